From an optimization exercise on the open Yosys and OpenROAD flow, aimed at small area, a short achievable clock period and few clock cycles per item; shortcuts taken in it are not production practice.
Function was checked by simulation only, so behaviour that the tests miss may differ from the original.
Runs are listed by start time; runs that overlapped did not see each other's results, and the first one shown may already differ from the original design.
Some runs may be left out. An edit can pass the tests and still lose a function that they never use.
Power figures rest on the tool's default switching activity, not on a simulated workload.

==> design/flow/design.v <==
`timescale 1ns/1ps
module mult_div_ctrl #(
  parameter int DATA_WIDTH = 32,
  parameter int CNT_WIDTH  = 6
) (
  input  logic                      clk,
  input  logic                      rst,
  input  logic                      flush,
  input  logic                      stall_hold,
  input  logic [5:0]                funct,
  input  logic [DATA_WIDTH-1:0]     operand_1,
  input  logic [DATA_WIDTH-1:0]     operand_2,
  output logic                      mult_div_done,
  output logic [2*DATA_WIDTH-1:0]   mult_div_result
);
  localparam int W = DATA_WIDTH;
  localparam logic [5:0] FUNCT_MULT  = 6'h18;
  localparam logic [5:0] FUNCT_MULTU = 6'h19;
  localparam logic [5:0] FUNCT_DIV   = 6'h1A;
  localparam logic [5:0] FUNCT_DIVU  = 6'h1B;
  typedef enum logic [1:0] {
    S_IDLE = 2'd0,
    S_MUL  = 2'd1,
    S_DIV  = 2'd2,
    S_DONE = 2'd3
  } state_t;
  state_t               r_state;
  state_t               w_state_next;
  logic                 r_done;
  logic [CNT_WIDTH-1:0] r_cnt;
  logic [W-1:0]         r_rem;
  logic [W-1:0]         r_q;
  logic [W-1:0]         r_dvsr;
  logic                 r_sign_q;
  logic                 r_sign_r;
  logic [2*W-1:0]       r_result;
  logic                 w_is_mult;
  logic                 w_is_div;
  logic                 w_is_signed;
  logic                 w_start;
  logic                 w_s1;
  logic                 w_s2;
  logic                 w_sq;
  logic [W-1:0]         w_neg1;
  logic [W-1:0]         w_neg2;
  logic [W-1:0]         w_mag1;
  logic [W-1:0]         w_mag2;
  logic                 w_res_we;
  logic [2*W-1:0]       w_res_d;
  assign w_is_mult   = (funct == FUNCT_MULT) || (funct == FUNCT_MULTU);
  assign w_is_div    = (funct == FUNCT_DIV)  || (funct == FUNCT_DIVU);
  assign w_is_signed = (funct == FUNCT_MULT) || (funct == FUNCT_DIV);
  assign w_start     = (r_state == S_IDLE) && (w_is_mult || w_is_div) && !flush;
  assign w_s1   = w_is_signed & operand_1[W-1];
  assign w_s2   = w_is_signed & operand_2[W-1];
  assign w_sq   = w_s1 ^ w_s2;
  assign w_neg1 = -operand_1;
  assign w_neg2 = -operand_2;
  assign w_mag1 = w_s1 ? w_neg1 : operand_1;
  assign w_mag2 = w_s2 ? w_neg2 : operand_2;
  logic [W:0]   w_rem_shift;
  logic [W-1:0] w_diff;
  logic         w_ge;
  logic [W-1:0] w_rem_next;
  logic [W-1:0] w_q_next;
  logic [W-1:0] w_quot_final;
  logic [W-1:0] w_rem_final;
  logic         w_last;
  assign w_rem_shift  = {r_rem, r_q[W-1]};
  assign w_ge         = (w_rem_shift >= {1'b0, r_dvsr});
  assign w_diff       = w_rem_shift[W-1:0] - r_dvsr;
  assign w_rem_next   = w_ge ? w_diff : w_rem_shift[W-1:0];
  assign w_q_next     = {r_q[W-2:0], w_ge};
  assign w_quot_final = r_sign_q ? -w_q_next   : w_q_next;
  assign w_rem_final  = r_sign_r ? -w_rem_next : w_rem_next;
  assign w_last       = (r_cnt == CNT_WIDTH'(W - 1));
  logic [2*W-1:0] w_prod_mag;
  logic [2*W-1:0] w_prod_final;
  assign w_prod_mag   = {{W{1'b0}}, w_mag1} * {{W{1'b0}}, w_mag2};
  assign w_prod_final = w_sq ? -w_prod_mag : w_prod_mag;
  always_comb begin
    w_state_next = r_state;
    w_res_we     = 1'b0;
    w_res_d      = '0;
    case (r_state)
      S_IDLE: begin
        if (w_start) begin
          if (w_is_div) begin
            if (operand_2 == '0) begin
              w_state_next = S_DONE;
              w_res_we     = 1'b1;
              w_res_d      = {operand_1, {W{1'b1}}};
            end else begin
              w_state_next = S_DIV;
            end
          end else begin
            w_state_next = S_DONE;
            w_res_we     = 1'b1;
            w_res_d      = w_prod_final;
          end
        end
      end
      S_DIV: begin
        if (w_last) begin
          w_state_next = S_DONE;
          w_res_we     = 1'b1;
          w_res_d      = {w_rem_final, w_quot_final};
        end
      end
      S_MUL: begin
        w_state_next = S_IDLE;
      end
      S_DONE: begin
        if (!stall_hold) w_state_next = S_IDLE;
      end
      default: w_state_next = S_IDLE;
    endcase
    if (flush) begin
      w_state_next = S_IDLE;
      w_res_we     = 1'b0;
    end
  end
  always_ff @(posedge clk or posedge rst) begin
    if (rst) begin
      r_state <= S_IDLE;
      r_done  <= 1'b0;
    end else begin
      r_state <= w_state_next;
      r_done  <= (w_state_next == S_DONE);
    end
  end
  always_ff @(posedge clk or posedge rst) begin
    if (rst) begin
      r_result <= '0;
    end else if (w_res_we) begin
      r_result <= w_res_d;
    end
  end
  always_ff @(posedge clk or posedge rst) begin
    if (rst) begin
      r_cnt    <= '0;
      r_rem    <= '0;
      r_q      <= '0;
      r_dvsr   <= '0;
      r_sign_q <= 1'b0;
      r_sign_r <= 1'b0;
    end else if (w_start) begin
      r_cnt    <= '0;
      r_rem    <= '0;
      r_q      <= w_is_div ? w_mag1 : w_mag2;
      r_dvsr   <= w_mag2;
      r_sign_q <= w_sq;
      r_sign_r <= w_s1;
    end else if (r_state == S_DIV) begin
      r_rem <= w_rem_next;
      r_q   <= w_q_next;
      r_cnt <= r_cnt + 1'b1;
    end
  end
  assign mult_div_done   = r_done;
  assign mult_div_result = r_result;
endmodule
==> design/flow/run.sh <==
#!/bin/bash
# synth_recipe.tcl (not shown) runs the flow's synth.tcl, then flattens the netlist and writes it again
# the make line also repeats each setting of config.mk as NAME=value (left out here)
make -C /OpenROAD-flow-scripts/flow DESIGN_CONFIG=/design/flow/config.mk WORK_HOME=/design/flow/orfs CLKGATE_MAP_FILE= SYNTH_SCRIPT=/design/flow/synth_recipe.tcl finish
==> design/flow/config.mk <==
export PLATFORM = sky130hd
export DESIGN_NAME = mult_div_ctrl
export DESIGN_NICKNAME = mult_div_ctrl
export VERILOG_FILES = /design/flow/design.v
export SDC_FILE = /design/flow/constraint.sdc
export NUM_CORES = 4
export LEC_CHECK = 0
export CAP_MARGIN = 20
export CORE_MARGIN = 2
export CORE_UTILIZATION = 40
export SLEW_MARGIN = 20
==> design/flow/constraint.sdc <==
create_clock -name core_clock -period 14.0 [get_ports {clk}]
set_input_delay 2.8000 -clock core_clock [delete_from_list [all_inputs] [get_ports {clk}]]
set_output_delay 2.8000 -clock core_clock [all_outputs]
set_load 0.01 [all_outputs]
==> results of run 1 <==
-- cell type report --
cell class                 instances  area (µm²)  share of cell area (%)
multi-input combinational       4435       39600                   71.09
clock buffer                      18       439.2                  0.7884
antenna                            6       15.01                 0.02695
sequential                       171        4279                   7.682
tap                             1612        2017                   3.621
timing repair buffer             645        5500                   9.874
inverter                         965        3627                   6.512
clock inverter                    14       229.0                  0.4110
-- cells by family after synthesis --
group	after synthesis	synth area share [%]
compound gates	892	11.76
xor+xnor	276	5.033
fa+ha+maj	1198	45.23
buf+inv	1286	10.08
flops	171	8.909
mux	38	0.8023
simple gates	2031	18.19
-- how the worst max path moves through the flow --
| stage | from | endpoint | slack, ps | cells past startpoint |
|---|---|---|---|---|
| 2_1_floorplan | operand_1[3] | r_result[60] | 810 | 38 |
| 3_3_place_gp | funct[3] | r_result[55] | -520 | 40 |
| 3_5_place_dp | funct[3] | r_result[58] | -330 | 40 |
| 4_1_cts | funct[3] | r_result[58] | 90 | 40 |
| 5_1_grt | operand_1[4] | r_result[55] | -4 | 38 |
| 6_report | funct[3] | r_result[55] | 370 | 42 |
-- cells in the mapped netlist, drive strengths merged, types with 33 or more instances --
cell,n
a211oi,33
a21o,36
a21oi,248
a31oi,63
and2,34
clkbuf,300
dfrtp,171
fa,897
ha,301
inv,964
mux2i,34
nand2,805
nand3,82
nand4,63
nor2,782
nor3,76
o21ai,254
or3,35
xnor2,154
xor2,122
-- metrics by stage --
stage	cell area, µm²	hold slack, ps	utilization, %	instances	setup TNS, ps
5_1_grt	55700	509.5	46.61	7864	-3.759
2_1_floorplan	48030	449.8	-	5892	0
4_1_cts	55520	488.4	46.46	7856	0
3_5_place_dp	54850	470.5	45.90	7824	-4864
6_report	55700	480.8	46.62	7866	0
3_3_place_gp	54840	464.9	45.89	7824	-10130
-- flip-flops by register name, summed over array words and instances (netlist names) --
register,flops
r_done,1
r_result,64
r_dvsr,32
r_rem,32
r_sign_q,1
r_sign_r,1
r_cnt,6
r_q,32
r_state,2
-- critical path: cells and delay by family --
kind	cells	cell delay (ps)
XOR/XNOR	1	370
adder cells (fa/ha/maj)	9	4120
buffers and inverters	15	2720
multiplexers	1	350
AO/OA/AOI/OAI	7	1360
AND/OR/NAND/NOR	9	2220
-- routing by layer --
metal  vias up  part of all wire (%)  global-route usage [%]
met2      1809                    45                   50.93
met5         -                 0.016                       0
li1      19320                     -                       -
met1     22440                    42                   44.64
met3       349                   7.4                   4.697
met4         4                   5.1                   13.72
-- what timing repair did --
item	4_1_cts	5_1_grt
gates resized for setup	0	28
setup endpoints to repair	0	28
hold endpoints to repair	0	0
hold buffers	0	0
setup buffers	0	3
==> results by group, run 1 <==
Run status
  • Status: complete, no violations

Synthesis
  • Post-synth EDFFs: 0
  • Count of cell types in the netlist: a little under 100
  • Cell Area, Synth: 48030 µm²
  • FFs w/ async S/R, synth: 100.0%
  • Share of the synthesized area in the top cell type: ~37%
  • Synthesized area per cell: roughly 8.2 µm²
  • Register area share after synthesis: between 8 and 9%
  • Yosys top cell by area: fa_1
  • Syn. warnings: 1
  • Syn Nets: between 7000 and 8000
  • Top post-synthesis cells by area: fa_1 (37%), dfrtp_1 (8.9%), ha_1 (7.8%)
  • Register bit total from synthesis: between 150 and 200
  • Most used DFF post-synth: dfrtp_1
  • Post-synthesis cell count: between 5000 and 6000

Placement
  • Final HPWL DP: 167100 µm
  • Pre-CTS WS: -332.3 ps
  • Routability Congestion: 0.9959
  • Input/output buffers: between 100 and 150

STA
  • Final Max Tran Viols: 0
  • Relative slew slack: 20.36%
  • Number of failing hold endpoints at the final stage: 0
  • Post-layout min period: roughly 14000 ps
  • Slew @ Worst Pin: around 1200 ps
  • Max Clock Freq: 73.35 MHz
  • Final setup vio count: 0
  • Period utilisation layout: between 90% and 100%
  • Final worst slack: 365.8 ps
  • Worst clock skew: roughly 18 ps

Global routing
  • Vias in the first global route: between 40000 and 50000
  • GRT Total Usage: 32.39%
  • Initial antenna violation count: 10
  • Largest net degree at the start of global routing: 100
  • First-pass GRT wire length: between 200000 and 300000 µm
  • Total gr overflow: 0

Worst setup path
  • Reg2reg start: r_q[31]
  • Worst-path maximum fanout: 16
  • Worst path max stage delay: 570 ps
  • Critical Path AT: ~14000 ps
  • Most frequent CP cell: buf_4
  • FF-to-FF path depth: 17
  • CP max-delay cell: fa_1
  • Startpoint Class: input port
  • Nature of the critical path endpoint: flop
  • R2R Setup Slk: 7060 ps
  • RR Endpoint: r_result[56]
  • Worst Path Required: about 14000 ps
  • Crit path kind: input port to flop

Clock network
  • CTS Sinks: 171
  • Max Root-Sink Buffers: 2
  • TritonCTS Buffers: 17
  • Clock latency on the worst-skew pair: between 400 and 500 ps
  • # H-tree levels: 4
  • CTS tree: built
  • Clk root buf: clkbuf_16
  • Worst-path clk slew: 70 ps

Die
  • Core area: around 120000 µm²
  • Die width: roughly 350 µm
  • Die extent in y: approximately 350 µm
  • I/O pin total: roughly 140
  • Starting density of the core: approximately two fifths
  • Row count: 127
  • Die area: 122900 µm²

Finish
  • # fillers: 11920
  • Area grow syn2layout: 15.97%
  • Final Net Count: approximately 7500
  • Leading cell type in the layout, fill and taps excluded: inv_1
  • Commonest non-fill, non-tap cells in the layout: inv_1 (963), fa_1 (897), nand2_1 (803)
  • Share of post-route cells with drive strength above 1: 10.87%

Drt
  • Wire per inst: 25.06 µm
  • DRC: 0
  • Drt pass-1 iters: 8
  • Via count: around 44000
  • DR vias/cell: about 5.6
  • DR iter-0 viols: about 4200
  • Detail Route Antenna Nets: 0
  • Post-Route WL: 197100 µm

Worst hold path
  • Hold Startpoint: r_result[27]
  • WHS Endpoint: r_result[27]
  • Worst hold-check path type: flop to flop
  • Hold Path Depth: 2

Flow run
  • Total of max-cap violations: 0
Testbench counts, summed over its fixed seeds: cycles 28,800, items 2,048.
Power of run 1 is left out: the tool's default activity adds up to more than one toggle a clock period on the data nets, which glitch-free logic cannot reach.
==> run 2: changes to the inputs <==
==> design/flow/design.v (replaced) <==
`timescale 1ns/1ps
module mult_div_ctrl #(
  parameter int DATA_WIDTH = 32,
  parameter int CNT_WIDTH  = 6
) (
  input  logic                      clk,
  input  logic                      rst,
  input  logic                      flush,
  input  logic                      stall_hold,
  input  logic [5:0]                funct,
  input  logic [DATA_WIDTH-1:0]     operand_1,
  input  logic [DATA_WIDTH-1:0]     operand_2,
  output logic                      mult_div_done,
  output logic [2*DATA_WIDTH-1:0]   mult_div_result
);
  localparam logic [2:0] S_IDLE = 3'd0;
  localparam logic [2:0] S_MUL  = 3'd1;
  localparam logic [2:0] S_CORR = 3'd2;
  localparam logic [2:0] S_DPRE = 3'd3;
  localparam logic [2:0] S_DIV  = 3'd4;
  localparam logic [2:0] S_DONE = 3'd5;
  logic [2:0]  r_state;
  logic [2:0]  w_state_next;
  logic        r_done;
  logic [33:0] r_a;       
  logic [31:0] r_b;       
  logic [33:0] r_m;       
  logic        r_bm1;     
  logic [5:0]  r_cnt;
  logic        r_sn;      
  logic        r_negq;    
  logic        r_corr;    
  logic w_is_op, w_is_div, w_signed, w_start;
  assign w_is_op  = (funct[5:2] == 4'b0110);
  assign w_is_div = funct[1];
  assign w_signed = ~funct[0];
  assign w_start  = (r_state == S_IDLE) && w_is_op && !flush;
  logic        w_mul;
  logic [2:0]  w_g0, w_g1;
  logic        w_one0, w_two0, w_neg0, w_one1, w_two1, w_neg1;
  logic [37:0] w_m, w_a, w_x0, w_x1, w_pp0, w_pp1, w_cs_s, w_cs_c, w_sum;
  logic        w_zero, w_ge;
  assign w_mul = (r_state == S_MUL);
  assign w_g0  = {r_b[1], r_b[0], r_bm1};
  assign w_g1  = {r_b[3], r_b[2], r_b[1]};
  assign w_one0 = w_mul ? (w_g0[1] ^ w_g0[0]) : 1'b1;
  assign w_two0 = w_mul & ((w_g0 == 3'b011) | (w_g0 == 3'b100));
  assign w_neg0 = w_mul ? (w_g0[2] & ~(w_g0[1] & w_g0[0]))
                        : ((r_state != S_CORR) & ~r_negq);
  assign w_one1 = w_mul & (w_g1[1] ^ w_g1[0]);
  assign w_two1 = w_mul & ((w_g1 == 3'b011) | (w_g1 == 3'b100));
  assign w_neg1 = w_mul & w_g1[2] & ~(w_g1[1] & w_g1[0]);
  assign w_m  = {{4{r_m[33]}}, r_m};
  assign w_a  = {{4{r_a[33]}}, r_a};
  assign w_x0 = ({38{w_one0}} & w_m) | ({38{w_two0}} & {w_m[36:0], 1'b0});
  assign w_x1 = ({38{w_one1}} & w_m) | ({38{w_two1}} & {w_m[36:0], 1'b0});
  assign w_pp0 = w_x0 ^ {38{w_neg0}};
  assign w_pp1 = {w_x1[35:0] ^ {36{w_neg1}}, w_neg1, w_neg1};
  assign w_cs_s = w_a ^ w_pp0 ^ w_pp1;
  assign w_cs_c = {(w_a[36:0] & w_pp0[36:0]) | (w_a[36:0] & w_pp1[36:0]) | (w_pp0[36:0] & w_pp1[36:0]), w_neg0};
  assign w_sum  = w_cs_s + w_cs_c + {37'd0, w_neg1};
  assign w_zero = (w_sum == 38'd0);
  assign w_ge   = r_sn ? (w_sum[37] | w_zero) : ~w_sum[37];
  function automatic logic [5:0] bitlen(input logic [31:0] x);
    bitlen = 6'd0;
    for (int i = 0; i < 32; i++) if (x[i]) bitlen = i + 1;
  endfunction
  logic [5:0]  w_bn, w_bd, w_k;
  logic [33:0] w_m_align;
  logic        w_dzero;
  assign w_bn      = bitlen(r_b ^ {32{r_sn}}) + {5'd0, r_sn};
  assign w_bd      = bitlen(r_m[31:0] ^ {32{r_m[33]}});
  assign w_k       = w_bn - w_bd;
  assign w_m_align = r_m << w_k;
  assign w_dzero   = (r_m == 34'd0);
  always_comb begin
    w_state_next = r_state;
    case (r_state)
      S_IDLE: if (w_start) w_state_next = w_is_div ? S_DPRE : S_MUL;
      S_MUL:  if (r_cnt == 6'd0) w_state_next = r_corr ? S_CORR : S_DONE;
      S_CORR: w_state_next = S_DONE;
      S_DPRE: w_state_next = (w_dzero || !w_ge) ? S_DONE : S_DIV;
      S_DIV:  if (r_cnt == 6'd0) w_state_next = S_DONE;
      S_DONE: if (!stall_hold) w_state_next = S_IDLE;
      default: w_state_next = S_IDLE;
    endcase
    if (flush) w_state_next = S_IDLE;
  end
  always_ff @(posedge clk or posedge rst) begin
    if (rst) begin
      r_state <= S_IDLE;
      r_done  <= 1'b0;
    end else begin
      r_state <= w_state_next;
      r_done  <= (w_state_next == S_DONE);
    end
  end
  always_ff @(posedge clk) begin
    case (r_state)
      S_IDLE: begin
        r_a    <= w_is_div ? {{2{w_signed & operand_1[31]}}, operand_1} : 34'd0;
        r_m    <= {{2{w_signed & operand_2[31]}}, operand_2};
        r_b    <= operand_1;
        r_bm1  <= 1'b0;
        r_cnt  <= 6'd7;
        r_sn   <= w_signed & operand_1[31];
        r_negq <= w_signed & (operand_1[31] ^ operand_2[31]);
        r_corr <= ~w_signed & operand_1[31];
      end
      S_MUL: begin
        r_a   <= w_sum[37:4];
        r_b   <= {w_sum[3:0], r_b[31:4]};
        r_bm1 <= r_b[3];
        r_cnt <= r_cnt - 6'd1;
      end
      S_CORR: begin
        r_a <= w_sum[33:0];
      end
      S_DPRE: begin
        if (w_dzero) begin
          r_b <= 32'hFFFF_FFFF;
        end else if (!w_ge) begin
          r_b <= 32'd0;
        end else begin
          if (r_negq) r_a <= w_sum[33:0];
          r_b   <= {32{r_negq}};
          r_m   <= w_m_align;
          r_cnt <= w_k;
        end
      end
      S_DIV: begin
        if (w_ge) r_a <= w_sum[33:0];
        r_b   <= {r_b[30:0], w_ge ^ r_negq};
        r_m   <= {r_m[33], r_m[33:1]};
        r_cnt <= r_cnt - 6'd1;
      end
      default: ;
    endcase
  end
  assign mult_div_done   = r_done;
  assign mult_div_result = {r_a[31:0], r_b};
endmodule
--- a/design/flow/config.mk
+++ b/design/flow/config.mk
@@ -6,4 +6,5 @@
 export NUM_CORES = 4
 export LEC_CHECK = 0
+export ABC_CLOCK_PERIOD_IN_PS = 3500
 export CAP_MARGIN = 20
 export CORE_MARGIN = 2
==> run 2 against run 1 <==
Routed wire length shrank 75%. Via count fell by 70%. Sequential share of layout area is 14 points higher. Critical path depth shrank 18. Non-clock buffer count fell by 480.
==> results by group, run 2 <==
Worst setup path
  • Most frequent CP cell: or4_1
  • Nature of the critical path endpoint: flop
  • Buf/Inv on CP: 1
  • Worst-path maximum fanout: 34
  • Crit path kind: flop to flop
  • Critical path cell sequence: nor3b_4 > nand2_2 > a22oi_1 > xnor2_1 > fa_1 > ha_1 > and3_4 > nor3b_2 > o211ai_1 > a2111oi_0 > nor2_1 > xnor2_2 > or4_1 > or4_1 > or4_1 > or4_4 > nand2_2 > ha_1 > nand2_1 > nand3_1 > buf_4 > a21oi_1 > o21ai_0 > o21a_1
  • Critical path's top delay family: simple AND/OR/NAND/NOR gates
  • Worst Path Required: ~14000 ps
  • Reg2reg start: r_state[1]
  • R2R Setup Slk: 5720 ps
  • RR Endpoint: r_b[28]
  • Worst path max stage delay: approximately 660 ps
  • FF-to-FF path depth: 24
  • CP max-delay cell: dfrtp_1
  • Startpoint Class: flop
  • Critical Path AT: roughly 8600 ps

Clock network
  • Cts repair resizes: 0
  • Setup Fix Bufs, Post-CTS: 0
  • CTS tree: built
  • CTS Sinks: roughly 110
  • Worst-path clk slew: 60 ps
  • # H-tree levels: 4
  • Clk root buf: clkbuf_16
  • Clock latency on the worst-skew pair: 440 ps
  • CTS hold repair buffers: 0
  • TritonCTS Buffers: 17
  • Max Root-Sink Buffers: 2

Drt
  • Post-Route WL: 49420 µm
  • DRC: 0
  • Detail Route Antenna Nets: 0
  • DR iter-0 viols: about 1600
  • Wire per inst: approximately 24 µm
  • DR vias/cell: 6.333
  • Drt pass-1 iters: 6
  • Via count: 13240

Worst hold path
  • Hold Path Depth: 2
  • Worst hold-check path type: flop to flop
  • Hold Startpoint: r_corr
  • WHS Endpoint: r_state[1]

STA
  • Slew @ Worst Pin: around 860 ps
  • Worst clock skew: 16.62 ps
  • Min Hold Slack: 585.6 ps
  • Final worst slack: about 5700 ps
  • Relative slew slack: ~43%
  • Post-layout min period: between 8000 and 9000 ps
  • Number of failing hold endpoints at the final stage: 0
  • RSZ-0062 raised after global routing: no
  • Max Clock Freq: approximately 120 MHz
  • Sum Neg Setup Slack: 0 ps
  • Period utilisation layout: ~59%
  • Final Max Tran Viols: 0
  • Final setup vio count: 0

Finish
  • # fillers: 3306
  • Final instance area: about 16000 µm²
  • ANT cells: 0
  • Top Registers: r_a (34), r_m (34), r_b (32)
  • Commonest non-fill, non-tap cells in the layout: nand2_1 (155), nor2_1 (148), clkdlybuf4s50_1 (138)
  • Post-layout util: approximately 47%
  • Finished Layout Cells: 2091
  • Final Net Count: 1797
  • Leading cell type in the layout, fill and taps excluded: nand2_1
  • Area grow syn2layout: 15.47%
  • Share of post-route cells with drive strength above 1: 6.817%

Power and ir drop
  • Worst vdd ir: about 0.10 mV
  • P_leak: 6.082 nW
  • P per Cell Area: roughly 150 nW/µm²
  • Total power: between 2 and 2.5 mW

Synthesis
  • Most used DFF post-synth: edfxtp_1
  • Count of cell types in the netlist: 81
  • Share of the synthesized area in the top cell type: between 20% and 30%
  • Yosys top cell by area: edfxtp_1
  • Post-synthesis cell count: between 1500 and 2000
  • Cell Area, Synth: 13520 µm²
  • Register area share after synthesis: about 25%
  • Synth cell count leaders: nand2_1 (157), nor2_1 (151), a22oi_1 (115)
  • Synthesized area per cell: 8.408 µm²
  • FFs w/ async S/R, synth: 3.509%
  • Register bit total from synthesis: roughly 110
  • Post-synth EDFFs: 110
  • Syn Nets: 1775
  • Top post-synthesis cells by area: edfxtp_1 (24%), xnor2_1 (6.7%), a22oi_1 (6.4%)
  • Syn. warnings: 1
  • Most common cell in the netlist: nand2_1

Die
  • Row count: 67
  • Die area: ~35000 µm²
  • I/O pin total: ~140
  • Die extent in y: 187.9 µm
  • Core area: ~33000 µm²
  • Die width: 187.9 µm
  • Starting density of the core: around two fifths

Flow run
  • Total of max-cap violations: 0

Global routing
  • Largest net degree at the start of global routing: 70
  • Total gr overflow: 0
  • Initial antenna violation count: 0
  • GRT Total Usage: roughly 28%
  • First-pass GRT wire length: 75180 µm
  • Vias in the first global route: between 10000 and 15000

Placement
  • Placed Cells: roughly 2100
  • Input/output buffers: around 140
  • Final HPWL DP: between 30000 and 40000 µm
  • Routability Congestion: 0.9611
  • Placement Cell Area: 14990 µm²
  • Pre-CTS WS: 5463 ps

Run status
  • Status: complete, no violations
-- run 2: final cells by class --
type                            instances  area [µm²]  share of cell area (%)
Timing Repair Buffer                  165        1584                   10.15
Inverter                               53       198.9                   1.274
Sequential cell                       114        3403                   21.80
Multi-Input combinational cell       1279        9248                   59.23
Tap cell                              448       560.5                   3.590
Clock inverter                         14       188.9                   1.210
Clock buffer                           18       429.2                   2.749
-- run 2: power breakdown --
group	total (mW)	switching [mW]	internal, mW
clock	0.484	0.187	0.297
combinational	1.45	0.917	0.536
sequential	0.479	0.0706	0.408
total	2.41	1.17	1.24
-- run 2: routing by layer --
| metal | track usage (%) | share of wire (%) | up-vias |
|---|---|---|---|
| met4 | 8.783 | 2.6 | 0 |
| met5 | 0 | 0 | - |
| li1 | - | - | 6037 |
| met2 | 41.30 | 44 | 724 |
| met3 | 5.334 | 9.3 | 69 |
| met1 | 39.91 | 44 | 6412 |
-- run 2: kinds of logic after synthesis --
| family | after synthesis | share of synthesized area [%] |
|---|---|---|
| AO/OA/AOI/OAI | 522 | 26.98 |
| buffers and inverters | 215 | 6.950 |
| flip-flops | 114 | 25.17 |
| XOR/XNOR | 129 | 8.468 |
| adder cells (fa/ha/maj) | 93 | 10.77 |
| AND/OR/NAND/NOR | 490 | 16.82 |
| multiplexers | 45 | 4.840 |
-- run 2: worst max path at each step --
stage,from,to,depth (start not counted)
after detailed placement,r_state[1],r_b[28],24
after global routing,r_state[1],r_b[28],24
final,r_state[1],r_b[28],24
after global placement,r_state[1],r_b[28],25
after floorplan,r_b[0],r_m[0],21
after CTS,r_state[1],r_b[28],24
-- run 2: tightest hold or removal path: stages, from the launching register on --
cell,delay (ps)
edfxtp_1,370
a32oi_1,100
nor2_1,80
Testbench counts for the RTL of run 2, summed over its fixed seeds: cycles 20,135, items 2,048.
==> run 3: changes to the inputs <==
==> design/flow/design.v (replaced) <==
`timescale 1ns/1ps
module mult_div_ctrl #(
  parameter int DATA_WIDTH = 32,
  parameter int CNT_WIDTH  = 6
) (
  input  logic                      clk,
  input  logic                      rst,
  input  logic                      flush,
  input  logic                      stall_hold,
  input  logic [5:0]                funct,
  input  logic [DATA_WIDTH-1:0]     operand_1,
  input  logic [DATA_WIDTH-1:0]     operand_2,
  output logic                      mult_div_done,
  output logic [2*DATA_WIDTH-1:0]   mult_div_result
);
  logic s_idle, s_mul, s_corr, s_dpre, s_div, s_done;
  logic n_idle, n_mul, n_corr, n_dpre, n_div, n_done;
  logic [33:0] r_a;       
  logic [31:0] r_b;       
  logic [33:0] r_m;       
  logic [5:0]  r_cnt;
  logic        r_sn;      
  logic        r_negq;    
  logic        r_corr;    
  logic r_one0, r_two0, r_neg0, r_one1, r_two1, r_neg1, r_c0, r_cin;
  logic w_is_op, w_is_div, w_signed, w_start, w_negq_in;
  assign w_is_op   = (funct[5:2] == 4'b0110);
  assign w_is_div  = funct[1];
  assign w_signed  = ~funct[0];
  assign w_start   = s_idle && w_is_op && !flush;
  assign w_negq_in = w_signed & (operand_1[31] ^ operand_2[31]);
  function automatic logic [2:0] booth(input logic [2:0] g);
    booth[2] = g[1] ^ g[0];
    booth[1] = (g == 3'b011) | (g == 3'b100);
    booth[0] = g[2] & ~(g[1] & g[0]);
  endfunction
  logic [37:0] w_m, w_a, w_x0, w_x1, w_pp0, w_pp1, w_cs_s, w_cs_c, w_sum;
  logic [38:0] w_add;
  logic        w_allp, w_take;
  assign w_m  = {{4{r_m[33]}}, r_m};
  assign w_a  = {{4{r_a[33]}}, r_a};
  assign w_x0 = ({38{r_one0}} & w_m) | ({38{r_two0}} & {w_m[36:0], 1'b0});
  assign w_x1 = ({38{r_one1}} & w_m) | ({38{r_two1}} & {w_m[36:0], 1'b0});
  assign w_pp0 = w_x0 ^ {38{r_neg0}};
  assign w_pp1 = {w_x1[35:0] ^ {36{r_neg1}}, r_neg1, r_neg1};
  assign w_cs_s = w_a ^ w_pp0 ^ w_pp1;
  assign w_cs_c = {(w_a[36:0] & w_pp0[36:0]) | (w_a[36:0] & w_pp1[36:0]) | (w_pp0[36:0] & w_pp1[36:0]), r_c0};
  assign w_add  = {w_cs_s, 1'b1} + {w_cs_c, r_cin};
  assign w_sum  = w_add[38:1];
  assign w_allp = &(w_cs_s[36:0] ^ w_cs_c[36:0]);
  assign w_take = r_sn ? (w_sum[37] ^ w_allp) : ~w_sum[37];
  function automatic logic [5:0] bitlen(input logic [31:0] x);
    bitlen = 6'd0;
    for (int i = 0; i < 32; i++) if (x[i]) bitlen = i + 1;
  endfunction
  logic [5:0]  w_bn, w_bd, w_k;
  logic [33:0] w_m_align;
  logic        w_dzero;
  assign w_bn      = bitlen(r_b ^ {32{r_sn}}) + {5'd0, r_sn};
  assign w_bd      = bitlen(r_m[31:0] ^ {32{r_m[33]}});
  assign w_k       = w_bn - w_bd;
  assign w_m_align = r_m << w_k;
  assign w_dzero   = (r_m == 34'd0);
  logic w_cnt0;
  assign w_cnt0 = (r_cnt == 6'd0);
  always_comb begin
    n_idle = 1'b0; n_mul = 1'b0; n_corr = 1'b0; n_dpre = 1'b0; n_div = 1'b0; n_done = 1'b0;
    if (flush) begin
      n_idle = 1'b1;
    end else begin
      if (s_idle) begin
        if (w_is_op) begin
          n_dpre = w_is_div;
          n_mul  = ~w_is_div;
        end else begin
          n_idle = 1'b1;
        end
      end
      if (s_mul) begin
        n_mul  = ~w_cnt0;
        n_corr = w_cnt0 & r_corr;
        n_done = w_cnt0 & ~r_corr;
      end
      if (s_corr) n_done = 1'b1;
      if (s_dpre) begin
        n_div  = ~w_dzero & w_take;
        n_done = w_dzero | ~w_take;
      end
      if (s_div) begin
        n_div  = ~w_cnt0;
        n_done = w_cnt0;
      end
      if (s_done) begin
        n_done = stall_hold;
        n_idle = ~stall_hold;
      end
    end
  end
  always_ff @(posedge clk or posedge rst) begin
    if (rst) begin
      s_idle <= 1'b1;
      s_mul  <= 1'b0;
      s_corr <= 1'b0;
      s_dpre <= 1'b0;
      s_div  <= 1'b0;
      s_done <= 1'b0;
    end else begin
      s_idle <= n_idle;
      s_mul  <= n_mul;
      s_corr <= n_corr;
      s_dpre <= n_dpre;
      s_div  <= n_div;
      s_done <= n_done;
    end
  end
  logic [2:0] w_bt0_in, w_bt1_in, w_bt0, w_bt1;
  assign w_bt0_in = booth({operand_1[1:0], 1'b0});
  assign w_bt1_in = booth(operand_1[3:1]);
  assign w_bt0    = booth(r_b[5:3]);
  assign w_bt1    = booth(r_b[7:5]);
  always_ff @(posedge clk) begin
    if (s_idle) begin
      if (w_is_div) begin
        {r_one0, r_two0, r_neg0} <= {1'b1, 1'b0, ~w_negq_in};
        {r_one1, r_two1, r_neg1} <= {1'b0, 1'b0, w_negq_in};
        r_c0  <= 1'b0;
        r_cin <= 1'b1;
      end else begin
        {r_one0, r_two0, r_neg0} <= w_bt0_in;
        {r_one1, r_two1, r_neg1} <= w_bt1_in;
        r_c0  <= w_bt0_in[0];
        r_cin <= w_bt1_in[0];
      end
    end else if (s_mul) begin
      if (w_cnt0) begin
        {r_one0, r_two0, r_neg0} <= 3'b100;
        {r_one1, r_two1, r_neg1} <= 3'b000;
        r_c0  <= 1'b0;
        r_cin <= 1'b0;
      end else begin
        {r_one0, r_two0, r_neg0} <= w_bt0;
        {r_one1, r_two1, r_neg1} <= w_bt1;
        r_c0  <= w_bt0[0];
        r_cin <= w_bt1[0];
      end
    end
  end
  always_ff @(posedge clk) begin
    if (s_idle) begin
      r_a    <= w_is_div ? {{2{w_signed & operand_1[31]}}, operand_1} : 34'd0;
      r_m    <= {{2{w_signed & operand_2[31]}}, operand_2};
      r_b    <= operand_1;
      r_cnt  <= 6'd7;
      r_sn   <= w_signed & operand_1[31];
      r_negq <= w_negq_in;
      r_corr <= ~w_signed & operand_1[31];
    end
    if (s_mul) begin
      r_a   <= w_sum[37:4];
      r_b   <= {w_sum[3:0], r_b[31:4]};
      r_cnt <= r_cnt - 6'd1;
    end
    if (s_corr) begin
      r_a <= w_sum[33:0];
    end
    if (s_dpre) begin
      if (w_take && r_negq) r_a <= w_sum[33:0];
      r_b   <= w_dzero ? 32'hFFFF_FFFF : {32{w_take & r_negq}};
      r_m   <= w_m_align;
      r_cnt <= w_k;
    end
    if (s_div) begin
      if (w_take) r_a <= w_sum[33:0];
      r_b   <= {r_b[30:0], w_take ^ r_negq};
      r_m   <= {r_m[33], r_m[33:1]};
      r_cnt <= r_cnt - 6'd1;
    end
  end
  always_ff @(posedge clk or posedge rst) begin
    if (rst) mult_div_done <= 1'b0;
    else     mult_div_done <= n_done;
  end
  assign mult_div_result = {r_a[31:0], r_b};
endmodule
==> run 3 against run 2 <==
Global-route usage is 1.1 points higher. Combinational power rose by 75%. Core utilization decreased by 0.48 points. Hold slack got worse by 44 ps. Synthesized area is 5.9% higher. Sequential power grew 12%. Flip-flop and latch count is 9 higher. Non-clock buffer count rose by 1. Setup slack improved by 1300 ps. Largest power group unchanged.
==> results by group, run 3 <==
Run status
  • Status: complete, no violations

Clock network
  • Cts repair resizes: 0
  • CTS Sinks: 123
  • TritonCTS Buffers: 17
  • # H-tree levels: 4
  • Max Root-Sink Buffers: 2
  • CTS hold repair buffers: 0
  • Worst-path clk slew: 60 ps
  • Clock latency on the worst-skew pair: between 400 and 500 ps
  • Clk root buf: clkbuf_16
  • Setup Fix Bufs, Post-CTS: 0
  • CTS tree: built

Drt
  • Via count: about 14000
  • Post-Route WL: 53390 µm
  • DRC: 0
  • Wire per inst: between 20 and 25 µm
  • Detail Route Antenna Nets: 0
  • DR vias/cell: approximately 6.4
  • Drt pass-1 iters: 8
  • DR iter-0 viols: about 1700

Synthesis
  • Cell Area, Synth: 14310 µm²
  • Post-synthesis mux area share: a little under a tenth
  • FFs w/ async S/R, synth: 4.878%
  • XOR/XNOR Fraction of Synth Area: a little under 8%
  • Syn Nets: between 1500 and 2000
  • Post-synthesis cell count: approximately 1700
  • Synth cell count leaders: nand2_1 (163), clkbuf_1 (143), a21oi_1 (128)
  • Yosys top cell by area: edfxtp_1
  • Register bit total from synthesis: ~120
  • Post-synth EDFFs: between 80 and 90
  • Syn. warnings: 1
  • Synthesized-area fraction occupied by adder cells: 10.35%
  • Largest family of logic cells by synthesized area: compound AO/OA/AOI/OAI gates
  • Post-synthesis compound-gate area fraction: 27.00%
  • Most common cell in the netlist: nand2_1
  • Most used DFF post-synth: edfxtp_1
  • Share of the synthesized area in the top cell type: 17.41%
  • Count of cell types in the netlist: between 80 and 90
  • Synthesized area per cell: 8.268 µm²
  • Top post-synthesis cells by area: edfxtp_1 (17%), xnor2_1 (6.2%), fa_1 (5.5%)
  • Register area share after synthesis: 23.23%
  • Simple-gate portion of the synthesized area: between 10% and 20%

Worst setup path
  • Worst-path maximum fanout: 47
  • Reg2reg start: r_sn
  • R2R Setup Slk: 7020 ps
  • FF-to-FF path depth: 23
  • RR Endpoint: r_m[19]
  • Critical Path AT: just over 7000 ps
  • Nature of the critical path endpoint: flop
  • Crit path kind: flop to flop
  • Startpoint Class: flop
  • Worst Path Required: between 10000 and 15000 ps

Die
  • Die extent in y: a little under 200 µm
  • Die width: between 150 and 200 µm
  • Starting density of the core: slightly above 40%
  • Core area: about 35000 µm²
  • Die area: 37310 µm²
  • Row count: about 70
  • I/O pin total: about 140

Finish
  • Share of post-route cells with drive strength above 1: under 10%
  • Final instance area: between 15000 and 20000 µm²
  • Leading cell type in the layout, fill and taps excluded: nand2_1
  • # fillers: 3473
  • ANT cells: 0
  • Multi-input gate area: 9970 µm²
  • Top Registers: r_a (34), r_m (34), r_b (32)
  • Final Net Count: 1894
  • Storage cell area: 3329 µm²
  • Area grow syn2layout: 14.24%
  • Post-layout util: roughly 46%
  • Commonest non-fill, non-tap cells in the layout: nand2_1 (163), clkdlybuf4s50_1 (138), a21oi_1 (128)
  • Finished Layout Cells: between 2000 and 2500

STA
  • Sum Neg Setup Slack: 0 ps
  • Final worst slack: roughly 7000 ps
  • Period utilisation layout: between 40 and 50%
  • Max Clock Freq: 143.3 MHz
  • Slew @ Worst Pin: between 900 and 1000 ps
  • Relative slew slack: 33.61%
  • Post-layout min period: approximately 7000 ps
  • Worst clock skew: 11.71 ps
  • Number of failing hold endpoints at the final stage: 0
  • RSZ-0062 raised after global routing: no
  • Final Max Tran Viols: 0
  • Final setup vio count: 0
  • Min Hold Slack: between 500 and 600 ps

Worst hold path
  • Hold Path Depth: 2
  • Hold Startpoint: r_corr
  • WHS Endpoint: s_corr
  • Worst hold-check path type: flop to flop

Global routing
  • Initial antenna violation count: 0
  • First-pass GRT wire length: approximately 81000 µm
  • Largest net degree at the start of global routing: 78
  • GRT Total Usage: between 20% and 30%
  • Total gr overflow: 0
  • Vias in the first global route: approximately 13000

Power and ir drop
  • P per Cell Area: 220.6 nW/µm²
  • Seq pwr share: between 10 and 15%
  • Combinational power share: a little over two thirds
  • Total power: roughly 3.6 mW
  • Worst vdd ir: ~0.16 mV
  • Internal: 1.730 mW
  • Sw Share: a little over half
  • Clock power frac: between 10% and 20%
  • Switching power: about 1.9 mW
  • P_leak: 6.259 nW

Placement
  • Final HPWL DP: approximately 39000 µm
  • Placed Cells: between 2000 and 2500
  • Pre-CTS WS: 7065 ps
  • Input/output buffers: about 140
  • Placement Cell Area: ~16000 µm²
  • Routability Congestion: a little over 0.9

Flow run
  • Total of max-cap violations: 0
-- run 3: cell count changes in the layout (fill, tap and decap cells not counted), sizes merged, moves of 12 or more --
cell    change
a21o       +12
mux2i      +48
o22a       +27
or3        +12
a21oi      +47
dfxtp      +34
o221ai     -21
edfxtp     -27
nor2       -34
o21ai      +13
a22oi      -31
mux2       +18
-- run 3: routing by layer --
layer	global-route usage, %	vias up	share of wire (%)
met4	7.867	0	2.2
met2	45.30	747	46
met1	40.61	6786	43
met5	0	-	0
li1	-	6368	-
met3	4.434	93	8.9
-- run 3: worst max path at each step --
stage / slack (ps) / depth (start not counted) / endpoint / from
after detailed placement: 7070 / 23 / r_m[19] / r_sn
after global placement: 7160 / 23 / r_m[19] / r_sn
final: 7020 / 23 / r_m[19] / r_sn
after floorplan: 8130 / 23 / r_m[32] / r_sn
after CTS: 7030 / 23 / r_m[19] / r_sn
after global routing: 6570 / 25 / r_m[28] / r_sn
-- run 3: cell families after synthesis --
kind of cell,Yosys count
adder cells (fa/ha/maj),95
multiplexers,110
flip-flops,123
XOR/XNOR,127
AND/OR/NAND/NOR,461
buffers and inverters,248
AO/OA/AOI/OAI,567
-- run 3: power by group through the flow --
stage / registers (mW) / logic, mW / clock network [mW]
after floorplan: 0.478 / 1.83 / 0
after global placement: 0.541 / 2.46 / 0
after detailed placement: 0.541 / 2.47 / 0
after CTS: 0.534 / 2.49 / 0.533
after global routing: 0.543 / 2.75 / 0.546
final: 0.538 / 2.54 / 0.532
-- run 3: critical path: stages, from the launching register on --
cell	delay (ps)
edfxtp_1	760
buf_4	390
xnor2_1	150
nand3_1	90
nor3_1	180
a21oi_1	60
a211oi_1	370
o311ai_0	290
a41o_1	300
a21boi_0	170
a2bb2oi_1	260
ha_1	270
inv_1	60
ha_1	150
inv_1	70
fa_4	1270
mux2_2	420
nor2_1	90
a21oi_1	60
mux2i_1	220
o21ai_0	170
a22o_1	240
a311oi_1	480
a21oi_1	100
-- run 3: area by class of cell --
type,count,area share (%)
inverters,57,1.309
repair buffers,166,9.734
well taps,461,3.528
clock buffers,17,2.602
flip-flops and latches,123,20.36
multi-input cells,1360,60.97
clock inverters,15,1.492
Testbench counts for the RTL of run 3, summed over its fixed seeds: cycles 20,135, items 2,048.
==> run 4: changes to the inputs <==
==> design/flow/design.v (replaced) <==
`timescale 1ns/1ps
module mult_div_ctrl #(
  parameter int DATA_WIDTH = 32,
  parameter int CNT_WIDTH  = 6
) (
  input  logic                      clk,
  input  logic                      rst,
  input  logic                      flush,
  input  logic                      stall_hold,
  input  logic [5:0]                funct,
  input  logic [DATA_WIDTH-1:0]     operand_1,
  input  logic [DATA_WIDTH-1:0]     operand_2,
  output logic                      mult_div_done,
  output logic [2*DATA_WIDTH-1:0]   mult_div_result
);
  logic s_idle, s_mul, s_corr, s_dpre, s_dpre2, s_div, s_fix, s_done;
  logic n_idle, n_mul, n_corr, n_dpre, n_dpre2, n_div, n_fix, n_done;
  logic [33:0] r_a;       
  logic [31:0] r_b;       
  logic [33:0] r_m;       
  logic [5:0]  r_cnt;
  logic [5:0]  r_bn;      
  logic [5:0]  r_bd;      
  logic        r_sn;      
  logic        r_negq;    
  logic        r_corr;    
  logic        r_take;    
  logic r_one0, r_two0, r_neg0, r_one1, r_two1, r_neg1, r_c0, r_cin;
  logic w_is_op, w_is_div, w_signed, w_start, w_negq_in, w_ext1, w_ext2;
  assign w_is_op   = (funct[5:2] == 4'b0110);
  assign w_is_div  = funct[1];
  assign w_signed  = ~funct[0];
  assign w_ext1    = w_signed & operand_1[31];
  assign w_ext2    = w_signed & operand_2[31];
  assign w_negq_in = w_ext1 ^ w_ext2;
  function automatic logic [2:0] booth(input logic [2:0] g);
    booth[2] = g[1] ^ g[0];
    booth[1] = (g == 3'b011) | (g == 3'b100);
    booth[0] = g[2] & ~(g[1] & g[0]);
  endfunction
  function automatic logic [5:0] bitlen(input logic [31:0] x);
    bitlen = 6'd0;
    for (int i = 0; i < 32; i++) if (x[i]) bitlen = i + 1;
  endfunction
  logic [37:0] w_m, w_a, w_x0, w_x1, w_pp0, w_pp1, w_cs_s, w_cs_c, w_sum;
  logic [38:0] w_add;
  logic        w_allp, w_take;
  assign w_m  = {{4{r_m[33]}}, r_m};
  assign w_a  = {{4{r_a[33]}}, r_a};
  assign w_x0 = ({38{r_one0}} & w_m) | ({38{r_two0}} & {w_m[36:0], 1'b0});
  assign w_x1 = ({38{r_one1}} & w_m) | ({38{r_two1}} & {w_m[36:0], 1'b0});
  assign w_pp0 = w_x0 ^ {38{r_neg0}};
  assign w_pp1 = {w_x1[35:0] ^ {36{r_neg1}}, r_neg1, r_neg1};
  assign w_cs_s = w_a ^ w_pp0 ^ w_pp1;
  assign w_cs_c = {(w_a[36:0] & w_pp0[36:0]) | (w_a[36:0] & w_pp1[36:0]) | (w_pp0[36:0] & w_pp1[36:0]), r_c0};
  assign w_add  = {w_cs_s, 1'b1} + {w_cs_c, r_cin};
  assign w_sum  = w_add[38:1];
  assign w_allp = &(w_cs_s[36:0] ^ w_cs_c[36:0]);
  assign w_take = r_sn ? (w_sum[37] ^ w_allp) : ~w_sum[37];
  logic [5:0]  w_k;
  logic [33:0] w_m_align;
  logic        w_dzero;
  assign w_k       = r_bn - r_bd;
  assign w_m_align = r_m << w_k;
  assign w_dzero   = (r_m == 34'd0);
  logic w_cnt0;
  assign w_cnt0 = (r_cnt == 6'd0);
  always_comb begin
    n_idle = 1'b0; n_mul = 1'b0; n_corr = 1'b0; n_dpre = 1'b0; n_dpre2 = 1'b0;
    n_div = 1'b0; n_fix = 1'b0; n_done = 1'b0;
    if (flush) begin
      n_idle = 1'b1;
    end else begin
      if (s_idle) begin
        if (w_is_op) begin
          n_dpre = w_is_div;
          n_mul  = ~w_is_div;
        end else begin
          n_idle = 1'b1;
        end
      end
      if (s_mul) begin
        n_mul  = ~w_cnt0;
        n_corr = w_cnt0 & r_corr;
        n_done = w_cnt0 & ~r_corr;
      end
      if (s_corr) n_done = 1'b1;
      if (s_dpre) begin
        n_dpre2 = ~w_dzero & r_negq;
        n_div   = ~w_dzero & ~r_negq & w_take;
        n_done  = w_dzero | (~r_negq & ~w_take);
      end
      if (s_dpre2) begin
        n_div  = r_take;
        n_done = ~r_take;
      end
      if (s_div) begin
        n_div  = ~w_cnt0;
        n_fix  = w_cnt0 & ~w_take;
        n_done = w_cnt0 & w_take;
      end
      if (s_fix) n_done = 1'b1;
      if (s_done) begin
        n_done = stall_hold;
        n_idle = ~stall_hold;
      end
    end
  end
  always_ff @(posedge clk or posedge rst) begin
    if (rst) begin
      s_idle  <= 1'b1;
      s_mul   <= 1'b0;
      s_corr  <= 1'b0;
      s_dpre  <= 1'b0;
      s_dpre2 <= 1'b0;
      s_div   <= 1'b0;
      s_fix   <= 1'b0;
      s_done  <= 1'b0;
    end else begin
      s_idle  <= n_idle;
      s_mul   <= n_mul;
      s_corr  <= n_corr;
      s_dpre  <= n_dpre;
      s_dpre2 <= n_dpre2;
      s_div   <= n_div;
      s_fix   <= n_fix;
      s_done  <= n_done;
    end
  end
  function automatic logic [7:0] divctl(input logic inv);
    divctl = {1'b1, 1'b0, inv, 1'b0, 1'b0, ~inv, 1'b0, 1'b1};
  endfunction
  logic [2:0] w_bt0_in, w_bt1_in, w_bt0, w_bt1;
  assign w_bt0_in = booth({operand_1[1:0], 1'b0});
  assign w_bt1_in = booth(operand_1[3:1]);
  assign w_bt0    = booth(r_b[5:3]);
  assign w_bt1    = booth(r_b[7:5]);
  always_ff @(posedge clk) begin
    if (s_idle) begin
      if (w_is_div)
        {r_one0, r_two0, r_neg0, r_one1, r_two1, r_neg1, r_c0, r_cin} <= divctl(~w_negq_in);
      else
        {r_one0, r_two0, r_neg0, r_one1, r_two1, r_neg1, r_c0, r_cin} <=
          {w_bt0_in, w_bt1_in, w_bt0_in[0], w_bt1_in[0]};
    end
    if (s_mul) begin
      if (w_cnt0)   
        {r_one0, r_two0, r_neg0, r_one1, r_two1, r_neg1, r_c0, r_cin} <= 8'b1000_0000;
      else
        {r_one0, r_two0, r_neg0, r_one1, r_two1, r_neg1, r_c0, r_cin} <=
          {w_bt0, w_bt1, w_bt0[0], w_bt1[0]};
    end
    if (s_dpre && r_negq) begin
      if (w_take)
        {r_one0, r_two0, r_neg0, r_one1, r_two1, r_neg1, r_c0, r_cin} <= 8'b0000_0000;
      else
        {r_one0, r_two0, r_neg0, r_one1, r_two1, r_neg1, r_c0, r_cin} <= divctl(r_negq);
    end
    if (s_dpre2) begin
      {r_one0, r_two0, r_neg0, r_one1, r_two1, r_neg1, r_c0, r_cin} <= divctl(~r_negq);
    end
    if (s_div) begin
      {r_one0, r_two0, r_neg0, r_one1, r_two1, r_neg1, r_c0, r_cin} <= divctl(w_take ^ r_negq);
    end
  end
  always_ff @(posedge clk) begin
    if (s_idle) begin
      r_a    <= w_is_div ? {{2{w_ext1}}, operand_1} : 34'd0;
      r_m    <= {{2{w_ext2}}, operand_2};
      r_b    <= operand_1;
      r_cnt  <= 6'd7;
      r_bn   <= bitlen({w_ext1, operand_1[31:1]} ^ operand_1) + {5'd0, w_ext1};
      r_bd   <= bitlen({w_ext2, operand_2[31:1]} ^ operand_2);
      r_sn   <= w_ext1;
      r_negq <= w_negq_in;
      r_corr <= ~w_signed & operand_1[31];
    end
    if (s_mul) begin
      r_a   <= w_sum[37:4];
      r_b   <= {w_sum[3:0], r_b[31:4]};
      r_cnt <= r_cnt - 6'd1;
    end
    if (s_corr || s_dpre2 || s_div || s_fix) begin
      r_a <= w_sum[33:0];
    end
    if (s_dpre) begin
      if (r_negq) r_a <= w_sum[33:0];
      else        r_m <= w_m_align;
      r_b    <= w_dzero ? 32'hFFFF_FFFF : 32'd0;
      r_cnt  <= w_k;
      r_take <= w_take;
    end
    if (s_dpre2) begin
      r_m <= w_m_align;
      r_b <= {32{r_take}};
    end
    if (s_div) begin
      r_b <= {r_b[30:0], w_take ^ r_negq};
      if (!w_cnt0) r_m <= {r_m[33], r_m[33:1]};
      r_cnt <= r_cnt - 6'd1;
    end
  end
  always_ff @(posedge clk or posedge rst) begin
    if (rst) mult_div_done <= 1'b0;
    else     mult_div_done <= n_done;
  end
  assign mult_div_result = {r_a[31:0], r_b};
endmodule
==> run 4 against run 3 <==
Synthesized area grew 3.3%. Hold slack lost 23 ps. Core utilization shrank 0.52 points. Via count grew 2.5%. Fmax grew 18%. Sequential power grew 5.4%. Routed wire length shrank 0.50%. Clock power shrank 13%. Die area grew 3.3%. Clock skew grew 1.6 ps. Sequential share of layout area shrank 0.11 points. Critical endpoint is now r_bn[4]. Highest routed layer unchanged.
==> results by group, run 4 <==
Power and ir drop
  • Internal: 1.585 mW
  • P_leak: ~6.6 nW
  • Sw Share: around half
  • Worst vdd ir: about 0.12 mV
  • Combinational power share: between 60% and 70%
  • Clock power frac: about 15%
  • Switching power: about 1.6 mW
  • Seq pwr share: 18.0%
  • P per Cell Area: ~190 nW/µm²

STA
  • Final setup vio count: 0
  • RSZ-0062 raised after global routing: no
  • Max Clock Freq: ~170 MHz
  • Number of failing hold endpoints at the final stage: 0
  • Slew @ Worst Pin: about 1100 ps
  • Relative slew slack: 27.76%
  • Post-layout min period: between 5000 and 6000 ps
  • Period utilisation layout: a little over two fifths
  • Worst clock skew: 13.26 ps
  • Final Max Tran Viols: 0
  • Sum Neg Setup Slack: 0 ps

Finish
  • # fillers: ~3600
  • Final instance area: 16680 µm²
  • Commonest non-fill, non-tap cells in the layout: clkdlybuf4s50_1 (138), o21ai_0 (136), nand2_1 (127)
  • Top Registers: r_a (34), r_m (34), r_b (32)
  • Final Net Count: ~1900
  • Area grow syn2layout: 12.81%
  • ANT cells: 0
  • Share of post-route cells with drive strength above 1: 6.351%
  • Leading cell type in the layout, fill and taps excluded: clkdlybuf4s50_1

Worst setup path
  • FF-to-FF path depth: 18
  • RR Endpoint: mult_div_done
  • Worst Path Required: around 14000 ps
  • Critical Path Start: operand_1[2]
  • Critical Path AT: 6120 ps
  • Worst-path maximum fanout: 8
  • Crit path kind: input port to flop
  • Reg2reg start: r_one1
  • Nature of the critical path endpoint: flop
  • Critical path endpoint: r_bn[4]
  • Startpoint Class: input port
  • R2R Setup Slk: approximately 8100 ps

Die
  • Die area: a little under 40000 µm²
  • Die extent in y: slightly below 200 µm
  • I/O pin total: 139
  • Starting density of the core: about 40%
  • Core area: 36520 µm²
  • Die width: between 150 and 200 µm
  • Row count: 70

Synthesis
  • Synth cell count leaders: clkbuf_1 (149), o21ai_0 (136), nand2_1 (128)
  • Count of cell types in the netlist: 83
  • Yosys top cell by area: edfxtp_1
  • Register area share after synthesis: 22.82%
  • Most common cell in the netlist: clkbuf_1
  • Post-synthesis cell count: between 1500 and 2000
  • Synthesized area per cell: roughly 8.2 µm²
  • Syn Nets: a little under 2000
  • FFs w/ async S/R, synth: under 10%
  • Syn. warnings: 1
  • Top post-synthesis cells by area: edfxtp_1 (12%), dfxtp_1 (9.9%), mux2i_1 (7.1%)
  • Register bit total from synthesis: roughly 140
  • Post-synth EDFFs: 57
  • Share of the synthesized area in the top cell type: 11.57%
  • Most used DFF post-synth: dfxtp_1
  • Cell Area, Synth: 14790 µm²

Placement
  • Routability Congestion: 0.9117
  • Input/output buffers: roughly 140
  • Placement Cell Area: ~16000 µm²
  • Final HPWL DP: between 30000 and 40000 µm

Clock network
  • TritonCTS Buffers: 17
  • Clock latency on the worst-skew pair: about 450 ps
  • CTS Sinks: about 140
  • Clk root buf: clkbuf_16
  • Cts repair resizes: 0
  • Setup Fix Bufs, Post-CTS: 0
  • Worst-path clk slew: about 70 ps
  • Max Root-Sink Buffers: 2
  • CTS hold repair buffers: 0
  • CTS tree: built
  • # H-tree levels: 4

Global routing
  • Largest net degree at the start of global routing: a little under 70
  • Total gr overflow: 0
  • GRT Total Usage: between 20% and 30%
  • Initial antenna violation count: 0
  • Vias in the first global route: roughly 14000
  • First-pass GRT wire length: between 80000 and 90000 µm

Drt
  • Drt pass-1 iters: 7
  • DRC: 0
  • DR iter-0 viols: ~1200
  • Wire per inst: about 23 µm
  • Detail Route Antenna Nets: 0
  • Post-Route WL: 53120 µm
  • Via count: between 10000 and 15000
  • DR vias/cell: between 6 and 7

Run status
  • Status: complete, no violations

Worst hold path
  • Worst hold-check path type: flop to flop

Flow run
  • Total of max-cap violations: 0
==> run 4: cell count changes in the layout (fill, tap and decap cells not counted), moves of 20 or more <==
cell,previous run,this run
o22a_1,27,2
o21ai_0,100,136
a22o_1,2,29
a21o_1,43,22
edfxtp_1,83,57
o21a_1,6,26
nand2_1,163,127
dfxtp_1,34,73
mux2i_1,74,105
==> run 4: cells by family (layout without fill, tap and decap cells) <==
logic type	Yosys count	count (layout)	synth area share [%]
flip-flops	138	138	22.82
XOR/XNOR	119	119	7.099
multiplexers	131	131	10.69
AO/OA/AOI/OAI	592	592	27.01
adder cells (fa/ha/maj)	93	93	9.849
AND/OR/NAND/NOR	458	458	14.80
buffers and inverters	271	264	7.742
==> run 4: critical path, cell delays in order <==
cell	delay, ps
clkdlybuf4s50_1	630
inv_1	80
ha_1	350
o21ai_0	110
a21boi_0	190
o21ai_0	120
a221oi_1	260
o21ai_0	120
a31oi_1	180
nand4_1	110
a311oi_1	290
nor3_1	110
ha_1	200
ha_1	240
a311oi_1	250
a211oi_1	80
==> run 4: cell type report <==
class                           instances  area (µm²)  area share, %
Tap cell                              468       585.6          3.510
Clock inverter                         13       143.9         0.8625
Inverter                               67       251.5          1.508
Timing Repair Buffer                  165        1584          9.495
Sequential cell                       138        3378          20.25
Multi-Input combinational cell       1393       10310          61.78
Clock buffer                           19       432.9          2.595
==> run 4: power groups by stage <==
stage / clock network [mW] / registers, mW / logic (mW)
floorplan: 0 / 0.518 / 1.58
global placement: 0 / 0.573 / 2.06
detailed placement: 0 / 0.572 / 2.07
CTS: 0.470 / 0.564 / 2.09
global route: 0.484 / 0.573 / 2.31
finish: 0.464 / 0.567 / 2.12
==> run 4: worst min path at each step <==
stage | from | end | slack (ps) | cells past startpoint
after global placement | mult_div_done | s_idle | 500 | 1
after floorplan | r_c0 | r_c0 | 480 | 2
after CTS | mult_div_done | s_idle | 520 | 1
after global routing | mult_div_done | s_idle | 540 | 1
final | mult_div_done | s_idle | 520 | 1
after detailed placement | mult_div_done | s_idle | 500 | 1
==> run 4: layer usage <==
layer | global-route usage (%) | wire length (µm) | vias up
met4 | 10.13 | 1586 | 0
met5 | 0 | 0 | -
met3 | 3.318 | 3500 | 79
met2 | 44.46 | 24860 | 627
li1 | - | - | 6626
met1 | 37.18 | 23170 | 7011
==> run 4: metrics by stage <==
step / power (mW) / hold WS [ps] / worst slack (ps) / utilization (%) / std cells
2_1_floorplan: 2.094 / 483.2 / 8726 / - / 1802
3_3_place_gp: 2.635 / 498.4 / 7680 / 44.09 / 2231
3_5_place_dp: 2.640 / 500.6 / 7626 / 44.09 / 2231
4_1_cts: 3.120 / 516.7 / 8087 / 45.67 / 2263
5_1_grt: 3.371 / 540.8 / 7687 / 45.68 / 2263
6_report: 3.152 / 519.2 / 8065 / 45.68 / 2263
Testbench counts for the RTL of run 4, summed over its fixed seeds: cycles 20,471, items 2,048.
==> run 5: changes to the inputs <==
--- a/design/flow/design.v
+++ b/design/flow/design.v
@@ -15,4 +15,5 @@
 );
   logic s_idle, s_mul, s_corr, s_dpre, s_dpre2, s_div, s_fix, s_done;
+  logic n_done_fast;
   logic n_idle, n_mul, n_corr, n_dpre, n_dpre2, n_div, n_fix, n_done;
   logic [33:0] r_a;       
@@ -61,5 +62,5 @@
   logic [33:0] w_m_align;
   logic        w_dzero;
-  assign w_k       = r_bn - r_bd;
+  assign w_k       = r_bn - r_bd + {5'd0, r_sn};
   assign w_m_align = r_m << w_k;
   assign w_dzero   = (r_m == 34'd0);
@@ -125,5 +126,5 @@
       s_div   <= n_div;
       s_fix   <= n_fix;
-      s_done  <= n_done;
+      s_done  <= n_done_fast;
     end
   end
@@ -136,31 +137,26 @@
   assign w_bt0    = booth(r_b[5:3]);
   assign w_bt1    = booth(r_b[7:5]);
+  logic [7:0] w_ctl_other, w_ctl_div;
+  always_comb begin
+    w_ctl_other = {r_one0, r_two0, r_neg0, r_one1, r_two1, r_neg1, r_c0, r_cin};
+    if (s_idle) begin
+      if (w_is_div) w_ctl_other = divctl(~w_negq_in);
+      else          w_ctl_other = {w_bt0_in, w_bt1_in, w_bt0_in[0], w_bt1_in[0]};
+    end
+    if (s_mul) begin
+      if (w_cnt0) w_ctl_other = 8'b1000_0000;   
+      else        w_ctl_other = {w_bt0, w_bt1, w_bt0[0], w_bt1[0]};
+    end
+    if (s_dpre && r_negq) w_ctl_other = divctl(r_negq);
+    if (s_dpre2) w_ctl_other = divctl(~r_negq);
+  end
+  assign w_ctl_div = (s_dpre && r_negq) ? 8'b0000_0000 : divctl(~r_negq);
   always_ff @(posedge clk) begin
-    if (s_idle) begin
-      if (w_is_div)
-        {r_one0, r_two0, r_neg0, r_one1, r_two1, r_neg1, r_c0, r_cin} <= divctl(~w_negq_in);
-      else
-        {r_one0, r_two0, r_neg0, r_one1, r_two1, r_neg1, r_c0, r_cin} <=
-          {w_bt0_in, w_bt1_in, w_bt0_in[0], w_bt1_in[0]};
-    end
-    if (s_mul) begin
-      if (w_cnt0)   
-        {r_one0, r_two0, r_neg0, r_one1, r_two1, r_neg1, r_c0, r_cin} <= 8'b1000_0000;
-      else
-        {r_one0, r_two0, r_neg0, r_one1, r_two1, r_neg1, r_c0, r_cin} <=
-          {w_bt0, w_bt1, w_bt0[0], w_bt1[0]};
-    end
-    if (s_dpre && r_negq) begin
-      if (w_take)
-        {r_one0, r_two0, r_neg0, r_one1, r_two1, r_neg1, r_c0, r_cin} <= 8'b0000_0000;
-      else
-        {r_one0, r_two0, r_neg0, r_one1, r_two1, r_neg1, r_c0, r_cin} <= divctl(r_negq);
-    end
-    if (s_dpre2) begin
-      {r_one0, r_two0, r_neg0, r_one1, r_two1, r_neg1, r_c0, r_cin} <= divctl(~r_negq);
-    end
-    if (s_div) begin
-      {r_one0, r_two0, r_neg0, r_one1, r_two1, r_neg1, r_c0, r_cin} <= divctl(w_take ^ r_negq);
-    end
+    if (s_div)
+      {r_one0, r_two0, r_neg0, r_one1, r_two1, r_neg1, r_c0, r_cin} <= w_take ? w_ctl_div : divctl(r_negq);
+    else if (s_dpre && r_negq && w_take)
+      {r_one0, r_two0, r_neg0, r_one1, r_two1, r_neg1, r_c0, r_cin} <= 8'b0000_0000;
+    else
+      {r_one0, r_two0, r_neg0, r_one1, r_two1, r_neg1, r_c0, r_cin} <= w_ctl_other;
   end
   always_ff @(posedge clk) begin
@@ -170,5 +166,5 @@
       r_b    <= operand_1;
       r_cnt  <= 6'd7;
-      r_bn   <= bitlen({w_ext1, operand_1[31:1]} ^ operand_1) + {5'd0, w_ext1};
+      r_bn   <= bitlen({w_ext1, operand_1[31:1]} ^ operand_1);
       r_bd   <= bitlen({w_ext2, operand_2[31:1]} ^ operand_2);
       r_sn   <= w_ext1;
@@ -201,8 +197,11 @@
     end
   end
-  always_ff @(posedge clk or posedge rst) begin
-    if (rst) mult_div_done <= 1'b0;
-    else     mult_div_done <= n_done;
-  end
+  logic w_done_base, w_done_take, w_done_keep;
+  assign w_done_base = ~flush & ((s_mul & w_cnt0 & ~r_corr) | s_corr | s_fix | (s_dpre2 & ~r_take) |
+                                 (s_dpre & w_dzero) | (s_done & stall_hold));
+  assign w_done_take = ~flush & s_div & w_cnt0;
+  assign w_done_keep = ~flush & s_dpre & ~r_negq;
+  assign n_done_fast = w_done_base | (w_take ? w_done_take : w_done_keep);
+  assign mult_div_done = s_done;
   assign mult_div_result = {r_a[31:0], r_b};
 endmodule
==> run 5 against run 4 <==
Die area fell by 0.25%. Design area fell by 0.16%. Core utilization barely moved. Critical path depth fell by 2. Count of clock-buffer cells in the layout did not move. Register-to-register slack improved by 750 ps. Critical path type is now flop to flop. Critical endpoint is now r_a[18]. Largest cell class unchanged. Highest routed layer unchanged.
==> results by group, run 5 <==
Clock network
  • Clk root buf: clkbuf_16
  • Worst-path clk slew: 60 ps
  • CTS Sinks: roughly 140
  • Cts repair resizes: 0
  • Max Root-Sink Buffers: 2
  • Clock latency on the worst-skew pair: 460 ps
  • TritonCTS Buffers: 17
  • CTS tree: built
  • Setup Fix Bufs, Post-CTS: 0
  • # H-tree levels: 4
  • CTS hold repair buffers: 0

Finish
  • Commonest non-fill, non-tap cells in the layout: a21oi_1 (171), nor2_1 (145), clkdlybuf4s50_1 (138)
  • Share of post-route cells with drive strength above 1: 4.894%
  • ANT cells: 0
  • # fillers: around 3600
  • Final Net Count: ~2000
  • Top Registers: r_a (34), r_m (34), r_b (32)
  • Leading cell type in the layout, fill and taps excluded: a21oi_1
  • Area grow syn2layout: 12.93%

Drt
  • Wire per inst: ~23 µm
  • Via count: ~15000
  • Drt pass-1 iters: 6
  • Post-Route WL: approximately 53000 µm
  • DR iter-0 viols: between 1000 and 1500
  • DR vias/cell: roughly 6.3
  • Met1 WL: about 24000 µm
  • DRC: 0
  • Detail Route Antenna Nets: 0
  • Met3 wire len: between 3000 and 4000 µm
  • Met2 WL: 23420 µm
  • Max layer used: met4

Worst setup path
  • Worst-path maximum fanout: 11
  • Startpoint Class: flop
  • Worst path max stage delay: around 730 ps
  • CP max-delay cell: a2111oi_0
  • Nature of the critical path endpoint: flop
  • Critical path cell sequence: a22oi_1 > xor2_1 > fa_1 > inv_1 > ha_1 > a211oi_1 > o21ai_0 > a41oi_1 > o311ai_0 > a2111oi_0 > nor2_1 > xnor2_1 > o21a_1 > o21ai_0
  • Critical Path AT: 5440 ps
  • Worst Path Required: roughly 14000 ps
  • Most frequent CP cell: o21ai_0
  • Crit path kind: flop to flop

Synthesis
  • Post-synth EDFFs: 63
  • Register area share after synthesis: between 20% and 30%
  • Synthesized area per cell: between 7 and 8 µm²
  • Syn Nets: 2018
  • Yosys top cell by area: edfxtp_1
  • Most used DFF post-synth: dfxtp_1
  • FFs w/ async S/R, synth: under 10%
  • Syn. warnings: 1
  • Share of the synthesized area in the top cell type: between 10% and 20%
  • Cell Area, Synth: roughly 15000 µm²
  • Register bit total from synthesis: ~140
  • Post-synthesis cell count: between 1500 and 2000
  • Top post-synthesis cells by area: edfxtp_1 (13%), dfxtp_1 (9.1%), mux2i_1 (7.7%)
  • Synth cell count leaders: a21oi_1 (171), clkbuf_1 (151), nor2_1 (146)
  • Count of cell types in the netlist: 77
  • Most common cell in the netlist: a21oi_1

Worst hold path
  • Worst hold-check path type: flop to flop

STA
  • Worst clock skew: roughly 19 ps
  • Min Hold Slack: 490.4 ps
  • RSZ-0062 raised after global routing: no
  • Sum Neg Setup Slack: 0 ps
  • Final Max Tran Viols: 0
  • Max Clock Freq: 195.1 MHz
  • Relative slew slack: 38.47%
  • Number of failing hold endpoints at the final stage: 0
  • Period utilisation layout: a little over a third
  • Post-layout min period: between 5000 and 6000 ps
  • Final setup vio count: 0
  • Slew @ Worst Pin: a little over 900 ps

Global routing
  • Vias in the first global route: between 10000 and 15000
  • Largest net degree at the start of global routing: slightly below 70
  • Initial antenna violation count: 0
  • First-pass GRT wire length: 81610 µm
  • Total gr overflow: 0
  • GRT Total Usage: a little over a quarter

Die
  • Row count: 70
  • Core area: around 36000 µm²
  • I/O pin total: between 100 and 150
  • Starting density of the core: approximately two fifths
  • Die width: between 150 and 200 µm
  • Die area: 38430 µm²
  • Die extent in y: ~200 µm

Placement
  • Input/output buffers: roughly 140
  • Final HPWL DP: just under 40000 µm
  • Routability Congestion: approximately 0.9

Run status
  • Status: complete, no violations

Flow run
  • Total of max-cap violations: 0
[run 5: path summary, 6_finish.rpt]
path,cells after the start,startpoint,slack (ps),to
min in group asynchronous,2,rst,2590,s_dpre
max in group asynchronous,2,rst,11120,s_idle
worst max register to register,14,r_m[1],8880,r_a[18]
worst max-delay path,14,r_m[1],8880,r_a[18]
worst min register to register,1,s_done,490,s_idle
worst min-delay path,1,s_done,490,s_idle
[run 5: area by class of cell]
| type | instances | area (µm²) | area share, % |
|---|---|---|---|
| sequential | 138 | 3438 | 20.64 |
| inverter | 65 | 244.0 | 1.465 |
| timing repair buffer | 165 | 1584 | 9.510 |
| tap | 468 | 585.6 | 3.516 |
| multi-input combinational | 1439 | 10200 | 61.27 |
| clock inverter | 13 | 166.4 | 0.9991 |
| clock buffer | 19 | 432.9 | 2.599 |
[run 5: kinds of logic after synthesis]
family,Yosys count,synth area share [%]
flops,138,23.29
simple gates,474,14.94
buf+inv,273,7.847
xor+xnor,118,7.109
compound gates,630,28.27
mux,123,8.585
fa+ha+maj,94,9.959
[run 5: stage by stage]
step	utilization, %	area (µm²)	cells	setup slack, ps
2_1_floorplan	-	14750	1850	9428
3_3_place_gp	44.07	16060	2275	8498
3_5_place_dp	44.07	16060	2275	8455
4_1_cts	45.71	16660	2307	8929
5_1_grt	45.71	16660	2307	8592
6_report	45.71	16660	2307	8875
[run 5: critical path: cells and delay by family (launching register included)]
| kind | cells | cell delay (ps) |
|---|---|---|
| AOI/OAI and AO/OA | 8 | 2600 |
| xor gates and xnor gates | 2 | 560 |
| adders and majority gates | 2 | 850 |
| buffers and inverters | 1 | 40 |
| DFF | 1 | 720 |
| and+or+nand+nor | 1 | 190 |
[run 5: routing by layer]
metal | vias to the layer above | global-route usage (%)
met1 | 7156 | 39.49
met5 | - | 0
met4 | 0 | 8.614
met2 | 648 | 42.28
li1 | 6744 | -
met3 | 83 | 4.229
Testbench counts for the RTL of run 5, summed over its fixed seeds: cycles 20,471, items 2,048.
Power of run 5 is not shown: the default activity estimate is doubtful for this run.
==> run 6: changes to the inputs <==
==> design/flow/flow/run.sh (new file) <==
#!/bin/bash
# Standard ORFS layout (standard.sh, all steps), with setup repair aiming for
# 9.5 ns of slack at the design's 14 ns clock. The make output is kept in standard_make.log;
# each tool's own log is under orfs/logs/.
set -euo pipefail
bash standard.sh SETUP_SLACK_MARGIN=9.5 finish > standard_make.log 2>&1
==> design/flow/standard.sh (new file) <==
#!/bin/bash
# synth_recipe.tcl (not shown) runs the flow's synth.tcl, then flattens the netlist and writes it again
# the make line also repeats each setting of config.mk as NAME=value (left out here)
make -C /OpenROAD-flow-scripts/flow DESIGN_CONFIG=/design/flow/config.mk WORK_HOME=/design/flow/orfs CLKGATE_MAP_FILE= SYNTH_SCRIPT=/design/flow/synth_recipe.tcl "${@:-finish}"
removed: design/flow/run.sh
==> run 6 against run 5 <==
Fmax rose by 13%. Setup slack improved by 580 ps. Sequential share of layout area fell by 0.44 points. Count of clock-buffer cells in the layout rose by 2. Global-route usage fell by 0.12 points. Clock skew rose by 0.84 ps. Non-clock buffer count rose by 10. Synthesized area did not move. Routed wire length rose by 0.81%. Synthesized cell count did not move. Via count fell by 0.34%. Register-to-register slack improved by 640 ps.
==> results by group, run 6 <==
Clock network
  • Worst-path clk slew: ~70 ps
  • Clk root buf: clkbuf_16
  • # H-tree levels: 4
  • TritonCTS Buffers: 17
  • CTS tree: built
  • CTS Sinks: between 100 and 150
  • Clock latency on the worst-skew pair: approximately 460 ps
  • Max Root-Sink Buffers: 2
  • CTS hold repair buffers: 0

Worst setup path
  • Worst Path Required: between 10000 and 15000 ps
  • Critical Path AT: 4860 ps
  • Crit path kind: input port to flop
  • Worst-path maximum fanout: 6
  • FF-to-FF path depth: 14
  • Nature of the critical path endpoint: flop
  • Startpoint Class: input port

Placement
  • Input/output buffers: 138
  • Placement Cell Area: 16060 µm²
  • Routability Congestion: between 0.9 and 1
  • Final HPWL DP: roughly 40000 µm

Synthesis
  • Post-synthesis cell count: approximately 1900
  • Top post-synthesis cells by area: edfxtp_1 (13%), dfxtp_1 (9.1%), mux2i_1 (7.7%)
  • Syn. warnings: 1
  • Register bit total from synthesis: 138
  • Cell Area, Synth: 14750 µm²
  • Synth cell count leaders: a21oi_1 (171), clkbuf_1 (151), nor2_1 (146)
  • Synthesized area per cell: 7.973 µm²
  • Post-synth EDFFs: between 60 and 70
  • Syn Nets: about 2000
  • Count of cell types in the netlist: between 70 and 80
  • Register area share after synthesis: 23.29%
  • Most used DFF post-synth: dfxtp_1
  • Most common cell in the netlist: a21oi_1
  • FFs w/ async S/R, synth: 5.797%
  • Share of the synthesized area in the top cell type: roughly 13%
  • Yosys top cell by area: edfxtp_1

Run status
  • Status: complete, no violations

Drt
  • Post-Route WL: between 50000 and 60000 µm
  • Via count: 14580
  • Max layer used: met4
  • DR vias/cell: between 6 and 7
  • Met3 wire len: approximately 3100 µm
  • Wire per inst: around 23 µm
  • DR iter-0 viols: 1407
  • Drt pass-1 iters: 8
  • Met2 WL: around 24000 µm
  • DRC: 0
  • Met1 WL: around 25000 µm
  • Detail Route Antenna Nets: 0

Die
  • Row count: 70
  • Starting density of the core: slightly above 40%
  • Die area: 38430 µm²
  • Core area: between 30000 and 40000 µm²
  • Die width: between 150 and 200 µm
  • Die extent in y: 196.0 µm
  • I/O pin total: about 140

Finish
  • Share of post-route cells with drive strength above 1: between 8 and 9%
  • Area grow syn2layout: 16.13%
  • Commonest non-fill, non-tap cells in the layout: a21oi_1 (168), nor2_1 (144), nand2_1 (134)
  • Leading cell type in the layout, fill and taps excluded: a21oi_1
  • Top Registers: r_a (34), r_m (34), r_b (32)
  • ANT cells: 0
  • # fillers: 3606
  • Final instance area: ~17000 µm²
  • Final Net Count: roughly 2000

Global routing
  • Largest net degree at the start of global routing: 85
  • First-pass GRT wire length: just over 80000 µm
  • GRT Total Usage: 27.36%
  • Vias in the first global route: between 10000 and 15000
  • Initial antenna violation count: 0
  • Total gr overflow: 0

Flow run
  • Total of max-cap violations: 0

STA
  • Final Max Tran Viols: 0
  • Min Hold Slack: between 500 and 600 ps
  • RSZ-0062 raised after global routing: yes
  • Post-layout min period: about 4500 ps
  • Worst clock skew: between 15 and 20 ps
  • Max Clock Freq: 220.2 MHz
  • Number of failing hold endpoints at the final stage: 0
  • Slew @ Worst Pin: 1075 ps
  • Period utilisation layout: about 32%
  • Relative slew slack: approximately 28%
  • Sum Neg Setup Slack: 0 ps
  • Final setup vio count: 0

Worst hold path
  • Hold Path Depth: 1
  • Worst hold-check path type: flop to flop
==> run 6: cell count changes in the layout (fill, tap and decap cells not counted), moves of 5 or more <==
cell             before  now
a22oi_1              75   68
a22oi_2               0    7
buf_4                27   32
clkdlybuf4s50_1     138  112
dfxtp_1              67   50
dfxtp_2               0   17
dlygate4sd2_1         0   10
dlymetal6s2s_1        0   13
ha_1                 55   43
ha_4                  0    8
==> run 6: cells by family after synthesis <==
kind of cell / share of synthesized area, %
AND/OR/NAND/NOR: 14.94
adder cells (fa/ha/maj): 9.959
AO/OA/AOI/OAI: 28.27
XOR/XNOR: 7.109
multiplexers: 8.585
flip-flops: 23.29
buffers and inverters: 7.847
==> run 6: worst max-delay path, cell delays in order <==
cell and delay [ps]:
clkdlybuf4s50_1 510, or3_1 410, o32a_1 360, a311oi_2 310, o21ba_2 180, o21ba_2 140, nor2_1 40, nor2_1 90
==> run 6: cell type report <==
type | instances | area (µm²) | share of cell area [%]
Multi-Input combinational cell | 1439 | 10500 | 61.32
Sequential cell | 138 | 3460 | 20.20
Timing Repair Buffer | 175 | 1752 | 10.23
Tap cell | 468 | 585.6 | 3.419
Clock buffer | 21 | 503.0 | 2.937
Inverter | 65 | 244.0 | 1.424
Clock inverter | 11 | 81.33 | 0.4748
==> run 6: layer usage <==
layer | vias to the layer above | GRT usage (%)
met2 | 552 | 42.61
met3 | 80 | 3.421
met1 | 7173 | 39.11
met4 | 0 | 9.287
met5 | - | 0
li1 | 6776 | -
==> run 6: what timing repair did <==
| action | CTS | global route |
|---|---|---|
| pin swaps | 8 | 23 |
| setup buffers | 0 | 9 |
| setup endpoints to repair | 23 | 23 |
| gates cloned | 0 | 1 |
| gates resized for setup | 45 | 88 |
==> run 6: final timing paths <==
| kind | startpoint | endpoint | slack, ps |
|---|---|---|---|
| setup / recovery | operand_2[8] | r_bd[2] | 9460 |
| hold / removal | s_done | s_idle | 540 |
| setup reg to reg | r_one1 | r_neg0 | 9520 |
| hold reg to reg | s_done | s_idle | 540 |
| max in group asynchronous | rst | s_idle | 11120 |
| min in group asynchronous | rst | s_dpre | 2590 |
==> run 6: stage by stage <==
| step | utilization (%) | setup slack, ps | std cells |
|---|---|---|---|
| 3_3_place_gp | 44.07 | 8631 | 2275 |
| 5_1_grt | 47.01 | 9426 | 2317 |
| 4_1_cts | 45.86 | 9489 | 2307 |
| 3_5_place_dp | 44.07 | 8562 | 2275 |
| 2_1_floorplan | - | 9477 | 1850 |
| 6_report | 47.01 | 9458 | 2317 |
Power of run 6 is not shown: the default activity estimate is doubtful for this run.
==> run 7: changes to the inputs <==
==> design/flow/flow/run.sh (replaced) <==
#!/bin/bash
# Standard ORFS layout (standard.sh, all steps), with setup repair aiming for
# 10 ns of slack at the design's 14 ns clock. The make output is kept in standard_make.log;
# each tool's own log is under orfs/logs/.
set -euo pipefail
bash standard.sh SETUP_SLACK_MARGIN=10 finish > standard_make.log 2>&1
==> run 7 against run 6 <==
Critical path depth up 7. Count of clock-buffer cells in the layout down 2. Final cell count increased by 3.4%. Die area did not move. Critical endpoint is now r_neg0. Sequential share of layout area fell by 1.4 points. Synthesized cell count unchanged. Setup slack gained 160 ps. First-iteration DRC count rose by 10%. Flip-flop and latch count stayed put. Core utilization up 4.1 points. Critical path type is now flop to flop. Design area grew 8.7%.
==> results by group, run 7 <==
Synthesis
  • Syn Nets: roughly 2000
  • Register area share after synthesis: a little under a quarter
  • Most common cell in the netlist: a21oi_1
  • Post-synthesis cell count: about 1900
  • Count of cell types in the netlist: 77
  • Synthesized area per cell: 7.973 µm²
  • Most used DFF post-synth: dfxtp_1
  • Syn. warnings: 1
  • Synth cell count leaders: a21oi_1 (171), clkbuf_1 (151), nor2_1 (146)
  • Share of the synthesized area in the top cell type: between 10% and 20%
  • Top post-synthesis cells by area: edfxtp_1 (13%), dfxtp_1 (9.1%), mux2i_1 (7.7%)
  • Yosys top cell by area: edfxtp_1
  • Cell Area, Synth: 14750 µm²
  • FFs w/ async S/R, synth: 5.797%
  • Post-synth EDFFs: 63
  • Register bit total from synthesis: approximately 140

Placement
  • Placement Cell Area: between 15000 and 20000 µm²
  • Routability Congestion: between 0.9 and 1
  • Final HPWL DP: 38760 µm
  • Pre-CTS WS: around 8500 ps
  • Input/output buffers: approximately 140

Drt
  • Drt pass-1 iters: 7
  • DR iter-0 viols: between 1500 and 2000
  • Detail Route Antenna Nets: 0
  • Wire per inst: about 23 µm
  • DRC: 0
  • Post-Route WL: 55390 µm
  • DR vias/cell: 6.285
  • Via count: approximately 15000

Finish
  • ANT cells: 0
  • Final Net Count: 2083
  • Leading cell type in the layout, fill and taps excluded: a21oi_1
  • Top Registers: r_a (34), r_m (34), r_b (32)
  • Commonest non-fill, non-tap cells in the layout: a21oi_1 (152), nand2_1 (133), nor2_1 (133)
  • Final instance area: approximately 19000 µm²
  • Area grow syn2layout: 26.18%
  • Share of post-route cells with drive strength above 1: 21.73%

Clock network
  • CTS Sinks: about 140
  • Clk root buf: clkbuf_16
  • Max Root-Sink Buffers: 2
  • Clock latency on the worst-skew pair: 460 ps
  • CTS hold repair buffers: 0
  • TritonCTS Buffers: 17
  • Worst-path clk slew: ~70 ps
  • CTS tree: built
  • # H-tree levels: 4

Global routing
  • GRT Max-Usage Layer: met2
  • Initial antenna violation count: 1
  • Met2 Use GR: 46.37%
  • Vias in the first global route: ~14000
  • GRT Total Usage: between 20% and 30%
  • First-pass GRT wire length: around 83000 µm
  • Total gr overflow: 0
  • Met3 GRT Util: 3.524%
  • Met1 GRT Util: a little under two fifths
  • Largest net degree at the start of global routing: 68

Worst setup path
  • Critical path endpoint: r_neg0
  • Worst Path Required: approximately 14000 ps
  • Reg2reg start: r_one1
  • Nature of the critical path endpoint: flop
  • Critical Path AT: between 4000 and 5000 ps
  • RR Endpoint: r_neg0
  • Worst-path maximum fanout: 6
  • Critical Path Start: r_one1
  • R2R Setup Slk: ~9600 ps
  • Startpoint Class: flop
  • FF-to-FF path depth: 15
  • Crit path kind: flop to flop

Die
  • Die width: approximately 200 µm
  • Die area: 38430 µm²
  • Core area: around 36000 µm²
  • Die extent in y: 196.0 µm
  • I/O pin total: ~140
  • Row count: 70
  • Starting density of the core: between 40% and 50%

STA
  • Post-layout min period: between 4000 and 5000 ps
  • Max Clock Freq: about 230 MHz
  • Period utilisation layout: 31.28%
  • Worst clock skew: ~16 ps
  • Final worst slack: 9621 ps
  • Final setup vio count: 0
  • Final Max Tran Viols: 0
  • Number of failing hold endpoints at the final stage: 0
  • RSZ-0062 raised after global routing: yes
  • Relative slew slack: a little over a third
  • Slew @ Worst Pin: about 960 ps
  • Sum Neg Setup Slack: 0 ps

Worst hold path
  • Worst hold-check path type: flop to flop

Run status
  • Status: complete, no violations

Flow run
  • Total of max-cap violations: 0
## run 7: cell counts after synthesis
No cell type changed its count.
## run 7: how the worst min path moves through the flow
stage                  end  startpoint  slack [ps]  depth (start not counted)
floorplan           r_take      s_dpre         450                          0
global placement    s_idle      s_done         460                          1
detailed placement  s_idle      s_done         460                          1
CTS                 s_idle      s_done         470                          1
global route        s_idle      s_done         490                          1
finish              s_idle      s_done         470                          1
## run 7: logic make-up after synthesis
family | share of synthesized area (%)
AO/OA/AOI/OAI | 28.27
XOR/XNOR | 7.109
adder cells (fa/ha/maj) | 9.959
buffers and inverters | 7.847
flip-flops | 23.29
multiplexers | 8.585
AND/OR/NAND/NOR | 14.94
## run 7: layer usage
| layer | up-vias | routed length, µm | part of all wire (%) |
|---|---|---|---|
| li1 | 6929 | - | - |
| met1 | 7372 | 23910 | 43 |
| met2 | 635 | 25740 | 46 |
| met3 | 120 | 3310 | 6.0 |
| met4 | 2 | 2422 | 4.4 |
| met5 | - | 11 | 0.020 |
## run 7: layout make-up
type	instances	area, µm²
Clock buffer	19	475.5
Inverter	65	266.5
Clock inverter	13	116.4
Fill cell	3484	17820
Multi-Input combinational cell	1439	11330
Sequential cell	138	3502
Tap cell	468	585.6
Timing Repair Buffer	254	2332
## run 7: timing repair
| action | 4_1_cts | 5_1_grt |
|---|---|---|
| gates cloned | 4 | 2 |
| setup buffers | 54 | 33 |
| setup endpoints to repair | 131 | 82 |
| pin swaps | 59 | 96 |
| gates resized for setup | 385 | 208 |
## run 7: through the flow
step / util, % / hold WS (ps) / std cells
2_1_floorplan: - / 448.9 / 1850
3_3_place_gp: 44.26 / 465.0 / 2271
3_5_place_dp: 44.26 / 461.5 / 2271
4_1_cts: 48.60 / 469.0 / 2361
5_1_grt: 51.08 / 488.1 / 2396
6_report: 51.08 / 470.7 / 2396
## run 7: critical path, cell delays in order, from the launching register on
cell and delay [ps]:
edfxtp_1 420, buf_12 170, buf_12 140, buf_16 140, a22oi_2 230, xnor2_2 150
fa_2 490, ha_4 200, a31o_1 250, a31o_1 260, a221o_1 380, a211oi_4 280
o31a_2 190, xnor3_2 320, a311o_1 300, a311oi_2 260
Power of run 7 is not shown: the default activity estimate is doubtful for this run.
==> run 8: changes to the inputs <==
==> design/flow/flow/run.sh (replaced) <==
#!/bin/bash
# Standard ORFS layout (standard.sh, all steps), with setup repair aiming for
# 10.5 ns of slack at the design's 14 ns clock. The make output is kept in standard_make.log;
# each tool's own log is under orfs/logs/.
set -euo pipefail
bash standard.sh SETUP_SLACK_MARGIN=10.5 finish > standard_make.log 2>&1
==> run 8 against run 7 <==
First-iteration DRC count rose by 2.1%. Final cell count rose by 4.1%. Core utilization rose by 4.8 points. Design area rose by 9.5%. Critical path type unchanged. Global-route usage rose by 2.1 points. Setup slack improved by 62 ps. Via count rose by 4.4%. Clock skew rose by 6.1 ps. Still clean on timing, DRC and antenna. Critical path depth rose by 1. Hold slack improved by 75 ps.
==> results by group, run 8 <==
Run status
  • Status: complete, no violations

Synthesis
  • Syn. warnings: 1
  • Synthesized area per cell: between 7 and 8 µm²
  • Count of cell types in the netlist: 77
  • Most common cell in the netlist: a21oi_1
  • Register bit total from synthesis: 138
  • Post-synthesis cell count: ~1900
  • Cell Area, Synth: between 10000 and 15000 µm²
  • Synth cell count leaders: a21oi_1 (171), clkbuf_1 (151), nor2_1 (146)
  • Syn Nets: approximately 2000
  • Register area share after synthesis: about a quarter
  • Most used DFF post-synth: dfxtp_1
  • Post-synth EDFFs: 63
  • Top post-synthesis cells by area: edfxtp_1 (13%), dfxtp_1 (9.1%), mux2i_1 (7.7%)
  • FFs w/ async S/R, synth: between 5 and 6%
  • Share of the synthesized area in the top cell type: 12.83%
  • Yosys top cell by area: edfxtp_1

STA
  • Final Max Tran Viols: 0
  • Worst clock skew: between 20 and 25 ps
  • Relative slew slack: between 20% and 30%
  • Post-layout min period: 4317 ps
  • Slew @ Worst Pin: 1153 ps
  • Sum Neg Setup Slack: 0 ps
  • Max Clock Freq: 231.6 MHz
  • Number of failing hold endpoints at the final stage: 0
  • RSZ-0062 raised after global routing: yes
  • Final setup vio count: 0
  • Period utilisation layout: 30.84%

Placement
  • Input/output buffers: between 100 and 150
  • Routability Congestion: 0.9155
  • Final HPWL DP: about 39000 µm

Worst setup path
  • Buf/Inv on CP: 3
  • CP Depth: 16
  • Nature of the critical path endpoint: flop
  • Critical path cell sequence: buf_6 > buf_8 > buf_16 > a22oi_2 > xnor2_1 > fa_1 > ha_4 > or2_4 > o31ai_4 > a211o_4 > o21ai_4 > a211oi_4 > o31a_2 > xnor3_2 > a311o_1 > a311oi_2
  • RR Endpoint: r_neg0
  • FF-to-FF path depth: 16
  • Crit path kind: flop to flop
  • Critical path's top delay family: compound AO/OA/AOI/OAI gates
  • CP max-delay cell: fa_1
  • R2R Setup Slk: 9680 ps
  • Critical Path AT: around 4600 ps
  • Reg2reg start: r_one0
  • Worst-path maximum fanout: 8
  • Worst Path Required: approximately 14000 ps
  • Worst path max stage delay: 490 ps
  • Startpoint Class: flop

Die
  • Core area: 36430 µm²
  • Row count: 70
  • Die width: 196.0 µm
  • Die area: around 38000 µm²
  • Die extent in y: between 150 and 200 µm
  • Starting density of the core: ~40%
  • I/O pin total: around 140

Clock network
  • Clock latency on the worst-skew pair: roughly 460 ps
  • CTS tree: built
  • CTS Sinks: between 100 and 150
  • Max Root-Sink Buffers: 2
  • Worst-path clk slew: ~80 ps
  • # H-tree levels: 4
  • Clk root buf: clkbuf_16
  • TritonCTS Buffers: 17

Finish
  • Leading cell type in the layout, fill and taps excluded: buf_4
  • Final Net Count: about 2200
  • Area grow syn2layout: 38.14%
  • # fillers: 3278
  • Post-layout util: a little under three fifths
  • Commonest non-fill, non-tap cells in the layout: buf_4 (160), a21oi_1 (134), nand2_1 (127)
  • ANT cells: 0
  • Share of post-route cells with drive strength above 1: between 30 and 40%
  • Top Registers: r_a (34), r_m (34), r_b (32)

Global routing
  • Initial antenna violation count: 0
  • Vias in the first global route: approximately 15000
  • First-pass GRT wire length: ~90000 µm
  • Largest net degree at the start of global routing: 83
  • GRT Total Usage: a little under a third
  • Total gr overflow: 0

Drt
  • Wire per inst: 24.13 µm
  • Via count: ~16000
  • Post-Route WL: 60210 µm
  • Detail Route Antenna Nets: 0
  • DR vias/cell: ~6.3
  • Drt pass-1 iters: 6
  • DR iter-0 viols: 1583
  • DRC: 0

Flow run
  • Total of max-cap violations: 0

Worst hold path
  • Hold Path Depth: 2
  • Worst hold-check path type: flop to flop
  • WHS Endpoint: s_idle
  • Hold Startpoint: s_done
run 8: cell counts after synthesis:
No cell type changed its count.
run 8: how the worst max path moves through the flow:
| stage | from | to |
|---|---|---|
| 6_report | r_one0 | r_neg0 |
| 4_1_cts | operand_1[0] | r_bn[0] |
| 3_3_place_gp | operand_1[2] | r_bn[0] |
| 2_1_floorplan | operand_1[2] | r_bn[0] |
| 5_1_grt | r_one0 | r_neg0 |
| 3_5_place_dp | operand_1[2] | r_bn[0] |
run 8: layer usage:
metal	part of all wire [%]	track usage (%)	vias to the layer above
li1	-	-	7126
met1	40	37.74	7672
met5	0	0	-
met3	7.2	4.642	161
met4	5.4	14.90	0
met2	47	50.76	761
run 8: worst register-to-register path: cells and delay by family (launching register included):
family	cells	cell delay [ps]
AOI/OAI and AO/OA	8	1800
and+or+nand+nor	1	140
buffers and inverters	3	440
xor gates and xnor gates	2	500
adders and majority gates	2	800
DFF	1	450
run 8: area by class of cell:
| class | instances | area (µm²) | area share, % |
|---|---|---|---|
| repair inverters | 1 | 7.507 | 0.03685 |
| well taps | 468 | 585.6 | 2.874 |
| multi-input cells | 1440 | 12000 | 58.90 |
| clock inverters | 13 | 132.6 | 0.6509 |
| clock buffers | 19 | 452.9 | 2.223 |
| flip-flops and latches | 138 | 3561 | 17.48 |
| repair buffers | 351 | 3359 | 16.49 |
| inverters | 65 | 274.0 | 1.345 |
run 8: cell families after synthesis:
group,Yosys count,synth area share (%)
mux,123,8.585
simple gates,474,14.94
fa+ha+maj,94,9.959
buf+inv,273,7.847
flops,138,23.29
compound gates,630,28.27
xor+xnor,118,7.109
run 8: repair_timing:
item                       in CTS  in global routing
setup buffers                 126                 51
hold buffers                    0                  0
pin swaps                     124                111
resized for setup             894                183
gates cloned                    9                  4
setup endpoints to repair     194                157
run 8: stage by stage:
stage | instance area, µm² | setup slack, ps | std cells | hold slack [ps]
after floorplan | 15420 | 9625 | 1850 | 448.9
after detailed placement | 16350 | 8573 | 2273 | 470.7
after global placement | 16350 | 8549 | 2273 | 457.5
final | 20370 | 9683 | 2495 | 545.5
after global routing | 20370 | 9568 | 2495 | 567.0
after CTS | 19240 | 9723 | 2440 | 530.7
Power of run 8 is not shown: the default activity estimate is doubtful for this run.
==> run 9: changes to the inputs <==
==> design/flow/flow/run.sh (replaced) <==
#!/bin/bash
# Standard ORFS layout (standard.sh, all steps), with setup repair aiming for
# 10 ns of slack at the design's 14 ns clock. The make output is kept in standard_make.log;
# each tool's own log is under orfs/logs/.
set -euo pipefail
bash standard.sh SETUP_SLACK_MARGIN=10 finish > standard_make.log 2>&1
--- a/design/flow/config.mk
+++ b/design/flow/config.mk
@@ -9,4 +9,4 @@
 export CAP_MARGIN = 20
 export CORE_MARGIN = 2
-export CORE_UTILIZATION = 40
+export CORE_UTILIZATION = 60
 export SLEW_MARGIN = 20
==> run 9 against run 8 <==
Flip-flop and latch count is the same. Register-to-register slack lost 100 ps. Design area shrank 13%. Global-route usage grew 10 points. Core utilization grew 17 points. Setup slack lost 100 ps. Non-clock buffer count shrank 132. Critical endpoint is now r_b[0]. Largest cell class unchanged.
==> results by group, run 9 <==
Worst setup path
  • Most frequent CP cell: a31o_1
  • Nature of the critical path endpoint: flop
  • Crit path kind: flop to flop
  • Critical Path AT: around 4600 ps
  • Worst Path Required: 14190 ps
  • Worst path max stage delay: 600 ps
  • R2R Setup Slk: 9580 ps
  • Worst-path maximum fanout: 8
  • Critical path cell sequence: buf_6 > buf_12 > a22oi_2 > xnor2_2 > fa_1 > ha_4 > a21o_1 > a31o_1 > a31o_1 > a221o_1 > a211oi_2 > o31a_2 > xnor3_2 > xnor2_1 > a22o_1
  • Startpoint Class: flop
  • CP max-delay cell: fa_1

Finish
  • Multi-input gate area: around 11000 µm²
  • Area grow syn2layout: 19.75%
  • Final instance area: approximately 18000 µm²
  • Commonest non-fill, non-tap cells in the layout: a21oi_1 (156), nor2_1 (137), nand2_1 (133)
  • Share of post-route cells with drive strength above 1: about 18%
  • Final Net Count: approximately 2000
  • Storage cell area: 3496 µm²
  • Leading cell type in the layout, fill and taps excluded: a21oi_1
  • # fillers: about 1900
  • Top Registers: r_a (34), r_m (34), r_b (32)

Clock network
  • CTS Sinks: 138
  • CTS hold repair buffers: 0
  • Clk root buf: clkbuf_16
  • Worst-path clk slew: around 70 ps
  • # H-tree levels: 4
  • CTS tree: built
  • TritonCTS Buffers: 17
  • Max Root-Sink Buffers: 2
  • Clock latency on the worst-skew pair: between 400 and 500 ps

Global routing
  • Largest net degree at the start of global routing: between 90 and 100
  • Vias in the first global route: about 14000
  • First-pass GRT wire length: 81780 µm
  • Initial antenna violation count: 1
  • GRT Total Usage: around 40%
  • Total gr overflow: 0

Synthesis
  • Post-synth EDFFs: 63
  • Syn. warnings: 1
  • Cell Area, Synth: 14750 µm²
  • FFs w/ async S/R, synth: 5.797%
  • Top post-synthesis cells by area: edfxtp_1 (13%), dfxtp_1 (9.1%), mux2i_1 (7.7%)
  • Post-synthesis cell count: around 1900
  • Synthesized area per cell: 7.973 µm²
  • Syn Nets: 2018
  • Most used DFF post-synth: dfxtp_1
  • Share of the synthesized area in the top cell type: roughly an eighth
  • Synth cell count leaders: a21oi_1 (171), clkbuf_1 (151), nor2_1 (146)
  • Most common cell in the netlist: a21oi_1
  • Register bit total from synthesis: 138
  • Register area share after synthesis: 23.29%
  • Count of cell types in the netlist: 77
  • Yosys top cell by area: edfxtp_1

Placement
  • Pre-CTS WS: 8593 ps
  • Final HPWL DP: between 30000 and 40000 µm
  • Placement Cell Area: 15960 µm²
  • Input/output buffers: about 140
  • Routability Congestion: between 0.9 and 1

STA
  • Max Clock Freq: 226.3 MHz
  • Worst clock skew: between 20 and 25 ps
  • Relative slew slack: just under 20%
  • Final Max Tran Viols: 0
  • Final worst slack: between 9000 and 10000 ps
  • Period utilisation layout: about a third
  • Sum Neg Setup Slack: 0 ps
  • RSZ-0062 raised after global routing: yes
  • Number of failing hold endpoints at the final stage: 0
  • Final setup vio count: 0
  • Slew @ Worst Pin: around 1200 ps
  • Post-layout min period: between 4000 and 5000 ps

Drt
  • Wire per inst: between 20 and 25 µm
  • Detail Route Antenna Nets: 0
  • Drt pass-1 iters: 8
  • Via count: 15330
  • Post-Route WL: roughly 53000 µm
  • DR vias/cell: about 7
  • Max layer used: met4
  • Met1 WL: around 20000 µm
  • Met3 wire len: between 5000 and 6000 µm
  • DRC: 0
  • DR iter-0 viols: 2178
  • Met2 WL: around 24000 µm

Die
  • Starting density of the core: approximately three fifths
  • Row count: 57
  • Die area: roughly 26000 µm²
  • Core area: approximately 24000 µm²
  • I/O pin total: about 140
  • Die extent in y: between 150 and 200 µm
  • Die width: roughly 160 µm

Flow run
  • Total of max-cap violations: 0

Worst hold path
  • Worst hold-check path type: flop to flop

Run status
  • Status: complete, no violations
## run 9: cell counts after synthesis
Identical to the previous run, type by type.
## run 9: metal layers
layer  global-route usage, %  vias to the layer above
met2                   63.64                     1048
met4                   17.61                        0
met3                   8.239                      179
li1                        -                     6869
met1                   53.58                     7236
met5                       0                        -
## run 9: final timing paths
path | end | from | depth (start not counted)
setup / recovery | r_b[0] | r_one0 | 15
hold / removal | s_idle | s_done | 1
max in group asynchronous | s_idle | rst | 2
setup reg to reg | r_b[0] | r_one0 | 15
min in group asynchronous | s_fix | rst | 2
hold reg to reg | s_idle | s_done | 1
## run 9: what timing repair did
action / 4_1_cts / 5_1_grt
endpoints found under the setup margin: 117 / 54
pin swaps: 49 / 61
resized for setup: 389 / 116
gates cloned: 2 / 0
setup buffers: 34 / 20
## run 9: stage by stage
stage | hold slack, ps | util, % | std cells
after floorplan | 448.9 | - | 1850
after global placement | 478.0 | 65.81 | 2129
after detailed placement | 503.4 | 65.81 | 2129
after CTS | 504.0 | 71.20 | 2197
after global routing | 529.6 | 72.84 | 2218
final | 497.7 | 72.84 | 2218
## run 9: kinds of logic after synthesis
kind of cell / count (synthesis) / synth area share [%]
AOI/OAI and AO/OA: 630 / 28.27
xor gates and xnor gates: 118 / 7.109
adders and majority gates: 94 / 9.959
buffers and inverters: 273 / 7.847
DFF: 138 / 23.29
muxes: 123 / 8.585
and+or+nand+nor: 474 / 14.94
## run 9: final cells by class
class | instances | share of cell area (%)
Tap cell | 324 | 2.295
Timing Repair Buffer | 219 | 11.07
Sequential cell | 138 | 19.79
Clock inverter | 14 | 0.8997
Antenna cell | 1 | 0.01417
Clock buffer | 18 | 2.430
Inverter | 65 | 1.495
Multi-Input combinational cell | 1439 | 62.01
## run 9: critical path: cells and delay by family, from the launching register on
kind / cells / cell delay, ps
compound gates: 8 / 1970
fa+ha+maj: 2 / 830
xor+xnor: 3 / 630
flops: 1 / 400
buf+inv: 2 / 330
Power of run 9 is not shown: the default activity estimate is doubtful for this run.
==> run 10: changes to the inputs <==
==> design/flow/flow/run.sh (replaced) <==
#!/bin/bash
# Standard ORFS layout (standard.sh, all steps), with setup repair aiming for
# 9 ns of slack at the design's 14 ns clock. The make output is kept in standard_make.log;
# each tool's own log is under orfs/logs/.
set -euo pipefail
bash standard.sh SETUP_SLACK_MARGIN=9 finish > standard_make.log 2>&1
--- a/design/flow/config.mk
+++ b/design/flow/config.mk
@@ -9,4 +9,4 @@
 export CAP_MARGIN = 20
 export CORE_MARGIN = 2
-export CORE_UTILIZATION = 60
+export CORE_UTILIZATION = 40
 export SLEW_MARGIN = 20
==> run 10 against run 9 <==
Flip-flop and latch count stayed put. Fmax fell by 8.9%. Critical endpoint is now r_neg1. Die area is 49% higher. Critical path depth is 1 lower. Register-to-register slack got worse by 430 ps. Still clean. Clock skew fell by 6.4 ps. Largest cell class unchanged.
==> results by group, run 10 <==
Worst setup path
  • FF-to-FF path depth: 14
  • Buf/Inv on CP: 1
  • CP max-delay cell: fa_1
  • Worst path max stage delay: 470 ps
  • Critical Path AT: approximately 5000 ps
  • Reg2reg start: r_one1
  • Worst-path maximum fanout: 35
  • Crit path kind: flop to flop
  • Critical path's top delay family: compound AO/OA/AOI/OAI gates
  • RR Endpoint: r_neg1
  • Worst Path Required: about 14000 ps
  • Nature of the critical path endpoint: flop
  • Critical path cell sequence: buf_4 > a22oi_1 > xnor2_1 > fa_1 > ha_1 > a21o_1 > a31o_1 > a31o_1 > a221o_1 > a211oi_2 > o31a_2 > xnor3_2 > xnor2_1 > a221oi_1
  • Startpoint Class: flop
  • R2R Setup Slk: ~9000 ps

Synthesis
  • Most common cell in the netlist: a21oi_1
  • Post-synthesis compound-gate area fraction: approximately 28%
  • Synthesized-area fraction occupied by adder cells: 9.959%
  • Syn. warnings: 1
  • Most used DFF post-synth: dfxtp_1
  • Syn Nets: between 2000 and 2500
  • Post-synth EDFFs: 63
  • Cell Area, Synth: between 10000 and 15000 µm²
  • Top post-synthesis cells by area: edfxtp_1 (13%), dfxtp_1 (9.1%), mux2i_1 (7.7%)
  • Share of the synthesized area in the top cell type: about 13%
  • XOR/XNOR Fraction of Synth Area: under 10%
  • FFs w/ async S/R, synth: 5.797%
  • Register bit total from synthesis: 138
  • Largest family of logic cells by synthesized area: compound AO/OA/AOI/OAI gates
  • Yosys top cell by area: edfxtp_1
  • Count of cell types in the netlist: 77
  • Post-synthesis cell count: 1850
  • Synthesized area per cell: about 8 µm²
  • Post-synthesis mux area share: 8.585%
  • Simple-gate portion of the synthesized area: between 10% and 20%
  • Register area share after synthesis: 23.29%
  • Synth cell count leaders: a21oi_1 (171), clkbuf_1 (151), nor2_1 (146)

Drt
  • Detail Route Antenna Nets: 0
  • DR vias/cell: ~6.4
  • DRC: 0
  • Drt pass-1 iters: 7
  • DR iter-0 viols: 1398
  • Wire per inst: 22.93 µm
  • Via count: roughly 15000
  • Post-Route WL: roughly 53000 µm

Clock network
  • CTS Sinks: between 100 and 150
  • Worst-path clk slew: approximately 60 ps
  • Clock latency on the worst-skew pair: roughly 460 ps
  • CTS tree: built
  • CTS hold repair buffers: 0
  • # H-tree levels: 4
  • Clk root buf: clkbuf_16
  • TritonCTS Buffers: 17
  • Max Root-Sink Buffers: 2

Die
  • Row count: 70
  • I/O pin total: ~140
  • Die width: roughly 200 µm
  • Die extent in y: 196.0 µm
  • Core area: about 36000 µm²
  • Starting density of the core: a little over 40%
  • Die area: about 38000 µm²

Global routing
  • Largest net degree at the start of global routing: 68
  • GRT Total Usage: a little over a quarter
  • Total gr overflow: 0
  • First-pass GRT wire length: between 80000 and 90000 µm
  • Vias in the first global route: 13440
  • Initial antenna violation count: 0

Run status
  • Status: complete, no violations

STA
  • Max Clock Freq: around 210 MHz
  • Period utilisation layout: approximately a third
  • Number of failing hold endpoints at the final stage: 0
  • Worst clock skew: around 18 ps
  • Sum Neg Setup Slack: 0 ps
  • Slew @ Worst Pin: ~880 ps
  • Final Max Tran Viols: 0
  • Final setup vio count: 0
  • Post-layout min period: just under 5000 ps
  • Relative slew slack: just over 40%
  • RSZ-0062 raised after global routing: yes
  • Min Hold Slack: between 400 and 500 ps

Finish
  • Commonest non-fill, non-tap cells in the layout: a21oi_1 (171), nor2_1 (145), clkdlybuf4s50_1 (135)
  • ANT cells: 0
  • # fillers: 3628
  • Top Registers: r_a (34), r_m (34), r_b (32)
  • Finished Layout Cells: around 2300
  • Multi-input gate area: 10220 µm²
  • Storage cell area: 3438 µm²
  • Share of post-route cells with drive strength above 1: between 5 and 6%
  • Area grow syn2layout: 13.13%
  • Final Net Count: approximately 2000
  • Leading cell type in the layout, fill and taps excluded: a21oi_1

Worst hold path
  • Worst hold-check path type: flop to flop
  • Hold Startpoint: s_done
  • Hold Path Depth: 1
  • WHS Endpoint: s_idle

Placement
  • Final HPWL DP: 39320 µm
  • Placed Cells: 2275
  • Routability Congestion: 0.9141
  • Input/output buffers: 138

Flow run
  • Total of max-cap violations: 0
## run 10: cell types whose count changed in the layout (fill, tap and decap cells not counted), moves of 14 or more
cell             previous run  this run
ha_4                       15         0
a21oi_2                    14         0
dfxtp_2                    40         0
dfxtp_1                    25        67
a21oi_1                   156       171
dlygate4sd2_1              74         1
ha_1                       34        55
o21ai_0                   113       131
buf_2                      16         0
clkdlybuf4s50_1            11       135
buf_4                      73        25
## run 10: layout make-up
type                    count  share of cell area, %
well taps                 468                  3.509
flip-flops and latches    138                  20.61
repair buffers            165                  9.561
multi-input cells        1439                  61.27
inverters                  65                  1.462
clock buffers              19                  2.594
clock inverters            13                 0.9973
## run 10: metal layers
metal  vias up  track usage [%]  share of wire [%]
met3        87            4.229                7.2
met1      7206            39.49                 46
met4         0            8.614                2.7
li1       6750                -                  -
met2       649            42.31                 44
met5         -                0                  0
## run 10: how the worst max path moves through the flow
stage / from / to / slack [ps] / cells past startpoint
6_report: r_one1 / r_neg1 / 9150 / 14
5_1_grt: operand_1[2] / r_bn[0] / 8990 / 12
4_1_cts: operand_1[1] / r_bn[0] / 9040 / 12
3_5_place_dp: operand_1[2] / r_bn[0] / 8450 / 12
3_3_place_gp: operand_1[2] / r_bn[0] / 8500 / 12
2_1_floorplan: r_neg1 / r_neg0 / 9430 / 14
## run 10: cells by family (layout without fill, tap and decap cells)
group | count (synthesis) | count (layout)
buffers and inverters | 273 | 262
XOR/XNOR | 118 | 118
flip-flops | 138 | 138
adder cells (fa/ha/maj) | 94 | 94
multiplexers | 123 | 123
AO/OA/AOI/OAI | 630 | 630
AND/OR/NAND/NOR | 474 | 474
## run 10: through the flow
| step | instance area [µm²] | setup slack (ps) | utilization (%) |
|---|---|---|---|
| 5_1_grt | 16690 | 8992 | 45.80 |
| 3_3_place_gp | 16060 | 8498 | 44.07 |
| 6_report | 16690 | 9152 | 45.80 |
| 3_5_place_dp | 16060 | 8455 | 44.07 |
| 2_1_floorplan | 14750 | 9428 | - |
| 4_1_cts | 16660 | 9044 | 45.73 |
## run 10: repair_timing
item / CTS / global route
setup endpoints to repair: 2 / 11
gates resized for setup: 3 / 7
pin swaps: 0 / 3
setup buffers: 0 / 0
Power of run 10 is not shown: the default activity estimate is doubtful for this run.
==> run 11: changes to the inputs <==
==> design/flow/flow/run.sh (replaced) <==
#!/bin/bash
# Standard ORFS layout (standard.sh, all steps), with setup repair aiming for
# 9.5 ns of slack at the design's 14 ns clock. The make output is kept in standard_make.log;
# each tool's own log is under orfs/logs/.
set -euo pipefail
bash standard.sh SETUP_SLACK_MARGIN=9.5 finish > standard_make.log 2>&1
--- a/design/flow/config.mk
+++ b/design/flow/config.mk
@@ -6,4 +6,5 @@
 export NUM_CORES = 4
 export LEC_CHECK = 0
+export ABC_AREA = 1
 export ABC_CLOCK_PERIOD_IN_PS = 3500
 export CAP_MARGIN = 20
==> run 11 against run 10 <==
Global-route usage increased by 1.6 points. Non-clock buffer count up 37. Count of clock-buffer cells in the layout unchanged. Routed wire length grew 2.7%. Setup slack better by 150 ps. Core utilization up 4.0 points. Final cell count increased by 12%. Fmax increased by 3.1%. Via count rose by 1.1%. First-iteration DRC count up 8.9%. Hold slack gained 22 ps. Still clean on timing, DRC and antenna.
==> results by group, run 11 <==
Run status
  • Status: complete, no violations

Worst setup path
  • Startpoint Class: input port
  • Worst path max stage delay: 250 ps
  • Worst Path Required: ~14000 ps
  • Worst-path maximum fanout: 3
  • Buf/Inv on CP: 1
  • CP max-delay cell: or2_4
  • Critical path's top delay family: simple AND/OR/NAND/NOR gates
  • Reg2reg start: r_two0
  • Crit path kind: input port to flop
  • Nature of the critical path endpoint: flop
  • R2R Setup Slk: ~9700 ps
  • FF-to-FF path depth: 26
  • Critical Path AT: ~5000 ps
  • RR Endpoint: r_b[0]
  • Most frequent CP cell: nand2_1

Worst hold path
  • Worst hold-check path type: flop to flop
  • Hold Path Depth: 2
  • Hold Startpoint: r_m[15]
  • WHS Endpoint: r_m[14]

STA
  • Sum Neg Setup Slack: 0 ps
  • Number of failing hold endpoints at the final stage: 0
  • Post-layout min period: about 4700 ps
  • Final setup vio count: 0
  • Worst clock skew: 13.76 ps
  • Period utilisation layout: approximately 34%
  • Slew @ Worst Pin: approximately 1000 ps
  • Relative slew slack: 33.25%
  • Final Max Tran Viols: 0
  • RSZ-0062 raised after global routing: yes
  • Max Clock Freq: about 210 MHz

Clock network
  • Clk root buf: clkbuf_16
  • CTS tree: built
  • Worst-path clk slew: around 70 ps
  • TritonCTS Buffers: 17
  • Clock latency on the worst-skew pair: ~450 ps
  • # H-tree levels: 4
  • CTS Sinks: approximately 140
  • CTS hold repair buffers: 0
  • Max Root-Sink Buffers: 2

Synthesis
  • Synth cell count leaders: nand2_1 (459), o21ai_0 (200), inv_1 (175)
  • Register bit total from synthesis: ~140
  • FFs w/ async S/R, synth: approximately 5.8%
  • Post-synthesis cell count: slightly above 2000
  • Cell Area, Synth: 14150 µm²
  • Most used DFF post-synth: dfxtp_1
  • Synthesized area per cell: slightly below 7 µm²
  • Syn. warnings: 1
  • Most common cell in the netlist: nand2_1
  • Yosys top cell by area: edfxtp_1
  • Syn Nets: approximately 2200
  • Register area share after synthesis: about 24%
  • Post-synth EDFFs: 63
  • Top post-synthesis cells by area: edfxtp_1 (13%), nand2_1 (12%), dfxtp_1 (9.5%)
  • Count of cell types in the netlist: 60
  • Share of the synthesized area in the top cell type: 13.37%

Drt
  • Via count: roughly 15000
  • DRC: 0
  • Wire per inst: ~21 µm
  • Detail Route Antenna Nets: 0
  • Post-Route WL: between 50000 and 60000 µm
  • Drt pass-1 iters: 6
  • DR vias/cell: ~5.7
  • DR iter-0 viols: approximately 1500

Finish
  • Post-layout util: 49.79%
  • Final Net Count: roughly 2300
  • Area grow syn2layout: 22.17%
  • Finished Layout Cells: 2594
  • Storage cell area: approximately 3400 µm²
  • Share of post-route cells with drive strength above 1: 10.71%
  • # fillers: about 3500
  • Leading cell type in the layout, fill and taps excluded: nand2_1
  • Commonest non-fill, non-tap cells in the layout: nand2_1 (448), o21ai_0 (198), inv_1 (162)
  • ANT cells: 0
  • Multi-input gate area: 9891 µm²
  • Top Registers: r_a (34), r_m (34), r_b (32)

Die
  • Core area: around 35000 µm²
  • Die area: approximately 37000 µm²
  • Starting density of the core: 40.76%
  • Die extent in y: a little under 200 µm
  • Die width: just under 200 µm
  • Row count: between 60 and 70
  • I/O pin total: between 100 and 150

Global routing
  • Initial antenna violation count: 0
  • Largest net degree at the start of global routing: 72
  • Vias in the first global route: 13940
  • Total gr overflow: 0
  • GRT Total Usage: around 29%
  • First-pass GRT wire length: 81730 µm

Flow run
  • Total of max-cap violations: 0

Placement
  • Final HPWL DP: between 30000 and 40000 µm
  • Input/output buffers: roughly 140
  • Routability Congestion: 0.9662
  • Placed Cells: between 2000 and 3000
-- run 11: cell type report --
type                            instances  area share, %
Multi-Input combinational cell       1581          57.22
Clock inverter                         13         0.9700
Tap cell                              455          3.294
Sequential cell                       138          19.89
Inverter                              182          4.379
Clock buffer                           19          2.505
Timing Repair Buffer                  202          11.57
Timing Repair inverter                  4         0.1737
-- run 11: per-layer routing --
metal  track usage, %  vias up  routed length (µm)
li1                 -     7040                   -
met1            41.46     7055               24340
met2            45.17      687               24400
met3            4.659       74                4367
met4            8.485        0                1216
met5                0        -                   0
-- run 11: worst max-delay path by stage --
stage	cells after the start	from	to	slack, ps
after floorplan	32	operand_1[2]	r_bn[0]	9230
after global placement	33	operand_1[2]	r_bn[0]	8140
after detailed placement	33	operand_1[2]	r_bn[0]	8170
after CTS	33	operand_1[1]	r_bn[0]	9300
after global routing	31	operand_1[3]	r_bn[0]	8980
final	32	operand_1[1]	r_bn[0]	9300
-- run 11: kinds of logic (layout without fill, tap and decap cells) --
| logic type | count (synthesis) | in the layout | share of synthesized area, % |
|---|---|---|---|
| buffers and inverters | 316 | 420 | 9.250 |
| adder cells (fa/ha/maj) | 94 | 94 | 10.38 |
| multiplexers | 23 | 23 | 1.627 |
| XOR/XNOR | 168 | 168 | 10.40 |
| AO/OA/AOI/OAI | 567 | 567 | 23.22 |
| flip-flops | 138 | 138 | 24.27 |
| AND/OR/NAND/NOR | 729 | 729 | 20.84 |
-- run 11: metrics by stage --
stage          setup WS, ps  hold WS (ps)  area, µm²
3_3_place_gp           8143         477.0      15730
3_5_place_dp           8171         497.6      15730
2_1_floorplan          9228         448.9      14210
6_report               9298         512.4      17290
5_1_grt                8980         537.9      17290
4_1_cts                9296         508.1      16560
-- run 11: repair_timing --
action | CTS | global route
endpoints found under the setup margin | 43 | 35
setup buffers | 17 | 23
gates cloned | 4 | 2
pin swaps | 16 | 38
gates resized for setup | 70 | 110
-- run 11: worst reg2reg max path: cells and delay by family, from the launching register on --
kind | cells | cell delay (ps)
buffers and inverters | 4 | 710
xor gates and xnor gates | 1 | 200
adders and majority gates | 2 | 750
and+or+nand+nor | 14 | 1170
DFF | 1 | 440
AOI/OAI and AO/OA | 5 | 790
Power of run 11 is not shown: the default activity estimate is doubtful for this run.
==> run 12: changes to the inputs <==
--- a/design/flow/config.mk
+++ b/design/flow/config.mk
@@ -6,8 +6,7 @@
 export NUM_CORES = 4
 export LEC_CHECK = 0
-export ABC_AREA = 1
 export ABC_CLOCK_PERIOD_IN_PS = 3500
 export CAP_MARGIN = 20
 export CORE_MARGIN = 2
-export CORE_UTILIZATION = 40
+export CORE_UTILIZATION = 70
 export SLEW_MARGIN = 20
==> run 12 against run 11 <==
Clock skew rose by 13 ps. Count of clock-buffer cells in the layout shrank 2. Core utilization up 32 points. Highest routed layer unchanged. Global-route usage increased by 17 points. Design area is 1.6% lower. Final cell count is 18% lower. First-iteration DRC count up 86%. Still clean. Setup slack gained 33 ps.
==> results by group, run 12 <==
Run status
  • Status: complete, no violations

Synthesis
  • Most common cell in the netlist: a21oi_1
  • Cell Area, Synth: roughly 15000 µm²
  • Post-synth EDFFs: 63
  • Register bit total from synthesis: about 140
  • Count of cell types in the netlist: between 70 and 80
  • Synthesized area per cell: 7.973 µm²
  • Synth cell count leaders: a21oi_1 (171), clkbuf_1 (151), nor2_1 (146)
  • Most used DFF post-synth: dfxtp_1
  • Share of the synthesized area in the top cell type: 12.83%
  • Top post-synthesis cells by area: edfxtp_1 (13%), dfxtp_1 (9.1%), mux2i_1 (7.7%)
  • Yosys top cell by area: edfxtp_1
  • Syn Nets: 2018
  • FFs w/ async S/R, synth: roughly 5.8%
  • Post-synthesis cell count: 1850
  • Syn. warnings: 1
  • Register area share after synthesis: a little under a quarter

Flow run
  • Total of max-cap violations: 0

Drt
  • Wire per inst: between 20 and 30 µm
  • DR iter-0 viols: around 2800
  • DR vias/cell: approximately 7.5
  • Detail Route Antenna Nets: 0
  • Via count: between 15000 and 20000
  • Post-Route WL: 55510 µm
  • DRC: 0
  • Drt pass-1 iters: 12

Clock network
  • TritonCTS Buffers: 17
  • CTS tree: built
  • Clk root buf: clkbuf_16
  • Max Root-Sink Buffers: 2
  • CTS hold repair buffers: 0
  • Clock latency on the worst-skew pair: ~460 ps
  • # H-tree levels: 4
  • Worst-path clk slew: ~90 ps
  • CTS Sinks: between 100 and 150

Die
  • I/O pin total: ~140
  • Die extent in y: between 100 and 150 µm
  • Core area: approximately 21000 µm²
  • Row count: between 50 and 60
  • Starting density of the core: 70.83%
  • Die area: around 22000 µm²
  • Die width: between 100 and 150 µm

STA
  • Final Max Tran Viols: 0
  • Relative slew slack: roughly a quarter
  • Final worst slack: roughly 9300 ps
  • Period utilisation layout: approximately 33%
  • Max Clock Freq: 214.2 MHz
  • Min Hold Slack: 562.1 ps
  • Slew @ Worst Pin: roughly 1100 ps
  • Number of failing hold endpoints at the final stage: 0
  • Sum Neg Setup Slack: 0 ps
  • Post-layout min period: about 4700 ps
  • RSZ-0062 raised after global routing: yes
  • Final setup vio count: 0
  • Worst clock skew: approximately 27 ps

Worst setup path
  • Worst Path Required: ~14000 ps
  • Critical Path Start: r_one1
  • Startpoint Class: flop
  • FF-to-FF path depth: 14
  • Buf/Inv on CP: 1
  • Worst path max stage delay: a little under 500 ps
  • Nature of the critical path endpoint: flop
  • Critical path cell sequence: buf_8 > a22oi_1 > xnor2_2 > fa_1 > ha_2 > o211ai_1 > a21o_1 > a211o_1 > o21ai_4 > a211oi_4 > o31a_2 > xnor3_2 > nor2_1 > nor2_1
  • R2R Setup Slk: a little over 9000 ps
  • Reg2reg start: r_one1
  • Crit path kind: flop to flop
  • Most frequent CP cell: nor2_1
  • Critical path endpoint: r_cin
  • Worst-path maximum fanout: 35
  • Critical path's top delay family: compound AO/OA/AOI/OAI gates
  • RR Endpoint: r_cin
  • CP Depth: 14
  • CP max-delay cell: fa_1
  • Critical Path AT: 4820 ps

Placement
  • Routability Congestion: 0.9964
  • Final HPWL DP: between 30000 and 40000 µm
  • Input/output buffers: 138
  • Pre-CTS WS: 8619 ps

Finish
  • Commonest non-fill, non-tap cells in the layout: a21oi_1 (166), nor2_1 (145), nand2_1 (134)
  • Post-layout util: between 80% and 90%
  • Leading cell type in the layout, fill and taps excluded: a21oi_1
  • Top Registers: r_a (34), r_m (34), r_b (32)
  • # fillers: between 1000 and 1500
  • Area grow syn2layout: 15.33%
  • Final Net Count: between 2000 and 2500
  • Share of post-route cells with drive strength above 1: 9.307%
  • ANT cells: 0

Global routing
  • First-pass GRT wire length: between 70000 and 80000 µm
  • Largest net degree at the start of global routing: 90
  • GRT Total Usage: between 40% and 50%
  • Vias in the first global route: between 10000 and 15000
  • Initial antenna violation count: 0
  • Total gr overflow: 0

Worst hold path
  • Hold Path Depth: 1
  • Worst hold-check path type: flop to flop
run 12: what timing repair did:
| action | 4_1_cts | 5_1_grt |
|---|---|---|
| hold endpoints to repair | 0 | 0 |
| setup buffers | 5 | 8 |
| setup endpoints to repair | 36 | 27 |
| pin swaps | 15 | 37 |
| gates resized for setup | 55 | 109 |
| gates cloned | 0 | 0 |
run 12: cell families after synthesis:
family                   synth area share (%)
AO/OA/AOI/OAI                           28.27
AND/OR/NAND/NOR                         14.94
buffers and inverters                   7.847
flip-flops                              23.29
multiplexers                            8.585
XOR/XNOR                                7.109
adder cells (fa/ha/maj)                 9.959
run 12: worst register-to-register path, stage by stage (launching register included):
cell      delay, ps
edfxtp_1        420
buf_8           200
a22oi_1         370
xnor2_2         190
fa_1            490
ha_2            420
o211ai_1        100
a21o_1          200
a211o_1         340
o21ai_4         260
a211oi_4        120
o31a_2          390
xnor3_2         340
nor2_1          340
nor2_1          210
run 12: worst min path at each step:
stage            from  endpoint  slack [ps]
2_1_floorplan  s_dpre    r_take         450
6_report       r_corr    s_corr         560
4_1_cts        s_done    s_idle         530
3_3_place_gp   s_done    s_idle         500
5_1_grt        r_corr    s_corr         570
3_5_place_dp   s_done    s_idle         520
run 12: area by class of cell:
cell class                      count  area [µm²]  area share, %
Timing Repair Buffer              174        1775          10.44
Inverter                           65       251.5          1.478
Clock buffer                       17       425.4          2.501
Multi-Input combinational cell   1439       10570          62.15
Tap cell                          275       344.1          2.023
Clock inverter                     15       192.7          1.133
Sequential cell                   138        3448          20.27
run 12: per-stage QoR:
stage / std cells / instance area, µm²
after floorplan: 1850 / 14750
after global placement: 2078 / 15800
after detailed placement: 2078 / 15800
after CTS: 2115 / 16560
after global routing: 2123 / 17010
final: 2123 / 17010
run 12: metal layers:
metal | routed length, µm | global-route usage [%] | vias up
li1 | - | - | 6770
met1 | 19620 | 62.54 | 7341
met2 | 24210 | 69.06 | 1531
met3 | 8543 | 11.80 | 337
met4 | 3140 | 19.38 | 0
met5 | 0 | 0 | -
Power of run 12 is not shown: the default activity estimate is doubtful for this run.
==> run 13: changes to the inputs <==
--- a/design/flow/config.mk
+++ b/design/flow/config.mk
@@ -9,4 +9,4 @@
 export CAP_MARGIN = 20
 export CORE_MARGIN = 2
-export CORE_UTILIZATION = 70
+export CORE_UTILIZATION = 60
 export SLEW_MARGIN = 20
==> run 13 against run 12 <==
Via count decreased by 6.3%. Critical endpoint is now r_neg1. Largest cell class unchanged. Critical path type unchanged. Die area up 16%. Fmax is 4.7% higher. Still clean on timing, DRC and antenna. Highest routed layer unchanged. Sequential share of layout area is 0.41 points higher. Hold slack worse by 31 ps. Synthesized area is the same.
==> results by group, run 13 <==
Clock network
  • TritonCTS Buffers: 17
  • CTS hold repair buffers: 0
  • Max Root-Sink Buffers: 2
  • CTS Sinks: about 140
  • # H-tree levels: 4
  • Clock latency on the worst-skew pair: 440 ps
  • CTS tree: built
  • Worst-path clk slew: approximately 80 ps
  • Clk root buf: clkbuf_16

Synthesis
  • Synthesized area per cell: between 7 and 8 µm²
  • Cell Area, Synth: 14750 µm²
  • Share of the synthesized area in the top cell type: 12.83%
  • Top post-synthesis cells by area: edfxtp_1 (13%), dfxtp_1 (9.1%), mux2i_1 (7.7%)
  • Most common cell in the netlist: a21oi_1
  • Count of cell types in the netlist: 77
  • Post-synth EDFFs: 63
  • Most used DFF post-synth: dfxtp_1
  • Post-synthesis cell count: ~1900
  • Synth cell count leaders: a21oi_1 (171), clkbuf_1 (151), nor2_1 (146)
  • FFs w/ async S/R, synth: between 5 and 6%
  • Register area share after synthesis: around a quarter
  • Yosys top cell by area: edfxtp_1
  • Syn Nets: ~2000
  • Register bit total from synthesis: approximately 140
  • Syn. warnings: 1

STA
  • Sum Neg Setup Slack: 0 ps
  • Min Hold Slack: between 500 and 600 ps
  • Relative slew slack: between 20 and 25%
  • Post-layout min period: 4459 ps
  • Final setup vio count: 0
  • Period utilisation layout: about a third
  • Slew @ Worst Pin: 1133 ps
  • Max Clock Freq: about 220 MHz
  • Number of failing hold endpoints at the final stage: 0
  • Worst clock skew: 16.65 ps
  • Final Max Tran Viols: 0
  • RSZ-0062 raised after global routing: yes

Worst hold path
  • Worst hold-check path type: flop to flop

Worst setup path
  • Crit path kind: flop to flop
  • Worst Path Required: 14230 ps
  • Worst-path maximum fanout: 9
  • Critical Path AT: about 4700 ps
  • Startpoint Class: flop
  • Nature of the critical path endpoint: flop

Drt
  • DR iter-0 viols: approximately 1900
  • Wire per inst: about 23 µm
  • DR vias/cell: 6.921
  • Drt pass-1 iters: 5
  • Detail Route Antenna Nets: 0
  • Via count: about 15000
  • Post-Route WL: just under 50000 µm
  • DRC: 0

Finish
  • Final Net Count: roughly 2000
  • Area grow syn2layout: 13.13%
  • ANT cells: 0
  • Share of post-route cells with drive strength above 1: 7.011%
  • Commonest non-fill, non-tap cells in the layout: a21oi_1 (169), nor2_1 (143), nand2_1 (134)
  • Top Registers: r_a (34), r_m (34), r_b (32)
  • Leading cell type in the layout, fill and taps excluded: a21oi_1
  • # fillers: between 2000 and 2500

Placement
  • Routability Congestion: 0.9733
  • Final HPWL DP: between 30000 and 40000 µm
  • Input/output buffers: approximately 140

Flow run
  • Total of max-cap violations: 0

Run status
  • Status: complete, no violations

Die
  • I/O pin total: ~140
  • Row count: 57
  • Die extent in y: about 160 µm
  • Starting density of the core: about three fifths
  • Core area: 24250 µm²
  • Die area: between 20000 and 30000 µm²
  • Die width: roughly 160 µm

Global routing
  • First-pass GRT wire length: approximately 76000 µm
  • Vias in the first global route: ~13000
  • Total gr overflow: 0
  • Initial antenna violation count: 0
  • Largest net degree at the start of global routing: just under 70
  • GRT Total Usage: between 30% and 40%
## run 13: cell counts after synthesis
No cell type changed its count.
## run 13: area by class of cell
class / count / area, µm² / area share (%)
multi-input combinational: 1439 / 10310 / 61.79
sequential: 138 / 3451 / 20.68
timing repair buffer: 166 / 1664 / 9.973
clock buffer: 17 / 425.4 / 2.549
tap: 324 / 405.4 / 2.430
inverter: 65 / 251.5 / 1.507
clock inverter: 15 / 177.7 / 1.065
## run 13: kinds of logic (layout without fill, tap and decap cells)
| group | Yosys count | in the layout | share of synthesized area [%] |
|---|---|---|---|
| AOI/OAI and AO/OA | 630 | 630 | 28.27 |
| and+or+nand+nor | 474 | 474 | 14.94 |
| buffers and inverters | 273 | 263 | 7.847 |
| DFF | 138 | 138 | 23.29 |
| muxes | 123 | 123 | 8.585 |
| xor gates and xnor gates | 118 | 118 | 7.109 |
| adders and majority gates | 94 | 94 | 9.959 |
## run 13: critical path, stage by stage (launching register included)
cell      delay [ps]
dfxtp_1          640
a22oi_1          190
xnor2_1          210
fa_1             440
ha_1             380
a21oi_1          320
nand2_1          100
a311oi_1         410
o21ai_4          160
a211oi_2         310
o31a_2           200
xnor3_2          320
xnor2_1          180
a221oi_1         360
## run 13: what timing repair did
action,in CTS,in global routing
setup endpoints to repair,20,19
gates resized for setup,52,54
setup buffers,0,2
pin swaps,7,14
## run 13: routing by layer
metal / GRT usage, % / vias to the layer above / wire (µm)
li1: - / 6769 / -
met1: 54.46 / 7233 / 21330
met5: 0 / - / 0
met3: 4.649 / 95 / 4701
met2: 56.97 / 879 / 21810
met4: 12.74 / 0 / 1431
## run 13: metrics by stage
stage | utilization (%) | instances | cell area, µm² | worst slack, ps
2_1_floorplan | - | 1850 | 14750 | 9477
3_3_place_gp | 65.44 | 2130 | 15870 | 8642
3_5_place_dp | 65.44 | 2130 | 15870 | 8523
4_1_cts | 68.30 | 2162 | 16560 | 9440
5_1_grt | 68.81 | 2164 | 16690 | 9387
6_report | 68.81 | 2164 | 16690 | 9541
## run 13: final timing paths
check	to	cells past startpoint	start	slack, ps
worst max-delay path	r_neg1	13	r_m[12]	9540
worst min-delay path	s_idle	1	s_done	530
worst max register to register	r_neg1	13	r_m[12]	9540
worst min register to register	s_idle	1	s_done	530
max in group asynchronous	s_idle	2	rst	11110
min in group asynchronous	s_dpre	2	rst	2600
Power of run 13 is not shown: the default activity estimate is doubtful for this run.

afterwards: timing with drivers on the ports:
The results above use ideal ports. As a check the final layouts listed here were re-extracted and re-timed, cells and wires unchanged. Step 1 assumes that a clkbuf_16 drives the clock port and a buf_2 every other input. Step 2 also shifts input and output timing later by t, the mid clock arrival at the registers, as if the neighbouring blocks saw the same clock. Three values: ideal ports, drivers, drivers and shift; two values: the first two.
run | t, ns | setup slack, ns | worst setup path at the end | clock arrival spread, ns | pins driven straight from the clock port
run 1 | 0.497 | 0.366 / 0.377 / -0.120 | input to register | 0.018 / 0.018 | 1
run 2 | 0.489 | 5.716 / 5.716 / 5.716 | register to register | 0.016 / 0.017 | 1
run 3 | 0.489 | 7.020 / 7.020 / 7.020 | register to register | 0.011 / 0.012 | 1
run 4 | 0.497 | 8.065 / 8.087 / 7.589 | input to register | 0.014 / 0.013 | 1
run 5 | 0.503 | 8.875 / 8.875 / 8.409 | input to register | 0.019 / 0.018 | 1
run 6 | 0.503 | 9.458 / 9.487 / 8.984 | input to register | 0.020 / 0.020 | 1
run 7 | 0.511 | 9.621 / 9.621 / 9.170 | input to register | 0.016 / 0.016 | 1
run 8 | 0.504 | 9.683 / 9.683 / 9.211 | input to register | 0.022 / 0.022 | 1
run 9 | 0.486 | 9.581 / 9.581 / 9.216 | input to register | 0.027 / 0.027 | 1
run 10 | 0.504 | 9.152 / 9.152 / 8.763 | input to register | 0.019 / 0.019 | 1
run 11 | 0.489 | 9.298 / 9.292 / 8.803 | input to register | 0.014 / 0.014 | 1
run 12 | 0.494 | 9.331 / 9.331 / 9.012 | input to register | 0.027 / 0.027 | 1
run 13 | 0.488 | 9.541 / 9.541 / 9.086 | input to register | 0.018 / 0.018 | 1
With both steps, setup timing fails in run 1, where it was met with ideal ports. The setup slack of run 11, which loses most, moves by -0.006 ns with the drivers and by -0.495 ns with both steps.
